Context: an optimization exercise on an open-source flow, tuned for small area and a short achievable clock period. The choices shown serve that exercise and are no tape-out recipe. At most, simulation tests tie the RTL to the original design; equivalence was not proved. The runs stand in the order in which they began. Some may have run side by side, so a run need not build on the results above it, and the first need not be the original design. Some runs may be left out. An edit can pass the tests and still lose a function that they never use. No functional check of the RTL was part of run 8. Power and IR drop assume default switching activity.

File: design/flow/run.sh
#!/bin/bash
# synth_recipe.tcl (not shown) runs the flow's synth.tcl, then flattens the netlist and writes it again
# the make line also repeats each setting of config.mk as NAME=value (left out here)
make -C /OpenROAD-flow-scripts/flow DESIGN_CONFIG=/design/flow/config.mk WORK_HOME=/design/flow/orfs CLKGATE_MAP_FILE= SYNTH_SCRIPT=/design/flow/synth_recipe.tcl finish
File: design/flow/config.mk
export PLATFORM = sky130hd
export DESIGN_NAME = sssp_top
export DESIGN_NICKNAME = sssp_top
export VERILOG_FILES = /design/flow/design.v
export SDC_FILE = /design/flow/constraint.sdc
export NUM_CORES = 4
export LEC_CHECK = 0
export ABC_AREA = 1
export CAP_MARGIN = 20
export CORE_MARGIN = 2
export CORE_UTILIZATION = 40
export SLEW_MARGIN = 20
File: design/flow/constraint.sdc
create_clock -name core_clock -period 8.0 [get_ports {clk}]
set_input_delay 1.6000 -clock core_clock [delete_from_list [all_inputs] [get_ports {clk}]]
set_output_delay 1.6000 -clock core_clock [all_outputs]
set_load 0.01 [all_outputs]
File: design/flow/design.v
package sssp_pkg;
    localparam int LANE_COUNT = 8;
    localparam int LANE_W = 64;
    localparam int WORD_W = LANE_COUNT * LANE_W;
    localparam int LEVEL_W = 8;
    localparam int VERTEX_W = 32;
    localparam int LANE_PRESENT_BIT = 63;
    typedef logic [WORD_W-1:0] word_t;
    typedef logic [LANE_W-1:0] lane_t;
    typedef logic [LEVEL_W-1:0] level_t;
    typedef logic [VERTEX_W-1:0] vertex_t;
    typedef logic [LANE_COUNT-1:0] lane_mask_t;
    typedef logic [3:0] slot_count_t;
endpackage
`timescale 1ns/1ps
module sssp_lane #(
    parameter int ADDR_W = 6
) (
    input  logic              clk,
    input  logic              clr,
    input  logic              present,    
    input  logic [ADDR_W-1:0] idx,
    output logic              hit,        
    output logic [ADDR_W-1:0] hit_idx
);
    localparam int LO_W = ADDR_W / 2;
    localparam int HI_W = ADDR_W - LO_W;
    localparam int LO_N = 2 ** LO_W;
    localparam int HI_N = 2 ** HI_W;
    logic [HI_N*LO_N-1:0] visited;
    logic [LO_N-1:0]      sel_lo;
    logic [HI_N-1:0]      sel_hi;
    logic [HI_N-1:0]      seen_hi;
    logic                 seen;
    always_comb begin
        for (int j = 0; j < LO_N; j++) begin
            sel_lo[j] = present && idx[LO_W-1:0] == LO_W'(j);
        end
        for (int h = 0; h < HI_N; h++) begin
            sel_hi[h] = idx[ADDR_W-1:LO_W] == HI_W'(h);
        end
        for (int h = 0; h < HI_N; h++) begin
            seen_hi[h] = 1'b0;
            for (int j = 0; j < LO_N; j++) begin
                seen_hi[h] = seen_hi[h] | (visited[h * LO_N + j] & sel_lo[j]);
            end
        end
        seen = 1'b0;
        for (int h = 0; h < HI_N; h++) begin
            seen = seen | (seen_hi[h] & sel_hi[h]);
        end
    end
    always_ff @(posedge clk) begin
        for (int h = 0; h < HI_N; h++) begin
            for (int j = 0; j < LO_N; j++) begin
                visited[h * LO_N + j] <= (visited[h * LO_N + j] && !clr) || (sel_lo[j] && sel_hi[h]);
            end
        end
        hit <= present && !(seen && !clr);
        hit_idx <= idx;
    end
endmodule
`timescale 1ns/1ps
module update_compactor (
    input  logic                 clk,
    input  logic                 rst,
    input  sssp_pkg::lane_mask_t hit_in,
    output sssp_pkg::lane_mask_t hit,
    output logic [sssp_pkg::LANE_COUNT-1:0][2:0] pos,
    output logic [2:0]           fill,     
    output logic                 complete,  
    output logic                 any        
);
    localparam int LANES = sssp_pkg::LANE_COUNT;
    function automatic logic [8:0] merge(input logic [8:0] a, input logic [8:0] b);
        merge = '0;
        for (int i = 0; i <= 8; i++) begin
            for (int j = 0; j <= 8 - i; j++) begin
                merge[i + j] = merge[i + j] | (a[i] & b[j]);
            end
        end
    endfunction
    function automatic logic [2:0] pick(input logic [8:0] cnt, input logic [7:0][2:0] sum);
        pick = '0;
        for (int c = 0; c < 8; c++) begin
            pick = pick | (sum[c] & {3{cnt[c]}});
        end
    endfunction
    logic [2:0] f;
    logic [7:0][2:0] f_plus;    
    logic [8:0] f_wrap;         
    logic [8:0] one [LANES];
    logic [8:0] c01, c23, c45, c67, c0_3, c4_6, c4_7;
    logic [8:0] cnt [LANES+1];
    always_comb begin
        for (int c = 0; c < 8; c++) begin
            f_plus[c] = f + 3'(c);
        end
        for (int c = 0; c <= 8; c++) begin
            f_wrap[c] = (4'(f) + 4'(c)) >= 4'd8;
        end
        for (int k = 0; k < LANES; k++) begin
            one[k] = {7'b0, hit_in[k], !hit_in[k]};
        end
        c01 = merge(one[0], one[1]);
        c23 = merge(one[2], one[3]);
        c45 = merge(one[4], one[5]);
        c67 = merge(one[6], one[7]);
        c0_3 = merge(c01, c23);
        c4_6 = merge(c45, one[6]);
        c4_7 = merge(c45, c67);
        cnt[0] = 9'b1;
        cnt[1] = one[0];
        cnt[2] = c01;
        cnt[3] = merge(c01, one[2]);
        cnt[4] = c0_3;
        cnt[5] = merge(c0_3, one[4]);
        cnt[6] = merge(c0_3, c45);
        cnt[7] = merge(c0_3, c4_6);
        cnt[8] = merge(c0_3, c4_7);
    end
    always_ff @(posedge clk) begin
        if (rst) begin
            f <= '0;
            hit <= '0;
            fill <= '0;
            complete <= 1'b0;
            any <= 1'b0;
        end else begin
            f <= pick(cnt[LANES], f_plus) | (f & {3{cnt[LANES][8]}});
            hit <= hit_in;
            fill <= f;
            complete <= |(cnt[LANES] & f_wrap);
            any <= |(f_plus[0]) || |(cnt[LANES][8:1]);
        end
        for (int k = 0; k < LANES; k++) begin
            pos[k] <= pick(cnt[k], f_plus);
        end
    end
endmodule
`timescale 1ns/1ps
module update_packer (
    input  logic                 clk,
    input  logic                 rst,
    input  sssp_pkg::lane_mask_t hit,
    input  logic [sssp_pkg::LANE_COUNT-1:0][2:0] pos,
    input  logic [sssp_pkg::LANE_COUNT-1:0][5:0] idx,
    input  sssp_pkg::level_t     level,
    input  logic [2:0]           fill,
    input  logic                 complete,   
    input  logic                 any,        
    input  logic                 last_in,
    output sssp_pkg::word_t      word_out,
    output logic                 valid_out,
    output logic                 done
);
    localparam int LANES = sssp_pkg::LANE_COUNT;
    localparam int SLOT_W = sssp_pkg::LANE_W;
    localparam int TOP = sssp_pkg::WORD_W - 1;
    logic [8:0] d_vtx [LANES];
    logic [LANES-1:0] w_m;
    logic [8:0] m_vtx [LANES];
    logic [7:0] m_lvl [LANES];
    logic [8:0] v_vtx [LANES-1];
    logic [7:0] v_lvl;
    logic       mclr;
    logic       flushing;
    logic       flush_now;
    logic       show;
    always_comb begin
        for (int s = 0; s < LANES; s++) begin
            d_vtx[s] = '0;
            w_m[s] = 1'b0;
            for (int k = 0; k < LANES; k++) begin
                if (hit[k] && pos[k] == 3'(s)) begin
                    d_vtx[s] = d_vtx[s] | {idx[k], 3'(k)};
                    w_m[s] = 1'b1;
                end
            end
            if (3'(s) < fill) w_m[s] = 1'b0;
        end
    end
    assign flush_now = last_in || flushing;
    assign show = !done && (complete || (flush_now && any));
    always_ff @(posedge clk) begin
        if (rst) begin
            valid_out <= 1'b0;
            done <= 1'b0;
            flushing <= 1'b0;
            mclr <= 1'b1;
        end else begin
            valid_out <= show;
            mclr <= show;
            if (flush_now) flushing <= 1'b1;
            if (flush_now && !complete) done <= 1'b1;
        end
        for (int s = 0; s < LANES; s++) begin
            if (w_m[s]) begin
                m_vtx[s] <= d_vtx[s];
                m_lvl[s] <= level;
            end else if (mclr) begin
                if (s < LANES - 1 && 3'(s) < fill) begin
                    m_vtx[s] <= v_vtx[s];
                    m_lvl[s] <= v_lvl;
                end else begin
                    m_vtx[s] <= '0;
                    m_lvl[s] <= '0;
                end
            end
        end
        for (int s = 0; s < LANES - 1; s++) begin
            v_vtx[s] <= d_vtx[s];
        end
        v_lvl <= level;
    end
    always_comb begin
        word_out = '0;
        for (int s = 0; s < LANES; s++) begin
            word_out[TOP - s * SLOT_W - 23 -: 9] = m_vtx[s];
            word_out[TOP - s * SLOT_W - 56 -: 8] = m_lvl[s];
        end
    end
endmodule
`timescale 1ns/1ps
module sssp_top #(
    parameter int ADDR_W = 6
) (
    input  logic             clk,
    input  logic             rst,
    input  sssp_pkg::word_t  word_in,
    input  logic             word_in_valid,
    input  sssp_pkg::level_t current_level,
    input  logic             last_input_in,
    output sssp_pkg::word_t  word_out,
    output logic             valid_out,
    output logic             done
);
    localparam int LANES = sssp_pkg::LANE_COUNT;
    localparam int LANE_W = sssp_pkg::LANE_W;
    localparam int TOP = sssp_pkg::WORD_W - 1;
    logic                 ended;
    logic                 rst_d;
    sssp_pkg::lane_mask_t present;
    always_ff @(posedge clk) begin
        rst_d <= rst;
        if (rst) begin
            ended <= 1'b0;
        end else if (last_input_in) begin
            ended <= 1'b1;
        end
    end
    for (genvar k = 0; k < LANES; k++) begin : g_present
        assign present[k] = !rst && !ended && word_in_valid && word_in[TOP - k * LANE_W];
    end
    sssp_pkg::lane_mask_t r_hit;
    logic [ADDR_W-1:0]    r_idx [LANES];
    sssp_pkg::level_t     r_level;
    logic                 r_last;
    for (genvar k = 0; k < LANES; k++) begin : g_lane
        sssp_lane #(
            .ADDR_W (ADDR_W)
        ) u_lane (
            .clk     (clk),
            .clr     (rst_d),
            .present (present[k]),
            .idx     (word_in[TOP - k * LANE_W - (LANE_W - ADDR_W) -: ADDR_W]),
            .hit     (r_hit[k]),
            .hit_idx (r_idx[k])
        );
    end
    always_ff @(posedge clk) begin
        r_last <= !rst && !ended && last_input_in;
        r_level <= current_level;
    end
    sssp_pkg::lane_mask_t s_hit;
    logic [LANES-1:0][2:0] s_pos;
    logic [2:0]           s_fill;
    logic                 s_complete;
    logic                 s_any;
    logic [LANES-1:0][ADDR_W-1:0] s_idx;
    sssp_pkg::level_t     s_level;
    logic                 s_last;
    update_compactor u_compactor (
        .clk    (clk),
        .rst    (rst),
        .hit_in (r_hit),
        .hit    (s_hit),
        .pos    (s_pos),
        .fill   (s_fill),
        .complete (s_complete),
        .any      (s_any)
    );
    always_ff @(posedge clk) begin
        s_last <= !rst && r_last;
        s_level <= r_level;
        for (int k = 0; k < LANES; k++) begin
            s_idx[k] <= r_idx[k];
        end
    end
    update_packer u_packer (
        .clk       (clk),
        .rst       (rst),
        .hit       (s_hit),
        .pos       (s_pos),
        .idx       (s_idx),
        .level     (s_level),
        .fill      (s_fill),
        .complete  (s_complete),
        .any       (s_any),
        .last_in   (s_last),
        .word_out  (word_out),
        .valid_out (valid_out),
        .done      (done)
    );
endmodule
==> out/results.tsv, run 1 <==
metric	value	unit
setup_viol	0	
hpwl	93100	um
p_seq_frac	0.474	
synth_most_common_cell	nand2_1	
tns	0	ns
vias_per_cell	5.02	
cts.htree.levels	3	
synth_top_area_cell	dfxtp_1	
port_buffers	205	
cts_tree	done	
cap_violations	0	
netSwitchingFraction	0.277	
dr_wl_met3	10700	um
stdcell_area	43600	sq um
critPathRequiredTime	8.19	ns
grt_pass1_wl	189000	um
slew_violations	0	
cp-start-kind	flop	
synth-seq-area-share	0.497	
yosysUniqueCellTypes	47	
synth-edff-count	136	
crit_path_max_fanout	17	
post_drt_wl_per_cell	19.6	um
dieArea	98700	sq um
drtIter0Drc	3598	
path_class	flop to flop	
grt_pass1_vias	29575	
die_h	314	um
fill_cells	9646	
synthTopCellsByArea	dfxtp_1 (39%), nand2_1 (18%), edfxtp_1 (11%)	
ctsHoldBuffers	0	
ios	1038	
multi_input_area	16100	sq um
cts_buffers	93	
dr.pass1.iters	6	
area_growth	13.2	%
insertion_delay	0.71	ns
fp.dieW	314	um
antenna_found_initial	5	
drc	0	
cp_data_arrival_time	4.35	ns
ir_drop	154	uV
cts_buffer_depth	3	
p_leak	18.4	nW
fmax	240	MHz
rsz0062_at_grt	false	
start_util	0.405	
finalCritPeriodShare	0.520	
cts-root-buf	clkbuf_16	
cts.sinks	887	
fin_worst_skew	0.0585	ns
dpl_cell_area	40400	sq um
routabilityCongestion	1.04	
clk_pin_slew	0.06	ns
yosysWarnings	11	
postRouteAntennaNets	0	
end_kind	flop	
seqCellArea	19100	sq um
ys_async_sr_fraction	0	
syn_inst	5028	
p_int	7.60	mW
postCtsSetupBuffers	0	
grt_max_degree	229	
drt-total-wl	129000	um
cts_resized	0	
synth_common_cells	nand2_1 (1820), dfxtp_1 (751), o21ai_0 (590)	
finalNonFillerCells	6588	
top_layer_used	met5	
hold_path.class	flop to flop	
synth_top_area_share	0.391	
synth-seq-cells	887	
dr_total_vias	33098	
grt_usage	0.253	
final-hold-violation-count	0	
grt_remaining_overflow	0	
relSlewSlack	0.205	
final_nets	5783	
drive_above_1_share	0.0451	
syn_area_per_cell	7.66	sq um
synthFlopType	dfxtp_1	
fin_crit	4.16	ns
dpl.cell_count	6413	
wl_met1	58700	um
status	finished clean	
netSwitchingPower	2.91	mW
utilization	0.458	
max_slew.worst_pin.slew	1.19	ns
power_density	241	nW/um^2
rows	113	
comb_power_share	0.112	
core-area	95200	sq um
wl_met2	55700	um
clkPwrFrac	0.414	
syn_area	38500	sq um
-- placed cells by master (no fill, tap or decap), types with 8 or more instances in the layout --
master	n
o22ai_1	111
nand3_2	8
dfxtp_1	751
conb_1	376
clkdlybuf4s50_1	205
buf_4	9
inv_1	383
nand4_1	23
o2111ai_1	29
nand2_1	1820
a22o_1	13
clkinv_2	16
o221ai_1	18
nor3_1	76
clkbuf_1	22
edfxtp_1	136
a21oi_1	52
nand3_1	83
ha_1	16
clkinv_1	12
clkbuf_16	94
a221oi_1	48
o21ai_0	590
nor2_2	65
clkbuf_8	15
nor2_1	285
-- critical path, cell delays in order (launching register included) --
cell and delay (ns):
dfxtp_1 0.76, inv_1 0.42, a21oi_1 0.76, inv_1 0.54, nand2_2 0.45, nand2_1 0.70
-- path summary, 6_finish.rpt --
path,from,end,slack [ns],cells after the start
worst max-delay path,u_compactor.fill[2]$_SDFF_PP0_,u_packer.m_lvl[4][4]$_DFFE_PP_,3.84,5
worst min-delay path,g_lane[1].u_lane.hit_idx[3]$_DFF_P_,s_idx[9]$_DFF_P_,0.32,0
worst max register to register,u_compactor.fill[2]$_SDFF_PP0_,u_packer.m_lvl[4][4]$_DFFE_PP_,3.84,5
worst min register to register,g_lane[1].u_lane.hit_idx[3]$_DFF_P_,s_idx[9]$_DFF_P_,0.32,0
-- kinds of logic after synthesis --
family | count (synthesis) | share of synthesized area
AO/OA/AOI/OAI | 883 | 0.131
XOR/XNOR | 3 | 0.000683
adder cells (fa/ha/maj) | 16 | 0.00520
buffers and inverters | 861 | 0.121
flip-flops | 887 | 0.497
other | 1 | 0.0000974
AND/OR/NAND/NOR | 2377 | 0.246
-- routing by layer --
layer	up-vias	track usage
met3	255	0.0567
met5	-	0
met2	1373	0.378
met1	15443	0.361
met4	6	0.0808
li1	16021	-
-- power by group through the flow --
| stage | Combinational [mW] | Clock (mW) | Sequential (mW) |
|---|---|---|---|
| 2_1_floorplan | 0.725 | 0 | 5.01 |
| 3_3_place_gp | 1.14 | 0 | 5.07 |
| 6_report | 1.18 | 4.35 | 4.98 |
| 4_1_cts | 1.15 | 4.44 | 4.97 |
| 3_5_place_dp | 1.15 | 0 | 5.06 |
| 5_1_grt | 1.27 | 4.61 | 4.99 |
-- state kept, by name (all words and copies together), names as in the netlist, 24 cells and up --
name,cells
u_packer.v_vtx,63
u_packer.m_vtx,72
u_packer.m_lvl,64
g_lane.u_lane.hit_idx,48
u_compactor.pos,24
s_idx,48
g_lane.u_lane.visited,512
-- stage by stage --
stage          power (mW)  setup slack (ns)  hold WS [ns]
2_1_floorplan        5.73              5.10         0.310
6_report             10.5              3.84         0.324
3_5_place_dp         6.21              3.34         0.312
5_1_grt              10.9              3.60         0.327
4_1_cts              10.6              3.86         0.324
3_3_place_gp         6.21              3.33         0.311
-- final cells by class --
type	count	share of cell area
Antenna cell	2	0.000115
Clock buffer	131	0.0606
Clock inverter	42	0.0108
Inverter	391	0.0339
Multi-Input combinational cell	3655	0.370
Sequential cell	887	0.439
Tap cell	1265	0.0363
Timing Repair Buffer	215	0.0491
==> run 2, diff against run 1 <==
--- a/design/flow/config.mk
+++ b/design/flow/config.mk
@@ -9,4 +9,7 @@
 export CAP_MARGIN = 20
 export CORE_MARGIN = 2
 export CORE_UTILIZATION = 40
+export CTS_BUF_LIST = sky130_fd_sc_hd__clkbuf_8
+export CTS_CLUSTER_SIZE = 20
+export SETUP_SLACK_MARGIN = 5
 export SLEW_MARGIN = 20
==> out/results.tsv, run 2 <==
metric	value	unit	change
status	finished clean		
final_nets	5895		+1.9%
start_util	0.405		unchanged
fin_worst_skew	0.0432	ns	-0.0152 ns
postRouteAntennaNets	0		unchanged
routabilityCongestion	1.04		unchanged
yosysWarnings	11		unchanged
ios	1038		unchanged
synthFlopType	dfxtp_1		
cts-root-buf	clkbuf_8		
fin_crit	3.16	ns	-0.996 ns
ys_async_sr_fraction	0		unchanged
drive_above_1_share	0.0977		+0.0526
grt_max_degree	229		unchanged
post_drt_wl_per_cell	19.6	um	about the same
rsz0062_at_grt	true		
hpwl	93100	um	unchanged
crit_path_max_fanout	1		-16
grt_remaining_overflow	0		unchanged
die_h	314	um	unchanged
final-hold-violation-count	0		unchanged
rrSetupSlack	5.13	ns	+1.29 ns
fp.dieW	314	um	unchanged
synth_top_area_share	0.391		unchanged
synth-seq-cells	887		unchanged
path_class	flop to output port		
grt_usage	0.259		+0.00620
antenna_found_initial	4		-1
synthTopCellsByArea	dfxtp_1 (39%), nand2_1 (18%), edfxtp_1 (11%)		
syn_area	38500	sq um	unchanged
syn_area_per_cell	7.66	sq um	unchanged
dr.pass1.iters	6		unchanged
grt_pass1_vias	30580		+3.4%
hold_ws	0.309	ns	-0.0146 ns
slowest_delay	0.51	ns	-0.25 ns
setup_viol	0		unchanged
drtIter0Drc	3513		-2.4%
cts_buffers	150		+61%
cts.sinks	887		unchanged
synth-seq-area-share	0.497		unchanged
layout_commonest_cell	nand2_1		
synth-edff-count	136		unchanged
critPathRequiredTime	6.40	ns	-1.79 ns
slew_violations	0		unchanged
cts_buffer_depth	3		unchanged
synth_common_cells	nand2_1 (1820), dfxtp_1 (751), o21ai_0 (590)		
max_slew.worst_pin.slew	1.04	ns	-0.148 ns
critPathSlowestCell	edfxtp_1		
power_density	234	nW/um^2	-2.8%
cap_violations	0		unchanged
synth_most_common_cell	nand2_1		
dr_total_vias	34004		+2.7%
ctsHoldBuffers	0		unchanged
relSlewSlack	0.304		+0.0986
synth_top_area_cell	dfxtp_1		
cp_data_arrival_time	1.56	ns	-2.79 ns
port_buffers	205		unchanged
clk_pin_slew	0.07	ns	about the same
finalCritPeriodShare	0.395		-0.124
hold_path.class	flop to flop		
end_kind	output port		
drt-total-wl	132000	um	+2.4%
tns	0	ns	unchanged
core-area	95200	sq um	unchanged
fmax	316	MHz	+31%
layout_common_cells	nand2_1 (1811), dfxtp_1 (747), o21ai_0 (590)		
grt_pass1_wl	193000	um	+2.4%
yosysUniqueCellTypes	47		unchanged
path_delay_family	flip-flops		
utilization	0.464		+0.00651
dieArea	98700	sq um	unchanged
area_growth	14.8	%	
vias_per_cell	5.04		+0.32%
ir_drop	145	uV	-5.5%
cp-start-kind	flop		
insertion_delay	0.85	ns	+0.14 ns
rows	113		unchanged
largest_register_ff_count	512		unchanged
regMostFlops	g_lane.u_lane.visited		
critical_path_buf_inv_count	1		-1
top_regs	g_lane.u_lane.visited x512, u_packer.m_vtx x72, u_packer.m_lvl x64		
cts.htree.levels	4		+1
p_leak	19.2	nW	+4.3%
drc	0		unchanged
cts_tree	done		
finalNonFillerCells	6747		+2.4%
syn_inst	5028		unchanged
dpl.cell_count	6413		unchanged
crit_chain	buf_6		
## run 2: cell types whose count changed in the layout (fill, tap and decap cells not counted), moves of 22 or more
cell	previous run	this run
nor2_4	2	69
clkbuf_8	15	181
buf_2	0	121
clkdlybuf4s50_1	205	59
nor2_2	65	24
clkbuf_16	94	1
clkbuf_1	22	0
inv_1	383	432
## run 2: stage by stage
stage	total power [mW]	worst slack [ns]	cell area, sq um
after floorplan	5.73	5.10	39900
after global placement	6.21	3.33	40400
after detailed placement	6.21	3.34	40400
after CTS	10.4	4.71	43800
after global routing	10.8	4.77	44200
final	10.4	4.84	44200
## run 2: worst paths after layout
check | startpoint | to | cells past startpoint
worst min register to register | g_lane[3].u_lane.hit_idx[1]$_DFF_P_ | s_idx[19]$_DFF_P_ | 0
worst max-delay path | u_packer.m_lvl[1][0]$_DFFE_PP_ | word_out[384] | 1
worst max register to register | u_compactor.fill[0]$_SDFF_PP0_ | u_packer.m_vtx[4][5]$_DFFE_PP_ | 6
worst min-delay path | g_lane[3].u_lane.hit_idx[1]$_DFF_P_ | s_idx[19]$_DFF_P_ | 0
## run 2: report_power, final
| group | switching, mW | leakage, nW | internal, mW |
|---|---|---|---|
| Clock | 1.93 | 1.81 | 2.31 |
| Sequential | 0.203 | 7.53 | 4.78 |
| Combinational | 0.850 | 9.84 | 0.291 |
## run 2: metal layers
| layer | track usage | wire length [um] |
|---|---|---|
| met5 | 0 | 22 |
| met4 | 0.0995 | 4780 |
| met3 | 0.0648 | 12200 |
| met2 | 0.386 | 56700 |
| met1 | 0.360 | 58700 |
## run 2: repair_timing
action | CTS | global route
setup buffers | 17 | 13
endpoints found under the setup margin | 793 | 284
pin swaps | 28 | 11
gates cloned | 17 | 8
resized for setup | 660 | 34
## run 2: layout make-up
cell class,count,area (sq um)
inverter,391,1480
clock inverter,93,682
clock buffer,181,2490
multi-input combinational,3679,16700
sequential,887,19100
tap,1265,1580
fill,9654,51000
timing repair buffer,246,2050
antenna,5,12.5
## run 2: cells by family after synthesis
logic type | synth area share
adder cells (fa/ha/maj) | 0.00520
other | 0.0000974
AO/OA/AOI/OAI | 0.131
AND/OR/NAND/NOR | 0.246
flip-flops | 0.497
buffers and inverters | 0.121
XOR/XNOR | 0.000683
==> run 3, diff against run 2 <==
--- a/design/flow/config.mk
+++ b/design/flow/config.mk
@@ -9,7 +9,5 @@
 export CAP_MARGIN = 20
 export CORE_MARGIN = 2
 export CORE_UTILIZATION = 40
-export CTS_BUF_LIST = sky130_fd_sc_hd__clkbuf_8
-export CTS_CLUSTER_SIZE = 20
 export SETUP_SLACK_MARGIN = 5
 export SLEW_MARGIN = 20
==> out/results.tsv, run 3 <==
metric	value	unit	change
synth-seq-area-share	0.497		unchanged
p_seq_frac	0.474		-0.007
cts_tree	done		
path_class	flop to output port		
setup_viol	0		unchanged
cts.htree.levels	3		-1
drc	0		unchanged
slew_violations	0		unchanged
critical_path_buf_inv_count	1		unchanged
critPathSlowestCell	edfxtp_1		
ir_drop	154	uV	+6.3%
clk_pin_slew	0.07	ns	about the same
dr.pass1.iters	8		+2
wl_met1	59800	um	+1.9%
ys_async_sr_fraction	0		unchanged
relSlewSlack	0.193		-0.111
core-area	95200	sq um	unchanged
cts.sinks	887		unchanged
grt_pass1_vias	30088		-1.6%
cts-root-buf	clkbuf_16		
final_nets	5853		-0.71%
layout_common_cells	nand2_1 (1810), dfxtp_1 (748), o21ai_0 (590)		
power_density	235	nW/um^2	+0.39%
path_delay_family	flip-flops		
fp.dieW	314	um	unchanged
p_int	7.55	mW	+2.4%
synth_common_cells	nand2_1 (1820), dfxtp_1 (751), o21ai_0 (590)		
critPathRequiredTime	6.40	ns	about the same
die_h	314	um	unchanged
top_layer_used	met5		
crit_chain	buf_6		
tns	0	ns	unchanged
grt_max_degree	229		unchanged
pre_cts_slack	3.34	ns	unchanged
ctsHoldBuffers	0		unchanged
postRouteAntennaNets	0		unchanged
cts_buffer_depth	3		unchanged
final-hold-violation-count	0		unchanged
rsz0062_at_grt	true		
slowest_delay	0.52	ns	about the same
routabilityCongestion	1.04		unchanged
insertion_delay	0.71	ns	-0.14 ns
wl_met2	57400	um	+1.4%
top_regs	g_lane.u_lane.visited x512, u_packer.m_vtx x72, u_packer.m_lvl x64		
comb_power_share	0.111		about the same
synthTopCellsByArea	dfxtp_1 (39%), nand2_1 (18%), edfxtp_1 (11%)		
fill_cells	9624		-0.31%
finalCritPeriodShare	0.377		-0.0180
cap_violations	0		unchanged
drive_above_1_share	0.0703		-0.0274
vias_per_cell	5.07		+0.56%
port_buffers	205		unchanged
synth_top_area_cell	dfxtp_1		
syn_area	38500	sq um	unchanged
antenna_found_initial	6		+2
largest_register_ff_count	512		unchanged
syn_inst	5028		unchanged
end_kind	output port		
finalNonFillerCells	6659		-1.3%
layout_commonest_cell	nand2_1		
fin_crit	3.02	ns	-0.144 ns
hpwl	93100	um	unchanged
dr_total_vias	33748		-0.75%
drtIter0Drc	3662		+4.2%
fmax	331	MHz	+4.8%
p_leak	19.1	nW	-0.53%
synth_top_area_share	0.391		unchanged
synth-edff-count	136		unchanged
cp-start-kind	flop		
netSwitchingFraction	0.281		-0.00669
synth_most_common_cell	nand2_1		
grt_usage	0.258		-0.00109
drt-total-wl	133000	um	+0.46%
crit_path_max_fanout	1		unchanged
dpl.cell_count	6413		unchanged
start_util	0.405		unchanged
dr_wl_met3	11400	um	-6.8%
grt_remaining_overflow	0		unchanged
rows	113		unchanged
utilization	0.469		+0.00471
cp_data_arrival_time	1.42	ns	-0.14 ns
area_growth	15.9	%	
dieArea	98700	sq um	unchanged
grt_pass1_wl	193000	um	-0.30%
yosysUniqueCellTypes	47		unchanged
hold_path.class	flop to flop		
synthFlopType	dfxtp_1		
fin_worst_skew	0.0573	ns	+0.0141 ns
post_drt_wl_per_cell	20.0	um	+1.8%
yosysWarnings	11		unchanged
cts_buffers	93		-38%
netSwitchingPower	2.95	mW	-0.95%
max_slew.worst_pin.slew	1.21	ns	+0.166 ns
clkPwrFrac	0.415		+0.006
status	finished clean		
setup_ws	4.98	ns	+0.144 ns
regMostFlops	g_lane.u_lane.visited		
ios	1038		unchanged
syn_area_per_cell	7.66	sq um	unchanged
synth-seq-cells	887		unchanged
-- run 3: cell types whose count changed in the layout (fill, tap and decap cells not counted), sizes merged --
| cell | previous run | this run |
|---|---|---|
| dlymetal6s2s | 7 | 16 |
| clkdlybuf4s15 | 0 | 59 |
| dlygate4sd2 | 0 | 47 |
| bufbuf | 0 | 1 |
| bufinv | 7 | 4 |
| buf | 177 | 73 |
| clkinv | 26 | 32 |
| clkbuf | 184 | 140 |
| inv | 445 | 392 |
| clkinvlp | 6 | 5 |
| nor2 | 376 | 385 |
| clkdlybuf4s50 | 59 | 47 |
| diode | 5 | 3 |
-- run 3: power by group through the flow --
stage | clock network [mW] | logic (mW) | registers [mW]
global placement | 0 | 1.14 | 5.07
floorplan | 0 | 0.725 | 5.01
CTS | 4.44 | 1.13 | 4.97
global route | 4.61 | 1.26 | 4.99
detailed placement | 0 | 1.15 | 5.06
finish | 4.36 | 1.16 | 4.98
-- run 3: per-stage QoR --
stage                     power [mW]  hold slack (ns)  instance area [sq um]
final                           10.5            0.324                  44600
after floorplan                 5.73            0.310                  39900
after detailed placement        6.21            0.312                  40400
after CTS                       10.5            0.324                  44300
after global routing            10.9            0.327                  44600
after global placement          6.21            0.311                  40400
-- run 3: final timing paths --
kind,end,slack [ns],cells past startpoint,start
worst max register to register,u_packer.m_vtx[6][5]$_DFFE_PP_,5.10,8,u_compactor.fill[1]$_SDFF_PP0_
worst min-delay path,s_idx[9]$_DFF_P_,0.32,0,g_lane[1].u_lane.hit_idx[3]$_DFF_P_
worst max-delay path,word_out[384],4.98,1,u_packer.m_lvl[1][0]$_DFFE_PP_
worst min register to register,s_idx[9]$_DFF_P_,0.32,0,g_lane[1].u_lane.hit_idx[3]$_DFF_P_
-- run 3: metal layers --
layer  vias up  global-route usage
met5         -                   0
met3       256              0.0566
li1      16222                   -
met2      1397               0.387
met4         6              0.0828
met1     15867               0.368
-- run 3: cells by family (layout without fill, tap and decap cells) --
logic type / count (synthesis) / in the layout / synth area share
AO/OA/AOI/OAI: 883 / 883 / 0.131
XOR/XNOR: 3 / 3 / 0.000683
adder cells (fa/ha/maj): 16 / 16 / 0.00520
buffers and inverters: 861 / 816 / 0.121
flip-flops: 887 / 887 / 0.497
other: 1 / 379 / 0.0000974
AND/OR/NAND/NOR: 2377 / 2410 / 0.246
-- run 3: layout make-up --
cell class	count	area (sq um)	share of cell area
antenna	3	7.51	0.000168
clock buffer	131	2640	0.0592
clock inverter	42	469	0.0105
inverter	391	1480	0.0332
multi-input combinational	3688	16800	0.377
sequential	887	19100	0.429
tap	1265	1580	0.0355
timing repair buffer	252	2480	0.0557
-- run 3: timing repair --
action,4_1_cts,5_1_grt
pin swaps,28,17
gates resized for setup,399,51
gates cloned,22,12
endpoints found under the setup margin,793,171
setup buffers,20,16
==> run 4, diff against run 3 <==
--- a/design/flow/design.v
+++ b/design/flow/design.v
@@ -180,6 +180,16 @@
             if (3'(s) < fill) w_m[s] = 1'b0;
         end
     end
+    logic [LANES-1:0] take_v;
+    logic [LANES-1:0] keep;
+    logic [8:0]       v_vtx_x [LANES];
+    always_comb begin
+        for (int s = 0; s < LANES; s++) begin
+            take_v[s] = !w_m[s] && mclr && s < LANES - 1 && 3'(s) < fill;
+            keep[s] = !w_m[s] && !mclr;
+            v_vtx_x[s] = (s < LANES - 1) ? v_vtx[s < LANES - 1 ? s : 0] : '0;
+        end
+    end
     assign flush_now = last_in || flushing;
     assign show = !done && (complete || (flush_now && any));
     always_ff @(posedge clk) begin
@@ -195,18 +205,12 @@
             if (flush_now && !complete) done <= 1'b1;
         end
         for (int s = 0; s < LANES; s++) begin
-            if (w_m[s]) begin
-                m_vtx[s] <= d_vtx[s];
-                m_lvl[s] <= level;
-            end else if (mclr) begin
-                if (s < LANES - 1 && 3'(s) < fill) begin
-                    m_vtx[s] <= v_vtx[s];
-                    m_lvl[s] <= v_lvl;
-                end else begin
-                    m_vtx[s] <= '0;
-                    m_lvl[s] <= '0;
-                end
-            end
+            m_vtx[s] <= ({9{w_m[s]}} & d_vtx[s])
+                      | ({9{take_v[s]}} & v_vtx_x[s])
+                      | ({9{keep[s]}} & m_vtx[s]);
+            m_lvl[s] <= ({8{w_m[s]}} & level)
+                      | ({8{take_v[s]}} & v_lvl)
+                      | ({8{keep[s]}} & m_lvl[s]);
         end
         for (int s = 0; s < LANES - 1; s++) begin
             v_vtx[s] <= d_vtx[s];
--- a/design/flow/config.mk
+++ b/design/flow/config.mk
@@ -9,5 +9,7 @@
 export CAP_MARGIN = 20
 export CORE_MARGIN = 2
 export CORE_UTILIZATION = 40
+export CTS_CLUSTER_DIAMETER = 100
+export CTS_CLUSTER_SIZE = 30
 export SETUP_SLACK_MARGIN = 5
 export SLEW_MARGIN = 20
==> out/results.tsv, run 4 <==
metric	value	unit	change
antenna_found_initial	13		+7
syn_inst	5233		+4.1%
post_drt_wl_per_cell	19.8	um	-0.67%
largest_register_ff_count	512		unchanged
pre_cts_slack	3.56	ns	+0.217 ns
cap_violations	0		unchanged
fmax	338	MHz	+2.0%
synth-seq-area-share	0.463		-0.0342
clkPwrFrac	0.298		-0.117
path_class	flop to output port		
port_buffers	205		unchanged
cts-root-buf	clkbuf_16		
critPathRequiredTime	6.40	ns	about the same
synth_common_cells	nand2_1 (1923), dfxtp_1 (887), o21ai_0 (562)		
synth_comb_area_leader	simple AND/OR/NAND/NOR gates		
finalCritPeriodShare	0.370		-0.00748
multi_input_area	17900	sq um	+6.2%
setup_ws	5.04	ns	+0.0598 ns
routabilityCongestion	1.04		-0.62%
drive_above_1_share	0.0624		-0.00786
seqCellArea	17800	sq um	-6.8%
dr.pass1.iters	6		-2
rows	113		unchanged
relSlewSlack	0.295		+0.102
synth-seq-cells	887		unchanged
p_seq_frac	0.596		+0.122
synth.mux.area_fraction	0.000261		+0.000261
syn_area	38400	sq um	-0.26%
fill_cells	9907		+2.9%
synth_xor_area_frac	0.000684		+0.00000178
status	finished clean		
yosysWarnings	12		+1
synthAdderAreaFrac	0.00521		+0.0000136
synth_top_area_share	0.463		+0.0719
insertion_delay	0.62	ns	-0.09 ns
cp_data_arrival_time	1.36	ns	-0.06 ns
grt_usage	0.257		-0.00128
critPathSlowestCell	dfxtp_1		
drtIter0Drc	3004		-18%
netSwitchingPower	2.22	mW	-25%
critical_path_buf_inv_count	1		unchanged
synth_most_common_cell	nand2_1		
layout_common_cells	nand2_1 (1921), dfxtp_1 (837), o21ai_0 (562)		
comb_power_share	0.106		-0.005
netSwitchingFraction	0.280		-0.000413
postRouteAntennaNets	0		unchanged
dieArea	98500	sq um	-0.26%
crit_path_max_fanout	2		+1
cts.sinks	887		unchanged
max_slew.worst_pin.slew	1.06	ns	-0.153 ns
grt_pass1_vias	30329		+0.80%
ir_drop	191	uV	+24%
hold_path.class	flop to flop		
yosysUniqueCellTypes	54		+15%
grt_remaining_overflow	0		unchanged
drt-total-wl	134000	um	+0.61%
cts_buffers	37		-60%
cp-start-kind	flop		
top_usage_layer	met2		
fp.dieW	314	um	-0.13%
syn_area_per_cell	7.34	sq um	-4.2%
final-hold-violation-count	0		unchanged
grt_use_met3	0.0546		-0.00203
path_delay_family	flip-flops		
cts.htree.levels	2		-1
grt_use_met1	0.357		-0.0109
regMostFlops	g_lane.u_lane.visited		
synthSimpleGateAreaFrac	0.277		+0.0313
cts_tree	done		
synthFlopType	dfxtp_1		
grt_max_degree	196		-14%
drc	0		unchanged
fin_worst_skew	0.0325	ns	-0.0248 ns
p_leak	18.6	nW	-2.3%
final_nets	6005		+2.6%
end_kind	output port		
synth-edff-count	0		-100%
rsz0062_at_grt	false		
slew_violations	0		unchanged
power_density	187	nW/um^2	-21%
synth_compound_gate_area_share	0.130		-0.000506
die_h	314	um	-0.13%
area_growth	10.6	%	
p_int	5.70	mW	-25%
slowest_delay	0.42	ns	-0.10 ns
setup_viol	0		unchanged
hpwl	95500	um	+2.6%
clk_pin_slew	0.12	ns	+0.05 ns
tns	0	ns	unchanged
top_regs	g_lane.u_lane.visited x512, u_packer.m_vtx x72, u_packer.m_lvl x64		
crit_chain	dlygate4sd2_1		
layout_commonest_cell	nand2_1		
dr_total_vias	34007		+0.77%
cts_buffer_depth	3		unchanged
grt_pass1_wl	194000	um	+0.48%
synth_top_area_cell	dfxtp_1		
met2_usage	0.402		+0.0159
ys_async_sr_fraction	0		unchanged
synthTopCellsByArea	dfxtp_1 (46%), nand2_1 (19%), buf_4 (7.5%)		
ios	1038		unchanged
start_util	0.404		-0.000452
core-area	95000	sq um	-0.15%
fin_crit	2.96	ns	-0.0598 ns
vias_per_cell	5.04		-0.52%
run 4: power by group through the flow:
stage | logic [mW] | clock network (mW) | registers, mW
final | 0.841 | 2.36 | 4.72
after global routing | 0.911 | 2.58 | 4.73
after CTS | 0.812 | 2.43 | 4.71
after detailed placement | 0.813 | 0 | 4.81
after global placement | 0.814 | 0 | 4.81
after floorplan | 0.608 | 0 | 4.74
run 4: final timing paths:
check	startpoint	to	slack [ns]	cells past startpoint
setup / recovery	u_packer.m_vtx[5][8]$_DFF_P_	word_out[168]	5.04	1
hold / removal	g_lane[7].u_lane.hit_idx[4]$_DFF_P_	s_idx[46]$_DFF_P_	0.34	0
setup reg to reg	u_compactor.f[1]$_SDFF_PP0_	u_compactor.f[2]$_SDFF_PP0_	5.14	8
hold reg to reg	g_lane[7].u_lane.hit_idx[4]$_DFF_P_	s_idx[46]$_DFF_P_	0.34	0
run 4: what timing repair did:
| action | CTS | global route |
|---|---|---|
| hold buffers | 0 | 0 |
| gates resized for setup | 282 | 56 |
| pin swaps | 21 | 35 |
| cloned | 18 | 15 |
| endpoints found under the setup margin | 658 | 23 |
| setup buffers | 15 | 26 |
run 4: metrics by stage:
step / hold WS (ns) / cell area [sq um] / total power [mW] / cells / utilization
after floorplan: 0.310 / 39800 / 5.35 / 5608 / -
after global placement: 0.310 / 40300 / 5.63 / 6617 / 0.424
after detailed placement: 0.312 / 40300 / 5.62 / 6617 / 0.424
after CTS: 0.338 / 41900 / 7.96 / 6701 / 0.441
after global routing: 0.342 / 42500 / 8.22 / 6743 / 0.447
final: 0.335 / 42500 / 7.93 / 6745 / 0.447
run 4: cell type report:
type                            count  share of cell area
Multi-Input combinational cell   3884               0.421
Sequential cell                   887               0.420
Timing Repair Buffer              259              0.0607
Tap cell                         1265              0.0373
Inverter                          396              0.0353
Clock buffer                       43              0.0238
Clock inverter                      8             0.00224
Antenna cell                        3            0.000177
run 4: routing by layer:
layer | wire length [um] | vias to the layer above
met4 | 3690 | 6
li1 | - | 16632
met5 | 38 | -
met2 | 59200 | 1283
met3 | 10500 | 201
met1 | 60300 | 15885
run 4: cells by family (layout without fill, tap and decap cells):
group	after synthesis	in the layout
simple gates	2591	2622
flops	887	887
buf+inv	868	706
compound gates	866	866
fa+ha+maj	16	16
xor+xnor	3	3
other cells	1	379
mux	1	1
==> run 5, diff against run 4 <==
--- a/design/flow/config.mk
+++ b/design/flow/config.mk
@@ -8,8 +8,9 @@
 export ABC_AREA = 1
 export CAP_MARGIN = 20
 export CORE_MARGIN = 2
-export CORE_UTILIZATION = 40
+export CORE_UTILIZATION = 60
 export CTS_CLUSTER_DIAMETER = 100
 export CTS_CLUSTER_SIZE = 30
+export PLACE_DENSITY = 0.75
 export SETUP_SLACK_MARGIN = 5
 export SLEW_MARGIN = 20
==> out/results.tsv, run 5 <==
metric	value	unit	change
error	[ERROR PPL-0024] Number of IO pins (1038) exceeds maximum number of available positions (924). Increase the die perimeter from 1027.80um to 1411.68um.		
synthTopCellsByArea	dfxtp_1 (46%), nand2_1 (19%), buf_4 (7.5%)		
synth_compound_gate_area_share	0.130		unchanged
syn_area_per_cell	7.34	sq um	unchanged
syn_area	38400	sq um	unchanged
synthSimpleGateAreaFrac	0.277		unchanged
synth_comb_area_leader	simple AND/OR/NAND/NOR gates		
synth-seq-cells	887		unchanged
yosysUniqueCellTypes	54		unchanged
start_util	0.607		+0.203
fp.dieW	257	um	-18%
synthAdderAreaFrac	0.00521		unchanged
haltStage	3_2_place_iop		
rows	92		-19%
synth_common_cells	nand2_1 (1923), dfxtp_1 (887), o21ai_0 (562)		
synthFlopType	dfxtp_1		
synth_xor_area_frac	0.000684		unchanged
synth.mux.area_fraction	0.000261		unchanged
synth_top_area_share	0.463		unchanged
synth-seq-area-share	0.463		unchanged
syn_inst	5233		unchanged
synth_most_common_cell	nand2_1		
yosysWarnings	12		unchanged
status	stopped before the end		
die_h	257	um	-18%
synth_top_area_cell	dfxtp_1		
synth-edff-count	0		unchanged
ys_async_sr_fraction	0		unchanged
-- run 5: cells by family after synthesis --
kind of cell,after synthesis
muxes,1
and+or+nand+nor,2591
adders and majority gates,16
buffers and inverters,868
xor gates and xnor gates,3
AOI/OAI and AO/OA,866
DFF,887
other,1
==> run 6, diff against run 5 <==
==> design/flow/flow/run.sh (new file) <==
#!/bin/bash
set -euo pipefail
margin=$(tr -d ' \n' < flow/margin.txt)
sed "s|\"\${@:-finish}\"|SETUP_SLACK_MARGIN=${margin} \"\${@:-finish}\"|" standard.sh > standard_margin.sh
grep -q "SETUP_SLACK_MARGIN=${margin}" standard_margin.sh
bash standard_margin.sh > standard_flow.log 2>&1
==> design/flow/flow/margin.txt (new file) <==
5.3
==> design/flow/standard.sh (new file) <==
#!/bin/bash
# synth_recipe.tcl (not shown) runs the flow's synth.tcl, then flattens the netlist and writes it again
# the make line also repeats each setting of config.mk as NAME=value (left out here)
make -C /OpenROAD-flow-scripts/flow DESIGN_CONFIG=/design/flow/config.mk WORK_HOME=/design/flow/orfs CLKGATE_MAP_FILE= SYNTH_SCRIPT=/design/flow/synth_recipe.tcl "${@:-finish}"
--- a/design/flow/config.mk
+++ b/design/flow/config.mk
@@ -8,9 +8,8 @@
 export ABC_AREA = 1
 export CAP_MARGIN = 20
 export CORE_MARGIN = 2
-export CORE_UTILIZATION = 60
+export CORE_UTILIZATION = 40
 export CTS_CLUSTER_DIAMETER = 100
 export CTS_CLUSTER_SIZE = 30
-export PLACE_DENSITY = 0.75
 export SETUP_SLACK_MARGIN = 5
 export SLEW_MARGIN = 20
removed: design/flow/run.sh
==> out/results.tsv, run 6 <==
metric	value	unit	change
status	finished clean		
grt_pass1_vias	30312		
synth-seq-area-share	0.463		unchanged
syn_area_per_cell	7.34	sq um	unchanged
setup_ws	5.13	ns	
multi_input_area	18100	sq um	
netSwitchingFraction	0.280		
layout_commonest_cell	nand2_1		
insertion_delay	0.62	ns	
dieArea	98500	sq um	
area_growth	14.9	%	
dr.pass1.iters	6		
rrSetupSlack	5.41	ns	
final-hold-violation-count	0		
ios	1038		
utilization	0.464		
syn_area	38400	sq um	unchanged
cpMostUsedCell	nand2_1		
power.total	8.17	mW	
p_leak	19.0	nW	
dpl_cell_area	40300	sq um	
min_from	g_lane[2].u_lane.hit_idx[5]$_DFF_P_		
drtIter0Drc	3415		
start_util	0.404		-0.203
cp_data_arrival_time	3.33	ns	
cts_buffers	39		
path_class	input pin to flop		
worstHoldEndpoint	s_idx[17]$_DFF_P_		
cts_tree	done		
rsz0062_at_grt	true		
hold_ws	0.309	ns	
ir_drop	122	uV	
routabilityCongestion	1.01		
rows	113		+23%
setup_viol	0		
yosysUniqueCellTypes	54		unchanged
cts_buffer_depth	3		
cap_violations	0		
grt_usage	0.267		
path_delay_family	simple AND/OR/NAND/NOR gates		
p_int	5.88	mW	
comb_power_share	0.113		
grt_pass1_wl	200000	um	
cts.htree.levels	2		
final_nets	6080		
die_h	314	um	+22%
finalCritPeriodShare	0.359		
synthFlopType	dfxtp_1		
worstReg2RegEnd	u_packer.m_lvl[5][6]$_DFF_P_		
top_regs	g_lane.u_lane.visited x512, u_packer.m_vtx x72, u_packer.m_lvl x64		
fin_worst_skew	0.0344	ns	
yosysWarnings	12		unchanged
cts-root-buf	clkbuf_16		
fp.dieW	314	um	+22%
grt_remaining_overflow	0		
r2r.worst_path.cells	4		
max_slew.worst_pin.slew	1.05	ns	
post_drt_wl_per_cell	20.2	um	
critical_path_buf_inv_count	5		
critPathSlowestCell	nor2_4		
hold_depth	0		
fmax	348	MHz	
dr_total_vias	34415		
hpwl	98000	um	
drt-total-wl	138000	um	
fin_crit	2.87	ns	
synth_common_cells	nand2_1 (1923), dfxtp_1 (887), o21ai_0 (562)		
tns	0	ns	
slowest_delay	0.20	ns	
cp-start-kind	input pin		
clk_pin_slew	0.11	ns	
crit_chain	buf_8 > buf_12 > nor2_8 > buf_12 > nand3_4 > buf_12 > nor2_4 > buf_6 > nand2_1 > nand2_1 > nor2_1 > nand2_1 > nand2_1 > nand2_1 > nor2_1 > nand2_1 > a21oi_4		
antenna_found_initial	15		
synth-seq-cells	887		unchanged
stdcell_area	44100	sq um	
pre_cts_slack	3.50	ns	
seqCellArea	18000	sq um	
end_kind	flop		
grt_max_degree	213		
syn_inst	5233		unchanged
postRouteAntennaNets	0		
dpl.cell_count	6618		
power_density	185	nW/um^2	
core-area	95000	sq um	
critPathRequiredTime	8.46	ns	
finalNonFillerCells	6828		
synthTopCellsByArea	dfxtp_1 (46%), nand2_1 (19%), buf_4 (7.5%)		
slew_violations	0		
synth-edff-count	0		unchanged
largest_register_ff_count	512		
cts.sinks	887		
clkPwrFrac	0.310		
synth_top_area_cell	dfxtp_1		
synth_most_common_cell	nand2_1		
p_seq_frac	0.577		
ys_async_sr_fraction	0		unchanged
crit_path_max_fanout	8		
fill_cells	9756		
port_buffers	205		
ctsHoldBuffers	0		
rr_startpoint	u_packer.mclr$_SDFF_PP1_		
drive_above_1_share	0.126		
synth_top_area_share	0.463		unchanged
netSwitchingPower	2.29	mW	
vias_per_cell	5.04		
drc	0		
relSlewSlack	0.302		
layout_common_cells	nand2_1 (1891), dfxtp_1 (746), o21ai_0 (558)		
regMostFlops	g_lane.u_lane.visited		
hold_path.class	flop to flop		
run 6: cell counts after synthesis:
No cell type changed its count.
run 6: worst max-delay path by stage:
stage / slack, ns / from / endpoint / cells after the start
finish: 5.13 / rst / g_lane[4].u_lane.hit$_DFF_P_ / 17
floorplan: 5.15 / rst / g_lane[0].u_lane.hit$_DFF_P_ / 12
global placement: 3.50 / rst / g_lane[4].u_lane.hit$_DFF_P_ / 14
CTS: 5.17 / rst / g_lane[3].u_lane.hit$_DFF_P_ / 17
global route: 5.05 / rst / g_lane[3].u_lane.hit$_DFF_P_ / 17
detailed placement: 3.50 / rst / g_lane[0].u_lane.hit$_DFF_P_ / 14
run 6: final cells by class:
class | count | share of cell area
Inverter | 396 | 0.0342
Multi-Input combinational cell | 3891 | 0.411
Sequential cell | 887 | 0.408
Antenna cell | 6 | 0.000340
Timing Repair Buffer | 325 | 0.0819
Tap cell | 1265 | 0.0359
Clock inverter | 14 | 0.00477
Clock buffer | 44 | 0.0240
run 6: timing repair:
action,4_1_cts,5_1_grt
setup endpoints to repair,684,198
setup buffers,73,30
pin swaps,66,68
gates resized for setup,1041,110
gates cloned,32,11
run 6: kinds of logic (layout without fill, tap and decap cells):
logic type | Yosys count | in the layout | synth area share
AO/OA/AOI/OAI | 866 | 866 | 0.130
buffers and inverters | 868 | 779 | 0.124
other | 1 | 382 | 0.0000977
multiplexers | 1 | 1 | 0.000261
AND/OR/NAND/NOR | 2591 | 2629 | 0.277
adder cells (fa/ha/maj) | 16 | 16 | 0.00521
flip-flops | 887 | 887 | 0.463
XOR/XNOR | 3 | 3 | 0.000685
run 6: power groups by stage:
stage	Clock, mW	Sequential, mW	Combinational (mW)
finish	2.54	4.71	0.922
global placement	0	4.79	0.832
CTS	2.60	4.71	0.885
floorplan	0	4.74	0.609
global route	2.75	4.72	0.994
detailed placement	0	4.79	0.830
run 6: routing by layer:
layer,vias to the layer above,routed length (um),global-route usage
li1,16815,-,-
met3,176,11900,0.0664
met5,-,58,0
met2,1211,60800,0.412
met1,16203,62500,0.378
met4,10,2920,0.0545
==> run 7, diff against run 6 <==
--- a/design/flow/design.v
+++ b/design/flow/design.v
@@ -180,16 +180,6 @@
             if (3'(s) < fill) w_m[s] = 1'b0;
         end
     end
-    logic [LANES-1:0] take_v;
-    logic [LANES-1:0] keep;
-    logic [8:0]       v_vtx_x [LANES];
-    always_comb begin
-        for (int s = 0; s < LANES; s++) begin
-            take_v[s] = !w_m[s] && mclr && s < LANES - 1 && 3'(s) < fill;
-            keep[s] = !w_m[s] && !mclr;
-            v_vtx_x[s] = (s < LANES - 1) ? v_vtx[s < LANES - 1 ? s : 0] : '0;
-        end
-    end
     assign flush_now = last_in || flushing;
     assign show = !done && (complete || (flush_now && any));
     always_ff @(posedge clk) begin
@@ -205,12 +195,18 @@
             if (flush_now && !complete) done <= 1'b1;
         end
         for (int s = 0; s < LANES; s++) begin
-            m_vtx[s] <= ({9{w_m[s]}} & d_vtx[s])
-                      | ({9{take_v[s]}} & v_vtx_x[s])
-                      | ({9{keep[s]}} & m_vtx[s]);
-            m_lvl[s] <= ({8{w_m[s]}} & level)
-                      | ({8{take_v[s]}} & v_lvl)
-                      | ({8{keep[s]}} & m_lvl[s]);
+            if (w_m[s]) begin
+                m_vtx[s] <= d_vtx[s];
+                m_lvl[s] <= level;
+            end else if (mclr) begin
+                if (s < LANES - 1 && 3'(s) < fill) begin
+                    m_vtx[s] <= v_vtx[s];
+                    m_lvl[s] <= v_lvl;
+                end else begin
+                    m_vtx[s] <= '0;
+                    m_lvl[s] <= '0;
+                end
+            end
         end
         for (int s = 0; s < LANES - 1; s++) begin
             v_vtx[s] <= d_vtx[s];
==> design/flow/run.sh (new file) <==
#!/bin/bash
# synth_recipe.tcl (not shown) runs the flow's synth.tcl, then flattens the netlist and writes it again
# the make line also repeats each setting of config.mk as NAME=value (left out here)
make -C /OpenROAD-flow-scripts/flow DESIGN_CONFIG=/design/flow/config.mk WORK_HOME=/design/flow/orfs CLKGATE_MAP_FILE= SYNTH_SCRIPT=/design/flow/synth_recipe.tcl finish
removed: design/flow/flow/run.sh
removed: design/flow/flow/margin.txt
removed: design/flow/standard.sh
==> out/results.tsv, run 7 <==
metric	value	unit	change
path_class	flop to output port		
cts_tree	done		
synth_top_area_share	0.391		-0.0719
hold_path.class	flop to flop		
vias_per_cell	5.09		+0.95%
synth.mux.area_fraction	0		-0.000261
setup_viol	0		unchanged
slowest_delay	0.47	ns	+0.27 ns
ctsHoldBuffers	0		unchanged
dr.pass1.iters	6		unchanged
power_density	201	nW/um^2	+8.5%
yosysWarnings	11		-1
drc	0		unchanged
regMostFlops	g_lane.u_lane.visited		
clk_pin_slew	0.11	ns	about the same
synthFlopType	dfxtp_1		
p_leak	18.3	nW	-3.5%
dpl.cell_count	6413		-3.1%
final_nets	5807		-4.5%
synth_most_common_cell	nand2_1		
drive_above_1_share	0.0520		-0.0738
dr_total_vias	33353		-3.1%
drtIter0Drc	3574		+4.7%
finalNonFillerCells	6555		-4.0%
synth-seq-area-share	0.497		+0.0342
syn_area_per_cell	7.66	sq um	+4.3%
synth-edff-count	136		+136
hpwl	93100	um	-5.1%
antenna_found_initial	6		-9
netSwitchingFraction	0.299		+0.0183
grt_max_degree	229		+7.5%
syn_area	38500	sq um	+0.26%
cp_data_arrival_time	1.38	ns	-1.95 ns
final-hold-violation-count	0		unchanged
path_delay_family	flip-flops		
routabilityCongestion	1.04		+3.1%
grt_usage	0.255		-0.0121
postRouteAntennaNets	0		unchanged
insertion_delay	0.65	ns	+0.03 ns
layout_commonest_cell	nand2_1		
synthAdderAreaFrac	0.00520		-0.0000136
fin_crit	2.98	ns	+0.105 ns
rsz0062_at_grt	true		
netSwitchingPower	2.57	mW	+12%
clkPwrFrac	0.287		-0.023
crit_path_max_fanout	1		-7
start_util	0.405		+0.000452
crit_chain	clkdlybuf4s15_2		
grt_pass1_wl	191000	um	-4.4%
max_slew.worst_pin.slew	1.16	ns	+0.111 ns
cts.sinks	887		unchanged
p_int	6.05	mW	+2.9%
slew_violations	0		unchanged
ir_drop	142	uV	+17%
p_seq_frac	0.577		about the same
synth-seq-cells	887		unchanged
yosysUniqueCellTypes	47		-13%
power.total	8.62	mW	+5.6%
end_kind	output port		
largest_register_ff_count	512		unchanged
dieArea	98700	sq um	+0.26%
cts-root-buf	clkbuf_16		
cts.htree.levels	2		unchanged
drt-total-wl	132000	um	-4.4%
critical_path_buf_inv_count	1		-4
critPathRequiredTime	6.40	ns	-2.06 ns
synthSimpleGateAreaFrac	0.246		-0.0313
critPathSlowestCell	edfxtp_1		
port_buffers	205		unchanged
relSlewSlack	0.228		-0.0738
grt_remaining_overflow	0		unchanged
synth_compound_gate_area_share	0.131		+0.000506
top_regs	g_lane.u_lane.visited x512, u_packer.m_vtx x72, u_packer.m_lvl x64		
synth_xor_area_frac	0.000683		-0.00000178
cap_violations	0		unchanged
grt_pass1_vias	29557		-2.5%
cp-start-kind	flop		
finalCritPeriodShare	0.372		+0.0132
fmax	336	MHz	-3.5%
ys_async_sr_fraction	0		unchanged
cts_buffers	39		unchanged
synth_top_area_cell	dfxtp_1		
stdcell_area	42900	sq um	-2.7%
synth_comb_area_leader	simple AND/OR/NAND/NOR gates		
fp.dieW	314	um	+0.13%
area_growth	11.5	%	
synth_common_cells	nand2_1 (1820), dfxtp_1 (751), o21ai_0 (590)		
cts_buffer_depth	3		unchanged
tns	0	ns	unchanged
synthTopCellsByArea	dfxtp_1 (39%), nand2_1 (18%), edfxtp_1 (11%)		
ios	1038		unchanged
fin_worst_skew	0.0461	ns	+0.0117 ns
post_drt_wl_per_cell	20.1	um	-0.43%
rrSetupSlack	5.11	ns	-0.30 ns
dpl_cell_area	40400	sq um	+0.39%
comb_power_share	0.136		+0.023
fill_cells	9764		+0.082%
die_h	314	um	+0.13%
syn_inst	5028		-3.9%
core-area	95200	sq um	+0.15%
status	finished clean		
layout_common_cells	nand2_1 (1810), dfxtp_1 (748), o21ai_0 (590)		
rows	113		unchanged
-- run 7: cell count changes after synthesis, moves of 13 or more --
| cell | delta |
|---|---|
| a221oi_1 | +13 |
| dfxtp_1 | -136 |
| edfxtp_1 | +136 |
| nand2_1 | -103 |
| nand2_2 | -13 |
| nand3_1 | -87 |
| nor2_1 | +22 |
| o2111ai_1 | +16 |
| o211ai_1 | -24 |
| o21ai_0 | +28 |
| o221ai_1 | -34 |
| o22ai_1 | +33 |
-- run 7: routing by layer --
layer  track usage  share of wire  up-vias
met5             0        0.00028        -
met4        0.0692          0.030        6
met3        0.0503          0.083      249
met2         0.390           0.43     1313
met1         0.366           0.45    15715
li1              -              -    16070
-- run 7: final cells by class --
type	instances	area (sq um)	area share
Antenna cell	3	7.51	0.000175
Clock buffer	48	1010	0.0235
Clock inverter	13	213	0.00496
Inverter	391	1480	0.0346
Multi-Input combinational cell	3695	16900	0.394
Sequential cell	887	19100	0.446
Tap cell	1265	1580	0.0369
Timing Repair Buffer	253	2570	0.0600
-- run 7: worst register-to-register path, stage by stage (launching register included) --
cell	delay [ns]
dfxtp_1	0.39
inv_1	0.07
nor2_1	0.09
inv_1	0.11
nor2_1	0.56
inv_1	0.22
nand4_1	0.17
nand2_1	0.09
o21a_1	0.32
nand2_2	0.50
-- run 7: metrics by stage --
| stage | utilization | hold slack, ns | setup slack [ns] |
|---|---|---|---|
| final | 0.451 | 0.334 | 5.02 |
| after floorplan | - | 0.310 | 5.10 |
| after detailed placement | 0.425 | 0.312 | 3.34 |
| after global routing | 0.451 | 0.340 | 4.99 |
| after global placement | 0.425 | 0.311 | 3.33 |
| after CTS | 0.447 | 0.334 | 4.97 |
-- run 7: power groups by stage --
stage	clock, mW	sequential, mW	combinational, mW
3_3_place_gp	0	5.07	1.14
6_report	2.48	4.98	1.17
4_1_cts	2.54	4.97	1.13
2_1_floorplan	0	5.01	0.725
3_5_place_dp	0	5.06	1.15
5_1_grt	2.69	4.99	1.26
-- run 7: kinds of logic after synthesis --
kind of cell / Yosys count
AND/OR/NAND/NOR: 2377
flip-flops: 887
AO/OA/AOI/OAI: 883
other: 1
XOR/XNOR: 3
buffers and inverters: 861
adder cells (fa/ha/maj): 16
-- run 7: timing repair --
action,in CTS,in global routing
setup buffers,20,16
pin swaps,39,26
resized for setup,321,66
endpoints found under the setup margin,793,197
gates cloned,32,10
-- run 7: worst paths after layout --
kind,startpoint,end,cells after the start
max,u_packer.m_vtx[0][5]$_DFFE_PP_,word_out[485],1
min,g_lane[1].u_lane.hit_idx[3]$_DFF_P_,s_idx[9]$_DFF_P_,0
max reg2reg,u_compactor.pos[9]$_DFF_P_,u_packer.m_lvl[5][4]$_DFFE_PP_,9
min reg2reg,g_lane[1].u_lane.hit_idx[3]$_DFF_P_,s_idx[9]$_DFF_P_,0
==> run 8, diff against run 7 <==
--- a/design/flow/design.v
+++ b/design/flow/design.v
@@ -64,10 +64,9 @@
 module update_compactor (
     input  logic                 clk,
     input  logic                 rst,
-    input  sssp_pkg::lane_mask_t hit_in,
-    output sssp_pkg::lane_mask_t hit,
-    output logic [sssp_pkg::LANE_COUNT-1:0][2:0] pos,
-    output logic [2:0]           fill,     
+    input  sssp_pkg::lane_mask_t hit,
+    output logic [sssp_pkg::LANE_COUNT-1:0][sssp_pkg::LANE_COUNT-1:0] sel,  
+    output sssp_pkg::lane_mask_t below,     
     output logic                 complete,  
     output logic                 any        
 );
@@ -80,27 +79,26 @@
             end
         end
     endfunction
-    function automatic logic [2:0] pick(input logic [8:0] cnt, input logic [7:0][2:0] sum);
+    function automatic logic [2:0] pick(input logic [8:0] cnt, input logic [8:0][2:0] sum);
         pick = '0;
-        for (int c = 0; c < 8; c++) begin
+        for (int c = 0; c <= 8; c++) begin
             pick = pick | (sum[c] & {3{cnt[c]}});
         end
     endfunction
     logic [2:0] f;
-    logic [7:0][2:0] f_plus;    
+    logic [8:0][2:0] f_plus;    
     logic [8:0] f_wrap;         
+    logic [2:0] pos [LANES];
     logic [8:0] one [LANES];
     logic [8:0] c01, c23, c45, c67, c0_3, c4_6, c4_7;
     logic [8:0] cnt [LANES+1];
     always_comb begin
-        for (int c = 0; c < 8; c++) begin
-            f_plus[c] = f + 3'(c);
-        end
         for (int c = 0; c <= 8; c++) begin
+            f_plus[c] = f + 3'(c);
             f_wrap[c] = (4'(f) + 4'(c)) >= 4'd8;
         end
         for (int k = 0; k < LANES; k++) begin
-            one[k] = {7'b0, hit_in[k], !hit_in[k]};
+            one[k] = {7'b0, hit[k], !hit[k]};
         end
         c01 = merge(one[0], one[1]);
         c23 = merge(one[2], one[3]);
@@ -118,23 +116,23 @@
         cnt[6] = merge(c0_3, c45);
         cnt[7] = merge(c0_3, c4_6);
         cnt[8] = merge(c0_3, c4_7);
+        for (int k = 0; k < LANES; k++) begin
+            pos[k] = pick(cnt[k], f_plus);
+            for (int s = 0; s < LANES; s++) begin
+                sel[k][s] = hit[k] && pos[k] == 3'(s);
+            end
+        end
+        for (int s = 0; s < LANES; s++) begin
+            below[s] = 3'(s) < f;
+        end
+        complete = |(cnt[LANES] & f_wrap);
+        any = f != '0 || !cnt[LANES][0];
     end
     always_ff @(posedge clk) begin
         if (rst) begin
             f <= '0;
-            hit <= '0;
-            fill <= '0;
-            complete <= 1'b0;
-            any <= 1'b0;
         end else begin
-            f <= pick(cnt[LANES], f_plus) | (f & {3{cnt[LANES][8]}});
-            hit <= hit_in;
-            fill <= f;
-            complete <= |(cnt[LANES] & f_wrap);
-            any <= |(f_plus[0]) || |(cnt[LANES][8:1]);
-        end
-        for (int k = 0; k < LANES; k++) begin
-            pos[k] <= pick(cnt[k], f_plus);
+            f <= pick(cnt[LANES], f_plus);
         end
     end
 endmodule
@@ -142,11 +140,10 @@
 module update_packer (
     input  logic                 clk,
     input  logic                 rst,
-    input  sssp_pkg::lane_mask_t hit,
-    input  logic [sssp_pkg::LANE_COUNT-1:0][2:0] pos,
+    input  logic [sssp_pkg::LANE_COUNT-1:0][sssp_pkg::LANE_COUNT-1:0] sel,  
     input  logic [sssp_pkg::LANE_COUNT-1:0][5:0] idx,
     input  sssp_pkg::level_t     level,
-    input  logic [2:0]           fill,
+    input  sssp_pkg::lane_mask_t below,      
     input  logic                 complete,   
     input  logic                 any,        
     input  logic                 last_in,
@@ -172,12 +169,22 @@
             d_vtx[s] = '0;
             w_m[s] = 1'b0;
             for (int k = 0; k < LANES; k++) begin
-                if (hit[k] && pos[k] == 3'(s)) begin
+                if (sel[k][s]) begin
                     d_vtx[s] = d_vtx[s] | {idx[k], 3'(k)};
                     w_m[s] = 1'b1;
                 end
             end
-            if (3'(s) < fill) w_m[s] = 1'b0;
+            if (below[s]) w_m[s] = 1'b0;
+        end
+    end
+    logic [LANES-1:0] take_v;
+    logic [LANES-1:0] keep;
+    logic [8:0]       v_vtx_x [LANES];
+    always_comb begin
+        for (int s = 0; s < LANES; s++) begin
+            take_v[s] = !w_m[s] && mclr && s < LANES - 1 && below[s];
+            keep[s] = !w_m[s] && !mclr;
+            v_vtx_x[s] = (s < LANES - 1) ? v_vtx[s < LANES - 1 ? s : 0] : '0;
         end
     end
     assign flush_now = last_in || flushing;
@@ -195,18 +202,12 @@
             if (flush_now && !complete) done <= 1'b1;
         end
         for (int s = 0; s < LANES; s++) begin
-            if (w_m[s]) begin
-                m_vtx[s] <= d_vtx[s];
-                m_lvl[s] <= level;
-            end else if (mclr) begin
-                if (s < LANES - 1 && 3'(s) < fill) begin
-                    m_vtx[s] <= v_vtx[s];
-                    m_lvl[s] <= v_lvl;
-                end else begin
-                    m_vtx[s] <= '0;
-                    m_lvl[s] <= '0;
-                end
-            end
+            m_vtx[s] <= ({9{w_m[s]}} & d_vtx[s])
+                      | ({9{take_v[s]}} & v_vtx_x[s])
+                      | ({9{keep[s]}} & m_vtx[s]);
+            m_lvl[s] <= ({8{w_m[s]}} & level)
+                      | ({8{take_v[s]}} & v_lvl)
+                      | ({8{keep[s]}} & m_lvl[s]);
         end
         for (int s = 0; s < LANES - 1; s++) begin
             v_vtx[s] <= d_vtx[s];
@@ -272,42 +273,33 @@
         r_last <= !rst && !ended && last_input_in;
         r_level <= current_level;
     end
-    sssp_pkg::lane_mask_t s_hit;
-    logic [LANES-1:0][2:0] s_pos;
-    logic [2:0]           s_fill;
-    logic                 s_complete;
-    logic                 s_any;
-    logic [LANES-1:0][ADDR_W-1:0] s_idx;
-    sssp_pkg::level_t     s_level;
-    logic                 s_last;
+    logic [LANES-1:0][LANES-1:0] sel;
+    sssp_pkg::lane_mask_t        below;
+    logic                        complete;
+    logic                        any;
+    logic [LANES-1:0][ADDR_W-1:0] r_idx_p;
     update_compactor u_compactor (
-        .clk    (clk),
-        .rst    (rst),
-        .hit_in (r_hit),
-        .hit    (s_hit),
-        .pos    (s_pos),
-        .fill   (s_fill),
-        .complete (s_complete),
-        .any      (s_any)
+        .clk      (clk),
+        .rst      (rst),
+        .hit      (r_hit),
+        .sel      (sel),
+        .below    (below),
+        .complete (complete),
+        .any      (any)
     );
-    always_ff @(posedge clk) begin
-        s_last <= !rst && r_last;
-        s_level <= r_level;
-        for (int k = 0; k < LANES; k++) begin
-            s_idx[k] <= r_idx[k];
-        end
+    for (genvar k = 0; k < LANES; k++) begin : g_idx
+        assign r_idx_p[k] = r_idx[k];
     end
     update_packer u_packer (
         .clk       (clk),
         .rst       (rst),
-        .hit       (s_hit),
-        .pos       (s_pos),
-        .idx       (s_idx),
-        .level     (s_level),
-        .fill      (s_fill),
-        .complete  (s_complete),
-        .any       (s_any),
-        .last_in   (s_last),
+        .sel       (sel),
+        .idx       (r_idx_p),
+        .level     (r_level),
+        .below     (below),
+        .complete  (complete),
+        .any       (any),
+        .last_in   (r_last),
         .word_out  (word_out),
         .valid_out (valid_out),
         .done      (done)
==> out/results.tsv, run 8 <==
metric	value	unit	change
p_int	5.75	mW	-5.0%
worstSetupStartpoint	rst		
synth-seq-area-share	0.417		-0.0797
fin_crit	2.99	ns	+0.0127 ns
cp-start-kind	input pin		
stdcell_area	44700	sq um	+4.2%
netSwitchingPower	3.05	mW	+18%
status	finished clean		
grt_max_degree	138		-40%
worstReg2RegEnd	u_packer.m_lvl[5][5]$_DFF_P_		
cts.sinks	793		-11%
finalCritPeriodShare	0.374		+0.00159
grt_use_met3	0.0392		-0.0110
port_buffers	205		unchanged
cts_buffer_depth	3		unchanged
yosysWarnings	13		+2
syn_inst	5420		+7.8%
layout_common_cells	nand2_1 (1209), dfxtp_1 (757), nand3_1 (538)		
regMostFlops	g_lane.u_lane.visited		
setup_ws	5.01	ns	-0.0127 ns
power_density	197	nW/um^2	-2.1%
layout_commonest_cell	nand2_1		
top_regs	g_lane.u_lane.visited x512, u_packer.m_vtx x72, u_packer.m_lvl x64		
netSwitchingFraction	0.347		+0.0482
max_slew.worst_pin.slew	1.18	ns	+0.0260 ns
drt-total-wl	140000	um	+5.8%
final_nets	6256		+7.7%
ys_async_sr_fraction	0		unchanged
insertion_delay	0.65	ns	about the same
synth_most_common_cell	nand2_1		
fill_cells	9792		+0.29%
ir_drop	132	uV	-7.1%
comb_power_share	0.241		+0.105
grt_usage	0.267		+0.0113
core-area	94700	sq um	-0.45%
crit_path_max_fanout	7		+6
top_usage_layer	met2		
path_class	input pin to flop		
dr.pass1.iters	7		+1
grt_pass1_wl	201000	um	+5.3%
hold_path.class	flop to flop		
hpwl	92200	um	-0.99%
drive_above_1_share	0.135		+0.0834
cap_violations	0		unchanged
p_leak	19.0	nW	+4.0%
cts-root-buf	clkbuf_16		
setup.worst_path.end	g_lane[4].u_lane.hit$_DFF_P_		
area_growth	17.4	%	
syn_area_per_cell	7.02	sq um	-8.2%
synth_top_area_share	0.417		+0.0264
tns	0	ns	unchanged
fmax	334	MHz	-0.42%
synth_top_area_cell	dfxtp_1		
cts.htree.levels	2		unchanged
synthFlopType	dfxtp_1		
clkPwrFrac	0.266		-0.021
setup_viol	0		unchanged
postRouteAntennaNets	0		unchanged
critPathRequiredTime	8.50	ns	+2.10 ns
fp.dieW	313	um	-0.54%
syn_area	38100	sq um	-1.1%
fin_worst_skew	0.0698	ns	+0.0237 ns
end_kind	flop		
final-hold-violation-count	0		unchanged
grt_pass1_vias	32092		+8.6%
synth-edff-count	0		-100%
synth-seq-cells	793		-11%
relSlewSlack	0.209		-0.0184
pre_cts_slack	2.92	ns	-0.419 ns
post_drt_wl_per_cell	20.0	um	-0.82%
n_antenna_cell	0		-3
cp_data_arrival_time	3.50	ns	+2.12 ns
p_seq_frac	0.493		-0.084
rr_startpoint	g_lane[3].u_lane.hit$_DFF_P_		
dr_total_vias	36776		+10%
grt_use_met1	0.374		+0.00765
ios	1038		unchanged
synthTopCellsByArea	dfxtp_1 (42%), nand2_1 (13%), buf_4 (7.6%)		
clk_pin_slew	0.11	ns	about the same
antenna_found_initial	9		+3
cts_buffers	37		-5.1%
largest_register_ff_count	512		unchanged
dieArea	97700	sq um	-1.1%
start_util	0.402		-0.00260
hold_ws	0.426	ns	+0.0918 ns
synth_common_cells	nand2_1 (1285), dfxtp_1 (793), inv_1 (565)		
cts_tree	done		
rrSetupSlack	5.04	ns	-0.07 ns
grt_remaining_overflow	0		unchanged
dpl_cell_area	39800	sq um	-1.7%
drc	0		unchanged
yosysUniqueCellTypes	42		-11%
rsz0062_at_grt	true		
routabilityCongestion	1.01		-2.8%
power.total	8.80	mW	+2.0%
rows	113		unchanged
r2r.worst_path.cells	16		+7
die_h	313	um	-0.54%
met2_usage	0.417		+0.0273
drtIter0Drc	3759		+5.2%
slew_violations	0		unchanged
vias_per_cell	5.26		+3.3%
[run 8: cell count changes after synthesis, sizes merged, moves of 67 or more]
cell / change
o22ai: +226
nand2: -505
nand3: +493
inv: +201
edfxtp: -136
nor2: +134
o21ai: -182
buf: +67
[run 8: critical path, cell delays in order]
cell	delay [ns]
buf_12	0.11
clkinv_8	0.04
nand3_4	0.13
buf_12	0.20
buf_6	0.12
nor2_4	0.13
nand2_4	0.09
nor2_4	0.15
clkinvlp_4	0.23
o21ai_1	0.19
nor2_1	0.05
nand2_1	0.09
nand2_1	0.06
nand2_1	0.07
nor2_1	0.04
nand2_1	0.10
a21oi_2	0.07
[run 8: worst min path at each step]
stage | start | cells past startpoint | slack, ns | end
global route | u_packer.v_vtx[1][4]$_DFF_P_ | 2 | 0.46 | u_packer.m_vtx[1][4]$_DFF_P_
finish | ended$_SDFFE_PP0P_ | 1 | 0.43 | r_last$_DFF_P_
detailed placement | ended$_SDFFE_PP0P_ | 1 | 0.41 | r_last$_DFF_P_
floorplan | r_level[0]$_DFF_P_ | 0 | 0.33 | u_packer.v_lvl[0]$_DFF_P_
global placement | ended$_SDFFE_PP0P_ | 1 | 0.41 | r_last$_DFF_P_
CTS | ended$_SDFFE_PP0P_ | 1 | 0.43 | r_last$_DFF_P_
[run 8: power groups by stage]
stage	Combinational, mW	Clock, mW	Sequential [mW]
floorplan	1.12	0	4.36
global placement	1.72	0	4.42
detailed placement	1.72	0	4.41
CTS	1.84	2.40	4.33
global route	2.24	2.53	4.35
finish	2.12	2.34	4.34
[run 8: layout make-up]
type / instances / area, sq um / share of cell area
multi-input cells: 3821 / 19200 / 0.430
inverters: 593 / 2410 / 0.0539
repair buffers: 466 / 4310 / 0.0965
clock inverters: 13 / 233 / 0.00520
well taps: 1265 / 1580 / 0.0354
repair inverters: 2 / 10.0 / 0.000224
clock buffers: 41 / 972 / 0.0217
flip-flops and latches: 793 / 16000 / 0.357
[run 8: logic make-up (layout without fill, tap and decap cells)]
kind of cell / after synthesis / after routing / synth area share
and+or+nand+nor: 2556 / 2568 / 0.290
DFF: 793 / 793 / 0.417
other: 1 / 376 / 0.0000985
adders and majority gates: 18 / 18 / 0.00592
buffers and inverters: 1193 / 1115 / 0.160
AOI/OAI and AO/OA: 859 / 859 / 0.127
[run 8: repair_timing]
action	in CTS	in global routing
gates cloned	10	11
hold buffers	0	0
setup buffers	136	94
pin swaps	50	56
endpoints found under the setup margin	859	249
gates resized for setup	460	255
[run 8: per-layer routing]
layer,part of all wire,up-vias
li1,-,17555
met1,0.44,17432
met2,0.44,1526
met3,0.079,257
met4,0.038,6
met5,0.00026,-
[run 8: metrics by stage]
step / util / cells
6_report: 0.472 / 6994
3_3_place_gp: 0.420 / 6689
3_5_place_dp: 0.420 / 6689
5_1_grt: 0.472 / 6994
2_1_floorplan: - / 5795
4_1_cts: 0.454 / 6889
==> run 9, diff against run 8 <==
==> design/flow/design.v: back to that of run 4 <==
--- a/design/flow/config.mk
+++ b/design/flow/config.mk
@@ -11,5 +11,6 @@
 export CORE_UTILIZATION = 40
 export CTS_CLUSTER_DIAMETER = 100
 export CTS_CLUSTER_SIZE = 30
+export PLACE_DENSITY = 0.8
 export SETUP_SLACK_MARGIN = 5
 export SLEW_MARGIN = 20
==> out/results.tsv, run 9 <==
metric	value	unit	change
cp_data_arrival_time	3.58	ns	+0.08 ns
pre_cts_slack	3.55	ns	+0.626 ns
start_util	0.404		+0.00215
cts-root-buf	clkbuf_16		
ctsHoldBuffers	0		unchanged
rrSetupSlack	5.05	ns	about the same
grt_usage	0.251		-0.0150
stdcell_area	42600	sq um	-4.8%
regMostFlops	g_lane.u_lane.visited		
insertion_delay	0.64	ns	about the same
hold_depth	0		-1
path_delay_family	buffers and inverters		
fill_cells	9468		-3.3%
cts_buffer_depth	3		unchanged
synthTopCellsByArea	dfxtp_1 (46%), nand2_1 (19%), buf_4 (7.5%)		
min_from	g_lane[3].u_lane.hit_idx[2]$_DFF_P_		
post_drt_wl_per_cell	19.6	um	-2.0%
setup_ws	4.93	ns	-0.0825 ns
finalCritPeriodShare	0.384		+0.0103
hold_path.class	flop to flop		
critical_path_buf_inv_count	3		-2
syn_area_per_cell	7.34	sq um	+4.4%
synth_most_common_cell	nand2_1		
ir_drop	201	uV	+52%
area_growth	10.9	%	
yosysUniqueCellTypes	54		+29%
synth_top_area_cell	dfxtp_1		
end_kind	flop		
core-area	95000	sq um	+0.30%
setup_viol	0		unchanged
die_h	314	um	+0.41%
synth_top_area_share	0.463		+0.0456
final-hold-violation-count	0		unchanged
cp-start-kind	input pin		
dieArea	98500	sq um	+0.82%
top_regs	g_lane.u_lane.visited x512, u_packer.m_vtx x72, u_packer.m_lvl x64		
ios	1038		unchanged
critPathSlowestCell	clkdlybuf4s50_1		
p_leak	18.7	nW	-1.8%
fp.dieW	314	um	+0.41%
postRouteAntennaNets	0		unchanged
grt_remaining_overflow	0		unchanged
status	finished clean		
rr_startpoint	u_packer.mclr$_SDFF_PP1_		
routabilityCongestion	1.05		+3.7%
power_density	187	nW/um^2	-5.1%
layout_commonest_cell	nand2_1		
yosysWarnings	12		-1
crit_chain	clkdlybuf4s50_1 > inv_1 > nand3_1 > nor2_4 > buf_4 > nand2_1 > nand2_1 > nor2_1 > nand2_1 > nand2_1 > nand2_1 > nor2_1 > nand2_1 > a21oi_4		
max_slew.worst_pin.slew	1.11	ns	-0.0724 ns
fmax	325	MHz	-2.7%
relSlewSlack	0.259		+0.0493
clk_pin_slew	0.10	ns	about the same
rsz0062_at_grt	true		
worstReg2RegEnd	u_packer.m_lvl[4][0]$_DFF_P_		
cts.htree.levels	2		unchanged
seqCellArea	17800	sq um	+12%
largest_register_ff_count	512		unchanged
slew_violations	0		unchanged
utilization	0.448		-0.0240
drc	0		unchanged
ys_async_sr_fraction	0		unchanged
cts_buffers	39		+5.4%
layout_common_cells	nand2_1 (1923), dfxtp_1 (858), o21ai_0 (562)		
syn_inst	5233		-3.5%
tns	0	ns	unchanged
synth-seq-area-share	0.463		+0.0456
slowest_delay	0.60	ns	+0.37 ns
grt_pass1_vias	30585		-4.7%
r2r.worst_path.cells	5		-11
drive_above_1_share	0.0590		-0.0764
cts.sinks	887		+12%
final_nets	6015		-3.9%
path_class	input pin to flop		
grt_max_degree	196		+42%
rows	113		unchanged
grt_pass1_wl	190000	um	-5.8%
drtIter0Drc	3767		+0.21%
fin_worst_skew	0.0418	ns	-0.0280 ns
dr.pass1.iters	8		+1
drt-total-wl	132000	um	-5.3%
synth_common_cells	nand2_1 (1923), dfxtp_1 (887), o21ai_0 (562)		
worstHoldEndpoint	s_idx[20]$_DFF_P_		
cts_tree	done		
power.total	7.94	mW	-9.7%
vias_per_cell	5.17		-1.6%
syn_area	38400	sq um	+0.83%
cpMostUsedCell	nand2_1		
critPathRequiredTime	8.51	ns	about the same
synthFlopType	dfxtp_1		
port_buffers	205		unchanged
cap_violations	0		unchanged
crit_path_max_fanout	6		-1
fin_crit	3.07	ns	+0.0825 ns
antenna_found_initial	13		+4
synth-edff-count	0		unchanged
dpl_cell_area	40200	sq um	+1.2%
dr_total_vias	34947		-5.0%
synth-seq-cells	887		+12%
hpwl	95200	um	+3.3%
multi_input_area	18000	sq um	-6.7%
==> run 9: cell types whose count changed after synthesis, moves of 34 or more <==
cell,change
a221oi_1,+34
buf_2,-39
clkbuf_1,-71
dfxtp_1,+94
inv_1,-184
nand2_1,+638
nand3_1,-385
nor2_1,-195
nor2_2,+51
nor3_1,-40
o21ai_0,+159
o221ai_1,+52
o22ai_1,-261
==> run 9: layout make-up <==
| class | instances | share of cell area |
|---|---|---|
| repair buffers | 253 | 0.0598 |
| diodes | 1 | 0.0000588 |
| well taps | 1265 | 0.0372 |
| clock inverters | 15 | 0.00444 |
| multi-input cells | 3898 | 0.422 |
| clock buffers | 39 | 0.0229 |
| flip-flops and latches | 887 | 0.419 |
| inverters | 396 | 0.0352 |
==> run 9: worst max path at each step <==
stage                              from                      endpoint  slack, ns  cells past startpoint
after global routing       word_in[449]  g_lane[0].u_lane.hit$_DFF_P_       4.89                     14
after global placement              rst  g_lane[0].u_lane.hit$_DFF_P_       3.58                     14
after CTS                 word_in_valid  g_lane[0].u_lane.hit$_DFF_P_       4.90                     13
after floorplan           word_in_valid  g_lane[0].u_lane.hit$_DFF_P_       5.06                     12
final                      word_in[449]  g_lane[0].u_lane.hit$_DFF_P_       4.93                     14
after detailed placement            rst  g_lane[0].u_lane.hit$_DFF_P_       3.55                     14
==> run 9: logic make-up after synthesis <==
kind of cell / count (synthesis) / share of synthesized area
xor+xnor: 3 / 0.000685
buf+inv: 868 / 0.124
simple gates: 2591 / 0.277
mux: 1 / 0.000261
flops: 887 / 0.463
fa+ha+maj: 16 / 0.00521
other cells: 1 / 0.0000977
compound gates: 866 / 0.130
==> run 9: worst register-to-register path: stages (launching register included) <==
cell and delay [ns]:
dfxtp_1 0.87, clkinv_2 0.62, buf_4 0.43, nor2_2 0.43
inv_1 0.25, o221ai_1 0.27
==> run 9: power breakdown <==
group | total, mW | internal (mW) | switching, mW
registers | 4.70 | 4.55 | 0.149
logic | 0.847 | 0.217 | 0.631
clock network | 2.40 | 0.940 | 1.46
total | 7.94 | 5.71 | 2.24
==> run 9: metal layers <==
metal / up-vias / GRT usage / routed length (um)
li1: 16688 / - / -
met3: 242 / 0.0730 / 13300
met2: 1625 / 0.396 / 58600
met1: 16380 / 0.332 / 55900
met5: - / 0 / 72
met4: 12 / 0.0767 / 4480
==> run 9: stage by stage <==
step	hold WS, ns	cells
after floorplan	0.310	5608
after global placement	0.310	6615
after detailed placement	0.312	6615
after CTS	0.329	6714
after global routing	0.332	6754
final	0.327	6754
==> run 9: what timing repair did <==
item / in CTS / in global routing
cloned: 34 / 14
setup buffers: 11 / 25
gates resized for setup: 266 / 50
setup endpoints to repair: 717 / 30
hold endpoints to repair: 0 / 0
pin swaps: 43 / 25
==> run 10, diff against run 9 <==
==> design/flow/flow/run.sh (new file) <==
#!/bin/bash
# Own flow: the standard layout (standard.sh), stopped after global placement
# to let one tie-low cell drive a group of neighbouring constant-zero output
# ports (flow/merge_ties.tcl), then run on to the end unchanged.
set -euo pipefail
results=$(sed -n 's/^if \[\[ -f \(.*\)\/6_final.odb \]\]; then$/\1/p' standard.sh)
results=${results//\'/}
test -n "$results"
bash standard.sh 3_3_place_gp > standard_to_gp.log 2>&1
TIE_ODB="$results/3_3_place_gp.odb" TIE_GROUP=24 openroad -no_init -exit flow/merge_ties.tcl > merge_ties.log 2>&1
bash standard.sh > standard_finish.log 2>&1
==> design/flow/flow/merge_ties.tcl (new file) <==
# After global placement (pins placed, tie cells one per port), let one tie-low
# cell drive up to $group neighbouring constant-zero output ports: the tie cells
# whose LO net reaches only top-level ports are grouped by pin position along
# the die edge, and each group keeps one of them.
set odb $::env(TIE_ODB)
set group $::env(TIE_GROUP)
read_db $odb
set block [ord::get_db_block]
set die [$block getDieArea]
set W [$die xMax]
set H [$die yMax]
set items {}
foreach inst [$block getInsts] {
  if {[[$inst getMaster] getName] ne "sky130_fd_sc_hd__conb_1"} { continue }
  set lo [$inst findITerm LO]
  set net [$lo getNet]
  if {$net eq "NULL" || $net eq ""} { continue }
  set others 0
  foreach it [$net getITerms] { if {[[$it getInst] getName] ne [$inst getName]} { incr others } }
  set bterms [$net getBTerms]
  if {$others != 0 || [llength $bterms] != 1} { continue }
  set bb [[lindex $bterms 0] getBBox]
  set x [expr {([$bb xMin] + [$bb xMax]) / 2}]
  set y [expr {([$bb yMin] + [$bb yMax]) / 2}]
  # position along the die edge, counter-clockwise from the origin
  set d [list $y [expr {$W - $x}] [expr {$H - $y}] $x]
  set e [lsearch -exact $d [tcl::mathfunc::min {*}$d]]
  switch $e {
    0 { set t $x }
    1 { set t [expr {$W + $y}] }
    2 { set t [expr {$W + $H + $W - $x}] }
    3 { set t [expr {2 * $W + $H + $H - $y}] }
  }
  lappend items [list $t $inst $net [lindex $bterms 0]]
}
set items [lsort -real -index 0 $items]
set removed 0
set i 0
foreach it $items {
  if {$i % $group == 0} {
    set keep_net [lindex $it 2]
  } else {
    set bt [lindex $it 3]
    $bt disconnect
    $bt connect $keep_net
    odb::dbInst_destroy [lindex $it 1]
    odb::dbNet_destroy [lindex $it 2]
    incr removed
  }
  incr i
}
puts "merge_ties: [llength $items] port ties, removed $removed, groups of up to $group ports"
write_db $odb
==> design/flow/standard.sh (new file) <==
#!/bin/bash
# synth_recipe.tcl (not shown) runs the flow's synth.tcl, then flattens the netlist and writes it again
# the make line also repeats each setting of config.mk as NAME=value (left out here)
make -C /OpenROAD-flow-scripts/flow DESIGN_CONFIG=/design/flow/config.mk WORK_HOME=/design/flow/orfs CLKGATE_MAP_FILE= SYNTH_SCRIPT=/design/flow/synth_recipe.tcl "${@:-finish}"
--- a/design/flow/config.mk
+++ b/design/flow/config.mk
@@ -11,6 +11,5 @@
 export CORE_UTILIZATION = 40
 export CTS_CLUSTER_DIAMETER = 100
 export CTS_CLUSTER_SIZE = 30
-export PLACE_DENSITY = 0.8
 export SETUP_SLACK_MARGIN = 5
 export SLEW_MARGIN = 20
removed: design/flow/run.sh
==> out/results.tsv, run 10 <==
metric	value	unit	change
dieArea	98500	sq um	unchanged
end_kind	output port		
critPathSlowestCell	dfxtp_1		
crit_path_max_fanout	2		-4
post_drt_wl_per_cell	20.9	um	+6.5%
final-hold-violation-count	0		unchanged
syn_area_per_cell	7.34	sq um	unchanged
antenna_found_initial	13		unchanged
pre_cts_slack	3.54	ns	-0.00624 ns
cp_data_arrival_time	1.35	ns	-2.23 ns
cts.sinks	887		unchanged
cts_buffers	38		-2.6%
synth-seq-cells	887		unchanged
vias_per_cell	5.22		+0.95%
r2r.worst_path.cells	8		+3
hold_depth	0		unchanged
ctsHoldBuffers	0		unchanged
stdcell_area	41500	sq um	-2.6%
max_slew.worst_pin.slew	1.01	ns	-0.0980 ns
rsz0062_at_grt	true		
synth_common_cells	nand2_1 (1923), dfxtp_1 (887), o21ai_0 (562)		
routabilityCongestion	1.04		-1.4%
synth_most_common_cell	nand2_1		
syn_area	38400	sq um	unchanged
synth_top_area_share	0.463		unchanged
rrSetupSlack	5.07	ns	+0.02 ns
yosysWarnings	12		unchanged
utilization	0.437		-0.0114
setup_viol	0		unchanged
grt_pass1_wl	195000	um	+3.0%
cap_violations	0		unchanged
crit_chain	dlygate4sd2_1		
start_util	0.404		unchanged
slew_violations	0		unchanged
area_growth	8.05	%	
ys_async_sr_fraction	0		unchanged
grt_pass1_vias	30509		-0.25%
layout_common_cells	nand2_1 (1915), dfxtp_1 (834), o21ai_0 (562)		
top_regs	g_lane.u_lane.visited x512, u_packer.m_vtx x72, u_packer.m_lvl x64		
worstSetupStartpoint	u_packer.m_vtx[4][2]$_DFF_P_		
fin_worst_skew	0.0402	ns	-0.00164 ns
syn_inst	5233		unchanged
setup_ws	5.05	ns	+0.121 ns
hold_path.class	flop to flop		
path_class	flop to output port		
drt-total-wl	134000	um	+1.0%
dr_total_vias	33460		-4.3%
final_nets	5661		-5.9%
port_buffers	205		unchanged
grt_max_degree	196		unchanged
fp.dieW	314	um	unchanged
rr_startpoint	u_compactor.f[1]$_SDFF_PP0_		
synth_xor_area_frac	0.000684		unchanged
tns	0	ns	unchanged
cts.htree.levels	2		unchanged
fmax	339	MHz	+4.1%
cts_tree	done		
path_depth	1		-13
drc	0		unchanged
fill_cells	10009		+5.7%
slowest_delay	0.43	ns	-0.17 ns
synth-seq-area-share	0.463		unchanged
worstReg2RegEnd	u_compactor.f[2]$_SDFF_PP0_		
grt_usage	0.260		+0.00828
path_delay_family	flip-flops		
synthTopCellsByArea	dfxtp_1 (46%), nand2_1 (19%), buf_4 (7.5%)		
synthAdderAreaFrac	0.00521		unchanged
drive_above_1_share	0.0722		+0.0132
synthFlopType	dfxtp_1		
synth_compound_gate_area_share	0.130		unchanged
core-area	95000	sq um	unchanged
p_leak	17.6	nW	-6.0%
synthSimpleGateAreaFrac	0.277		unchanged
synth.mux.area_fraction	0.000261		unchanged
finalNonFillerCells	6406		-5.2%
cts-root-buf	clkbuf_16		
status	finished clean		
fin_crit	2.95	ns	-0.121 ns
synth_comb_area_leader	simple AND/OR/NAND/NOR gates		
dpl_cell_area	38900	sq um	-3.3%
synth_top_area_cell	dfxtp_1		
cp-start-kind	flop		
cts_buffer_depth	3		unchanged
postRouteAntennaNets	0		unchanged
regMostFlops	g_lane.u_lane.visited		
setup.worst_path.end	word_out[226]		
power_density	194	nW/um^2	+3.7%
largest_register_ff_count	512		unchanged
clk_pin_slew	0.12	ns	+0.02 ns
relSlewSlack	0.322		+0.0636
rows	113		unchanged
critPathRequiredTime	6.40	ns	-2.11 ns
drtIter0Drc	3386		-10%
dr.pass1.iters	6		-2
ios	1038		unchanged
critical_path_buf_inv_count	1		-2
layout_commonest_cell	nand2_1		
hpwl	94400	um	-0.90%
insertion_delay	0.63	ns	about the same
finalCritPeriodShare	0.369		-0.0151
dpl.cell_count	6257		-5.4%
ir_drop	161	uV	-20%
yosysUniqueCellTypes	54		unchanged
synth-edff-count	0		unchanged
grt_remaining_overflow	0		unchanged
die_h	314	um	unchanged
==> run 10: cell count changes in the layout (fill, tap and decap cells not counted), moves of 7 or more <==
cell / previous run / this run
conb_1: 376 / 16
dfxtp_1: 858 / 834
dfxtp_2: 20 / 46
nand2_1: 1923 / 1915
nand2_2: 14 / 22
nor2_2: 51 / 37
nor2_4: 72 / 79
==> run 10: cell type report <==
type                            count  area [sq um]  area share
Clock inverter                     13           153     0.00368
Multi-Input combinational cell   3532         16600       0.401
Inverter                          396          1500      0.0361
Antenna cell                        5          12.5    0.000302
Sequential cell                   887         17800       0.430
Clock buffer                       42          1030      0.0248
Timing Repair Buffer              266          2740      0.0661
Tap cell                         1265          1580      0.0382
==> run 10: worst min-delay path by stage <==
stage                                   startpoint                 to  slack (ns)
2_1_floorplan  g_lane[0].u_lane.hit_idx[0]$_DFF_P_   s_idx[0]$_DFF_P_        0.31
3_3_place_gp   g_lane[0].u_lane.hit_idx[3]$_DFF_P_   s_idx[3]$_DFF_P_        0.31
3_5_place_dp   g_lane[6].u_lane.hit_idx[5]$_DFF_P_  s_idx[41]$_DFF_P_        0.31
4_1_cts        g_lane[6].u_lane.hit_idx[5]$_DFF_P_  s_idx[41]$_DFF_P_        0.33
5_1_grt        g_lane[3].u_lane.hit_idx[0]$_DFF_P_  s_idx[18]$_DFF_P_        0.34
6_report       g_lane[5].u_lane.hit_idx[4]$_DFF_P_  s_idx[34]$_DFF_P_        0.33
==> run 10: repair_timing <==
item	4_1_cts	5_1_grt
pin swaps	27	65
gates cloned	19	24
setup endpoints to repair	658	21
setup buffers	30	15
gates resized for setup	289	82
==> run 10: metrics by stage <==
stage	total power, mW	hold slack (ns)
2_1_floorplan	5.35	0.310
3_3_place_gp	5.63	0.310
3_5_place_dp	5.62	0.312
4_1_cts	8.05	0.332
5_1_grt	8.31	0.339
6_report	8.03	0.330
==> run 10: where the power goes <==
part,internal (mW),switching [mW]
clock,0.995,1.47
combinational,0.218,0.628
sequential,4.56,0.168
total,5.77,2.26
==> run 10: cell families (layout without fill, tap and decap cells) <==
family,count (synthesis),after routing
multiplexers,1,1
AND/OR/NAND/NOR,2591,2630
adder cells (fa/ha/maj),16,16
XOR/XNOR,3,3
flip-flops,887,887
AO/OA/AOI/OAI,866,866
other,1,21
buffers and inverters,868,717
==> run 10: routing by layer <==
metal	track usage	up-vias	part of all wire
met1	0.360	15650	0.45
li1	-	16327	-
met2	0.404	1236	0.44
met5	0	-	0.00038
met3	0.0550	239	0.081
met4	0.0807	8	0.034
==> run 11, diff against run 10 <==
==> design/flow/flow/run.sh (replaced) <==
#!/bin/bash
# Own flow: the standard layout (standard.sh), stopped after global placement
# to let one tie-low cell drive a group of neighbouring constant-zero output
# ports (flow/merge_ties.tcl), then run on to the end unchanged. The ports are
# buffered with the smallest buffer, which the timing repair upsizes where needed.
set -euo pipefail
ports="BUFFER_PORTS_ARGS=-buffer_cell sky130_fd_sc_hd__buf_1"
results=$(sed -n 's/^if \[\[ -f \(.*\)\/6_final.odb \]\]; then$/\1/p' standard.sh)
results=${results//\'/}
test -n "$results"
bash standard.sh "$ports" 3_3_place_gp > standard_to_gp.log 2>&1
TIE_ODB="$results/3_3_place_gp.odb" TIE_GROUP=24 openroad -no_init -exit flow/merge_ties.tcl > merge_ties.log 2>&1
bash standard.sh "$ports" finish > standard_finish.log 2>&1
==> out/results.tsv, run 11 <==
metric	value	unit	change
fin_crit	2.94	ns	-0.0145 ns
port_buffers	205		unchanged
ys_async_sr_fraction	0		unchanged
antenna_found_initial	6		-7
finalNonFillerCells	6376		-0.47%
min_from	g_lane[5].u_lane.hit_idx[2]$_DFF_P_		
rrSetupSlack	5.21	ns	+0.14 ns
yosysUniqueCellTypes	54		unchanged
hpwl	94100	um	-0.32%
syn_area	38400	sq um	unchanged
rsz0062_at_grt	true		
synth_top_area_share	0.463		unchanged
rows	113		unchanged
largest_register_ff_count	512		unchanged
die_h	314	um	unchanged
rr_startpoint	u_compactor.hit[5]$_SDFF_PP0_		
crit_path_max_fanout	6		+4
power_density	200	nW/um^2	+3.2%
status	finished clean		
grt_max_degree	207		+5.6%
cpMostUsedCell	nand2_1		
crit_chain	buf_4 > buf_12 > nor2_8 > buf_12 > nand3_4 > buf_4 > nor2_4 > nand2_1 > nand2_1 > nor2_1 > nand2_1 > nand2_1 > nand2_1 > nor2_1 > nand2_1 > a21oi_4		
dr_total_vias	33152		-0.92%
cap_violations	0		unchanged
fin_worst_skew	0.0334	ns	-0.00682 ns
cts_tree	done		
hold_path.class	flop to flop		
synth-seq-area-share	0.463		unchanged
slowest_delay	0.21	ns	-0.22 ns
synth-edff-count	0		unchanged
regMostFlops	g_lane.u_lane.visited		
fp.dieW	314	um	unchanged
post_drt_wl_per_cell	20.6	um	-1.5%
ios	1038		unchanged
r2r.worst_path.cells	8		unchanged
final_nets	5633		-0.49%
critical_path_buf_inv_count	4		+3
setup_viol	0		unchanged
worstReg2RegEnd	u_packer.m_vtx[4][1]$_DFF_P_		
core-area	95000	sq um	unchanged
clk_pin_slew	0.11	ns	about the same
syn_area_per_cell	7.34	sq um	unchanged
path_depth	16		+15
dr.pass1.iters	6		unchanged
area_growth	3.93	%	
insertion_delay	0.63	ns	about the same
cp-start-kind	input pin		
slew_violations	0		unchanged
synthFlopType	dfxtp_1		
tns	0	ns	unchanged
drc	0		unchanged
vias_per_cell	5.20		-0.45%
cts.sinks	887		unchanged
end_kind	flop		
finalCritPeriodShare	0.367		-0.00181
synth_top_area_cell	dfxtp_1		
drt-total-wl	131000	um	-1.9%
path_delay_family	simple AND/OR/NAND/NOR gates		
clkPwrFrac	0.308		+0.002
drive_above_1_share	0.0546		-0.0176
postRouteAntennaNets	0		unchanged
final-hold-violation-count	0		unchanged
cts_buffer_depth	3		unchanged
cts-root-buf	clkbuf_16		
netSwitchingPower	2.26	mW	-0.21%
drtIter0Drc	3328		-1.7%
hold_depth	0		unchanged
power.total	7.97	mW	-0.72%
grt_pass1_vias	30300		-0.69%
critPathRequiredTime	8.47	ns	+2.07 ns
max_slew.worst_pin.slew	1.07	ns	+0.0523 ns
layout_common_cells	nand2_1 (1919), dfxtp_1 (887), o21ai_0 (562)		
p_seq_frac	0.590		+0.002
p_leak	16.3	nW	-7.5%
grt_pass1_wl	192000	um	-1.7%
dieArea	98500	sq um	unchanged
netSwitchingFraction	0.283		+0.00144
critPathSlowestCell	buf_4		
syn_inst	5233		unchanged
cts_buffers	38		unchanged
cts.htree.levels	2		unchanged
synthTopCellsByArea	dfxtp_1 (46%), nand2_1 (19%), buf_4 (7.5%)		
synth-seq-cells	887		unchanged
comb_power_share	0.102		-0.003
synth_common_cells	nand2_1 (1923), dfxtp_1 (887), o21ai_0 (562)		
relSlewSlack	0.289		-0.0332
grt_remaining_overflow	0		unchanged
start_util	0.404		unchanged
path_class	input pin to flop		
dpl.cell_count	6257		unchanged
ir_drop	174	uV	+8.2%
routabilityCongestion	1.06		+2.5%
cp_data_arrival_time	3.41	ns	+2.06 ns
yosysWarnings	12		unchanged
worstHoldEndpoint	s_idx[32]$_DFF_P_		
p_int	5.72	mW	-0.92%
synth_most_common_cell	nand2_1		
top_regs	g_lane.u_lane.visited x512, u_packer.m_vtx x72, u_packer.m_lvl x64		
fmax	340	MHz	+0.49%
grt_usage	0.254		-0.00575
layout_commonest_cell	nand2_1		
[run 11: changes by cell type in the layout (fill, tap and decap cells not counted), moves of 8 or more]
cell	change
clkdlybuf4s50_1	-43
dfxtp_1	+53
clkdlybuf4s15_2	-8
dlymetal6s2s_1	-17
nor2_4	-11
dfxtp_2	-46
dlygate4sd2_1	-125
buf_1	+195
nor2_2	-9
[run 11: through the flow]
step	utilization	worst slack, ns	area, sq um	hold WS [ns]
floorplan	-	5.06	39800	0.310
global placement	0.410	3.80	39000	0.311
detailed placement	0.396	3.82	37600	0.312
CTS	0.413	4.99	39200	0.337
global route	0.420	4.96	39900	0.338
finish	0.420	5.06	39900	0.334
[run 11: layout make-up]
| type | count | area [sq um] |
|---|---|---|
| fillers | 10044 | 55100 |
| flip-flops and latches | 887 | 17800 |
| multi-input cells | 3514 | 16400 |
| well taps | 1265 | 1580 |
| inverters | 396 | 1500 |
| repair buffers | 256 | 1420 |
| clock buffers | 39 | 976 |
| clock inverters | 16 | 230 |
| diodes | 3 | 7.51 |
[run 11: logic make-up after synthesis]
logic type,after synthesis,share of synthesized area
AO/OA/AOI/OAI,866,0.130
XOR/XNOR,3,0.000685
adder cells (fa/ha/maj),16,0.00521
buffers and inverters,868,0.124
flip-flops,887,0.463
multiplexers,1,0.000261
other,1,0.0000977
AND/OR/NAND/NOR,2591,0.277
[run 11: worst max path at each step]
| stage | slack, ns | start | endpoint |
|---|---|---|---|
| detailed placement | 3.82 | rst | g_lane[0].u_lane.hit$_DFF_P_ |
| global route | 4.96 | rst | g_lane[2].u_lane.hit$_DFF_P_ |
| CTS | 4.99 | rst | g_lane[0].u_lane.hit$_DFF_P_ |
| finish | 5.06 | rst | g_lane[4].u_lane.hit$_DFF_P_ |
| floorplan | 5.06 | word_in_valid | g_lane[0].u_lane.hit$_DFF_P_ |
| global placement | 3.80 | rst | g_lane[0].u_lane.hit$_DFF_P_ |
[run 11: power groups by stage]
stage               clock network, mW  registers (mW)  logic (mW)
floorplan                           0            4.74       0.608
finish                           2.46            4.70       0.813
global placement                    0            4.79       0.764
detailed placement                  0            4.80       0.761
CTS                              2.53            4.70       0.775
global route                     2.67            4.71       0.886
[run 11: worst reg2reg max path, delay by kind of cell, from the launching register on]
family                 cells  cell delay, ns
and+or+nand+nor            7            1.91
DFF                        1            0.37
buffers and inverters      1            0.46
[run 11: timing repair]
action,in CTS,in global routing
cloned,0,23
setup buffers,9,29
resized for setup,49,47
pin swaps,6,33
hold buffers,0,0
endpoints found under the setup margin,381,14
[run 11: metal layers]
layer,wire (um),track usage
met1,58000,0.345
met4,4270,0.0771
met3,11400,0.0662
met2,57400,0.395
met5,19,0
==> run 12, diff against run 11 <==
==> design/flow/flow/run.sh (replaced) <==
#!/bin/bash
set -euo pipefail
ports="BUFFER_PORTS_ARGS=-buffer_cell sky130_fd_sc_hd__buf_1"
margin="SETUP_SLACK_MARGIN=5.15"
results=$(sed -n 's/^if \[\[ -f \(.*\)\/6_final.odb \]\]; then$/\1/p' standard.sh)
results=${results//\'/}
test -n "$results"
bash standard.sh "$ports" "$margin" 3_3_place_gp > standard_to_gp.log 2>&1
TIE_ODB="$results/3_3_place_gp.odb" TIE_GROUP=24 openroad -no_init -exit flow/merge_ties.tcl > merge_ties.log 2>&1
bash standard.sh "$ports" "$margin" finish > standard_finish.log 2>&1
==> out/results.tsv, run 12 <==
metric	value	unit	change
regMostFlops	g_lane.u_lane.visited		
hold_depth	0		unchanged
grt_pass1_wl	197000	um	+2.5%
largest_register_ff_count	512		unchanged
core-area	95000	sq um	unchanged
syn_area	38400	sq um	unchanged
dieArea	98500	sq um	unchanged
cap_violations	0		unchanged
met2_usage	0.416		+0.0214
layout_commonest_cell	nand2_1		
cp_data_arrival_time	3.35	ns	-0.06 ns
synthFlopType	dfxtp_1		
cts.htree.levels	2		unchanged
yosysUniqueCellTypes	54		unchanged
synth-seq-area-share	0.463		unchanged
grt_use_met3	0.0592		-0.00699
relSlewSlack	0.258		-0.0311
grt_usage	0.263		+0.00896
fp.dieW	314	um	unchanged
utilization	0.426		+0.00561
grt_use_met1	0.360		+0.0156
fmax	346	MHz	+1.6%
end_kind	flop		
synth_top_area_cell	dfxtp_1		
critPathRequiredTime	8.46	ns	about the same
ios	1038		unchanged
fin_crit	2.89	ns	-0.0456 ns
max_slew.worst_pin.slew	1.11	ns	+0.0467 ns
hold_path.class	flop to flop		
setup_viol	0		unchanged
tns	0	ns	unchanged
hpwl	95700	um	+1.8%
die_h	314	um	unchanged
cts-root-buf	clkbuf_16		
finalCritPeriodShare	0.362		-0.00570
grt_pass1_vias	30431		+0.43%
slew_violations	0		unchanged
routabilityCongestion	1.04		-2.1%
clk_pin_slew	0.11	ns	about the same
grt_remaining_overflow	0		unchanged
final_nets	5659		+0.46%
syn_area_per_cell	7.34	sq um	unchanged
cts_tree	done		
port_buffers	205		unchanged
drtIter0Drc	3079		-7.5%
post_drt_wl_per_cell	21.2	um	+3.2%
drt-total-wl	136000	um	+3.6%
top_regs	g_lane.u_lane.visited x512, u_packer.m_vtx x72, u_packer.m_lvl x64		
cp-start-kind	input pin		
insertion_delay	0.63	ns	about the same
cts_buffers	40		+5.3%
ys_async_sr_fraction	0		unchanged
fill_cells	9943		-1.0%
vias_per_cell	5.25		+0.93%
finalNonFillerCells	6401		+0.39%
synth-edff-count	0		unchanged
path_class	input pin to flop		
dpl.cell_count	6259		+0.032%
top_usage_layer	met2		
start_util	0.404		unchanged
dpl_cell_area	37600	sq um	about the same
cts_buffer_depth	3		unchanged
synth_most_common_cell	nand2_1		
synth_common_cells	nand2_1 (1923), dfxtp_1 (887), o21ai_0 (562)		
postRouteAntennaNets	0		unchanged
grt_max_degree	204		-1.4%
r2r.worst_path.cells	12		+4
yosysWarnings	12		unchanged
dr_total_vias	33590		+1.3%
rsz0062_at_grt	true		
power.total	8.08	mW	+1.4%
synth_top_area_share	0.463		unchanged
layout_common_cells	nand2_1 (1914), dfxtp_1 (866), o21ai_0 (562)		
final-hold-violation-count	0		unchanged
rows	113		unchanged
drc	0		unchanged
drive_above_1_share	0.0779		+0.0233
cts.sinks	887		unchanged
dr.pass1.iters	8		+2
synth-seq-cells	887		unchanged
ir_drop	180	uV	+3.2%
fin_worst_skew	0.0419	ns	+0.00855 ns
status	finished clean		
power_density	200	nW/um^2	about the same
syn_inst	5233		unchanged
p_leak	16.7	nW	+2.6%
synthTopCellsByArea	dfxtp_1 (46%), nand2_1 (19%), buf_4 (7.5%)		
crit_path_max_fanout	5		-1
stdcell_area	40400	sq um	+1.3%
area_growth	5.32	%	
antenna_found_initial	5		-1
run 12: cell count changes in the layout (fill, tap and decap cells not counted), moves of 10 or more:
cell,change
buf_1,-60
dfxtp_1,-21
dfxtp_2,+21
buf_2,+41
clkbuf_2,+16
nor2_2,+10
run 12: through the flow:
step / hold slack, ns / setup slack (ns)
CTS: 0.335 / 5.02
global route: 0.341 / 5.04
floorplan: 0.310 / 5.15
finish: 0.329 / 5.11
detailed placement: 0.312 / 3.83
global placement: 0.311 / 3.82
run 12: timing repair:
action,CTS,global route
gates cloned,23,15
endpoints found under the setup margin,591,47
pin swaps,30,42
setup buffers,21,24
hold buffers,0,0
gates resized for setup,149,55
run 12: cells by family after synthesis:
| kind of cell | after synthesis | share of synthesized area |
|---|---|---|
| buffers and inverters | 868 | 0.124 |
| DFF | 887 | 0.463 |
| and+or+nand+nor | 2591 | 0.277 |
| xor gates and xnor gates | 3 | 0.000685 |
| adders and majority gates | 16 | 0.00521 |
| other | 1 | 0.0000977 |
| muxes | 1 | 0.000261 |
| AOI/OAI and AO/OA | 866 | 0.130 |
run 12: power by group:
part           total, mW  switching [mW]  internal (mW)
Clock               2.54            1.52           1.02
Combinational      0.837           0.651          0.186
Sequential          4.71           0.152           4.55
Total               8.08            2.32           5.76
run 12: worst paths after layout:
path	slack, ns	end	from
worst max register to register	5.31	u_packer.m_lvl[3][4]$_DFF_P_	u_compactor.pos[23]$_DFF_P_
worst min register to register	0.33	s_idx[13]$_DFF_P_	g_lane[2].u_lane.hit_idx[1]$_DFF_P_
worst max-delay path	5.11	g_lane[3].u_lane.hit$_DFF_P_	rst
worst min-delay path	0.33	s_idx[13]$_DFF_P_	g_lane[2].u_lane.hit_idx[1]$_DFF_P_
run 12: cell type report:
| cell class | count | area, sq um | area share |
|---|---|---|---|
| sequential | 887 | 17800 | 0.440 |
| multi-input combinational | 3527 | 16600 | 0.410 |
| timing repair buffer | 267 | 1710 | 0.0422 |
| tap | 1265 | 1580 | 0.0391 |
| inverter | 396 | 1500 | 0.0371 |
| clock buffer | 41 | 1030 | 0.0254 |
| clock inverter | 17 | 248 | 0.00613 |
| antenna | 1 | 2.50 | 0.0000619 |
run 12: layer usage:
layer	vias up	routed length, um
met5	-	40
li1	16306	-
met1	15853	59900
met4	6	3910
met3	220	11400
met2	1205	60500
run 12: critical path: stages:
cell and delay, ns:
buf_8 0.10, buf_12 0.12, nor2_8 0.09, buf_12 0.16, buf_8 0.13, nand3_4 0.11, buf_12 0.18, nor2_4 0.15
clkbuf_16 0.17, nand2_2 0.04, nand2_1 0.05, nor2_1 0.05, nand2_1 0.06, nand2_1 0.04, nand2_1 0.09, nor2_1 0.05
nand2_1 0.07, a21oi_2 0.07
==> run 13, diff against run 12 <==
--- a/design/flow/design.v
+++ b/design/flow/design.v
@@ -18,6 +18,7 @@
 ) (
     input  logic              clk,
     input  logic              clr,
+    input  logic              kill,       
     input  logic              present,    
     input  logic [ADDR_W-1:0] idx,
     output logic              hit,        
@@ -56,7 +57,7 @@
                 visited[h * LO_N + j] <= (visited[h * LO_N + j] && !clr) || (sel_lo[j] && sel_hi[h]);
             end
         end
-        hit <= present && !(seen && !clr);
+        hit <= present && !kill && !(seen && !clr);
         hit_idx <= idx;
     end
 endmodule
@@ -244,7 +245,10 @@
     localparam int TOP = sssp_pkg::WORD_W - 1;
     logic                 ended;
     logic                 rst_d;
-    sssp_pkg::lane_mask_t present;
+    sssp_pkg::lane_mask_t i_present;
+    logic [ADDR_W-1:0]    i_idx [LANES];
+    sssp_pkg::level_t     i_level;
+    logic                 i_last;
     always_ff @(posedge clk) begin
         rst_d <= rst;
         if (rst) begin
@@ -252,9 +256,12 @@
         end else if (last_input_in) begin
             ended <= 1'b1;
         end
-    end
-    for (genvar k = 0; k < LANES; k++) begin : g_present
-        assign present[k] = !rst && !ended && word_in_valid && word_in[TOP - k * LANE_W];
+        for (int k = 0; k < LANES; k++) begin
+            i_present[k] <= !rst && !ended && word_in_valid && word_in[TOP - k * LANE_W];
+            i_idx[k] <= word_in[TOP - k * LANE_W - (LANE_W - ADDR_W) -: ADDR_W];
+        end
+        i_level <= current_level;
+        i_last <= !rst && !ended && last_input_in;
     end
     sssp_pkg::lane_mask_t r_hit;
     logic [ADDR_W-1:0]    r_idx [LANES];
@@ -266,15 +273,16 @@
         ) u_lane (
             .clk     (clk),
             .clr     (rst_d),
-            .present (present[k]),
-            .idx     (word_in[TOP - k * LANE_W - (LANE_W - ADDR_W) -: ADDR_W]),
+            .kill    (rst),
+            .present (i_present[k]),
+            .idx     (i_idx[k]),
             .hit     (r_hit[k]),
             .hit_idx (r_idx[k])
         );
     end
     always_ff @(posedge clk) begin
-        r_last <= !rst && !ended && last_input_in;
-        r_level <= current_level;
+        r_last <= !rst && i_last;
+        r_level <= i_level;
     end
     sssp_pkg::lane_mask_t s_hit;
     logic [LANES-1:0][2:0] s_pos;
--- a/design/flow/flow/run.sh
+++ b/design/flow/flow/run.sh
@@ -1,7 +1,7 @@
 #!/bin/bash
 set -euo pipefail
 ports="BUFFER_PORTS_ARGS=-buffer_cell sky130_fd_sc_hd__buf_1"
-margin="SETUP_SLACK_MARGIN=5.15"
+margin="SETUP_SLACK_MARGIN=5.25"
 results=$(sed -n 's/^if \[\[ -f \(.*\)\/6_final.odb \]\]; then$/\1/p' standard.sh)
 results=${results//\'/}
 test -n "$results"
==> out/results.tsv, run 13 <==
metric	value	unit	change
status	finished clean		
crit_path_max_fanout	2		-3
p_leak	17.7	nW	+6.0%
slew_violations	0		unchanged
drive_above_1_share	0.0916		+0.0137
fmax	353	MHz	+2.2%
final-hold-violation-count	0		unchanged
die_h	321	um	+2.4%
dr_total_vias	34000		+1.2%
postRouteAntennaNets	0		unchanged
synthSimpleGateAreaFrac	0.278		+0.000697
synthAdderAreaFrac	0.00497		-0.000248
fill_cells	10420		+4.8%
min_from	g_lane[5].u_lane.hit_idx[2]$_DFF_P_		
power_density	207	nW/um^2	+3.6%
comb_power_share	0.108		+0.004
fin_worst_skew	0.0384	ns	-0.00352 ns
p_int	6.25	mW	+8.4%
setup_viol	0		unchanged
finalCritPeriodShare	0.354		-0.00782
synth_most_common_cell	nand2_1		
grt_usage	0.242		-0.0208
clk_pin_slew	0.11	ns	about the same
hold_depth	0		unchanged
synth_compound_gate_area_share	0.122		-0.00859
cp-start-kind	flop		
yosysWarnings	14		+2
rsz0062_at_grt	true		
rr_startpoint	u_packer.mclr$_SDFF_PP1_		
worstSetupStartpoint	u_packer.m_vtx[6][7]$_DFF_P_		
critPathRequiredTime	6.40	ns	-2.06 ns
synth_top_area_cell	dfxtp_1		
critPathSlowestCell	dfxtp_4		
insertion_delay	0.68	ns	+0.05 ns
syn_inst	5418		+3.5%
synth-seq-area-share	0.473		+0.0103
rows	116		+2.7%
synth.mux.area_fraction	0		-0.000261
ios	1038		unchanged
layout_commonest_cell	nand2_1		
cts-root-buf	clkbuf_16		
post_drt_wl_per_cell	19.7	um	-7.0%
cts_buffers	41		+2.5%
cts_buffer_depth	3		unchanged
ctsHoldBuffers	0		unchanged
tns	0	ns	unchanged
rrSetupSlack	5.36	ns	+0.05 ns
grt_remaining_overflow	0		unchanged
start_util	0.403		-0.000981
cts_tree	done		
grt_max_degree	238		+17%
layout_common_cells	nand2_1 (1703), dfxtp_1 (813), o21ai_0 (564)		
syn_area_per_cell	7.44	sq um	+1.4%
n_antenna_cell	0		-1
antenna_found_initial	0		-5
drtIter0Drc	3308		+7.4%
final_nets	5743		+1.5%
worstHoldEndpoint	s_idx[32]$_DFF_P_		
hpwl	93000	um	-2.8%
pre_cts_slack	4.24	ns	+0.409 ns
fp.dieW	321	um	+2.4%
ir_drop	186	uV	+3.5%
seqCellArea	19300	sq um	+8.5%
drt-total-wl	128000	um	-5.4%
area_growth	4.49	%	
syn_area	40300	sq um	+5.0%
dieArea	103000	sq um	+4.9%
grt_pass1_wl	194000	um	-1.7%
path_class	flop to output port		
dr.pass1.iters	6		-2
power.total	8.73	mW	+8.0%
synthFlopType	dfxtp_1		
multi_input_area	16400	sq um	-1.1%
slowest_delay	0.43	ns	+0.25 ns
path_delay_family	flip-flops		
fin_crit	2.83	ns	-0.0626 ns
max_slew.worst_pin.slew	1.26	ns	+0.145 ns
core-area	100000	sq um	+5.3%
synth_top_area_share	0.473		+0.0103
crit_chain	buf_6		
r2r.worst_path.cells	5		-7
p_seq_frac	0.588		+0.006
routabilityCongestion	1.01		-2.8%
synth_common_cells	nand2_1 (1703), dfxtp_1 (952), o21ai_0 (564)		
grt_pass1_vias	31336		+3.0%
cap_violations	0		unchanged
clkPwrFrac	0.304		-0.010
cp_data_arrival_time	1.23	ns	-2.12 ns
cts.htree.levels	2		unchanged
yosysUniqueCellTypes	56		+3.7%
critical_path_buf_inv_count	1		-5
worstReg2RegEnd	u_packer.m_lvl[1][6]$_DFF_P_		
synth_xor_area_frac	0.000652		-0.0000326
synthTopCellsByArea	dfxtp_1 (47%), nand2_1 (16%), buf_4 (7.1%)		
port_buffers	205		unchanged
stdcell_area	42100	sq um	+4.2%
relSlewSlack	0.161		-0.0966
cts.sinks	952		+7.3%
top_regs	g_lane.u_lane.visited x512, u_packer.m_vtx x72, u_packer.m_lvl x64		
synth-seq-cells	952		+7.3%
drc	0		unchanged
largest_register_ff_count	512		unchanged
setup_ws	5.17	ns	+0.0626 ns
regMostFlops	g_lane.u_lane.visited		
synth-edff-count	0		unchanged
ys_async_sr_fraction	0		unchanged
synth_comb_area_leader	simple AND/OR/NAND/NOR gates		
netSwitchingPower	2.48	mW	+6.9%
hold_path.class	flop to flop		
utilization	0.421		-0.00438
end_kind	output port		
dpl_cell_area	39300	sq um	+4.5%
vias_per_cell	5.22		-0.57%
netSwitchingFraction	0.284		-0.00287
[run 13: cell types whose count changed after synthesis, moves of 25 or more]
cell	change
dfxtp_1	+65
o22ai_1	+52
nand3_1	+261
nand2_1	-220
o211ai_1	+25
o221ai_1	-35
inv_1	-27
a221oi_1	-34
buf_2	+37
nor2_2	-55
nor2_1	+114
[run 13: worst max path at each step]
stage / end / slack, ns / depth (start not counted)
after global placement: i_present[1]$_DFF_P_ / 4.31 / 5
after floorplan: u_compactor.f[0]$_SDFF_PP0_ / 5.84 / 4
after global routing: word_out[103] / 5.12 / 1
final: word_out[103] / 5.17 / 1
after CTS: word_out[103] / 5.03 / 1
after detailed placement: i_present[3]$_DFF_P_ / 4.24 / 5
[run 13: layer usage]
metal  wire length [um]  up-vias  share of wire  GRT usage
li1                   -    16784              -          -
met1              57300    15853           0.45      0.334
met2              57400     1168           0.45      0.386
met3               9650      195          0.075     0.0388
met4               4130        0          0.032     0.0790
met5                  0        -              0          0
[run 13: final cells by class]
type | count | share of cell area
Clock inverter | 16 | 0.00665
Multi-Input combinational cell | 3594 | 0.390
Sequential cell | 952 | 0.458
Inverter | 378 | 0.0342
Timing Repair Buffer | 236 | 0.0486
Clock buffer | 42 | 0.0244
Tap cell | 1298 | 0.0386
[run 13: per-stage QoR]
stage | instances | hold WS [ns]
2_1_floorplan | 5793 | 0.310
3_3_place_gp | 6794 | 0.310
3_5_place_dp | 6434 | 0.312
4_1_cts | 6509 | 0.310
5_1_grt | 6516 | 0.313
6_report | 6516 | 0.319
[run 13: kinds of logic after synthesis]
logic type,count (synthesis)
buf+inv,887
other cells,1
xor+xnor,3
simple gates,2690
flops,952
fa+ha+maj,16
compound gates,869
[run 13: what timing repair did]
action / CTS / global route
gates resized for setup: 499 / 10
endpoints found under the setup margin: 181 / 132
hold endpoints to repair: 0 / 0
gates cloned: 0 / 0
setup buffers: 17 / 5
[run 13: power groups by stage]
stage | registers (mW) | logic (mW) | clock network, mW
final | 5.13 | 0.941 | 2.66
after global routing | 5.15 | 1.03 | 2.91
after CTS | 5.13 | 0.927 | 2.74
after detailed placement | 5.22 | 0.841 | 0
after global placement | 5.22 | 0.834 | 0
after floorplan | 5.14 | 0.717 | 0
==> run 14, diff against run 13 <==
--- a/design/flow/flow/run.sh
+++ b/design/flow/flow/run.sh
@@ -1,7 +1,7 @@
 #!/bin/bash
 set -euo pipefail
 ports="BUFFER_PORTS_ARGS=-buffer_cell sky130_fd_sc_hd__buf_1"
-margin="SETUP_SLACK_MARGIN=5.25"
+margin="SETUP_SLACK_MARGIN=5.15"
 results=$(sed -n 's/^if \[\[ -f \(.*\)\/6_final.odb \]\]; then$/\1/p' standard.sh)
 results=${results//\'/}
 test -n "$results"
==> out/results.tsv, run 14 <==
metric	value	unit	change
status	finished clean		
ios	1038		unchanged
synth_top_area_share	0.473		unchanged
insertion_delay	0.68	ns	about the same
power_density	210	nW/um^2	+1.6%
dieArea	103000	sq um	unchanged
path_depth	1		unchanged
path_class	flop to output port		
postRouteAntennaNets	0		unchanged
largest_register_ff_count	512		unchanged
layout_commonest_cell	nand2_1		
syn_area	40300	sq um	unchanged
syn_area_per_cell	7.44	sq um	unchanged
fp.dieW	321	um	unchanged
start_util	0.403		unchanged
synth_common_cells	nand2_1 (1703), dfxtp_1 (952), o21ai_0 (564)		
p_seq_frac	0.592		+0.004
regMostFlops	g_lane.u_lane.visited		
cts_buffers	41		unchanged
fmax	344	MHz	-2.7%
critPathRequiredTime	6.40	ns	about the same
syn_inst	5418		unchanged
fin_crit	2.91	ns	+0.0776 ns
end_kind	output port		
tns	0	ns	unchanged
grt_usage	0.241		-0.00116
hpwl	93000	um	unchanged
vias_per_cell	5.23		+0.30%
drtIter0Drc	3322		+0.42%
post_drt_wl_per_cell	19.7	um	about the same
routabilityCongestion	1.01		unchanged
dr.pass1.iters	6		unchanged
clk_pin_slew	0.11	ns	about the same
ir_drop	187	uV	+0.76%
drc	0		unchanged
final-hold-violation-count	0		unchanged
slowest_delay	0.42	ns	about the same
synth-edff-count	0		unchanged
cts_buffer_depth	3		unchanged
fin_worst_skew	0.0347	ns	-0.00372 ns
grt_remaining_overflow	0		unchanged
cts_tree	done		
synthFlopType	dfxtp_1		
area_growth	1.91	%	
cp-start-kind	flop		
cap_violations	0		unchanged
grt_max_degree	238		unchanged
grt_pass1_vias	31134		-0.64%
cts.htree.levels	2		unchanged
p_leak	17.3	nW	-2.3%
port_buffers	205		unchanged
clkPwrFrac	0.307		+0.003
path_delay_family	flip-flops		
core-area	100000	sq um	unchanged
crit_path_max_fanout	2		unchanged
rows	116		unchanged
antenna_found_initial	1		+1
yosysWarnings	14		unchanged
hold_path.class	flop to flop		
cp_data_arrival_time	1.31	ns	+0.08 ns
hold_ws	0.319	ns	+0.0000890 ns
cts-root-buf	clkbuf_16		
critPathSlowestCell	dfxtp_4		
finalCritPeriodShare	0.364		+0.00970
comb_power_share	0.101		-0.007
synth_most_common_cell	nand2_1		
max_slew.worst_pin.slew	1.21	ns	-0.0480 ns
synth-seq-cells	952		unchanged
cts.sinks	952		unchanged
relSlewSlack	0.193		+0.0320
r2r.worst_path.cells	6		+1
rsz0062_at_grt	true		
layout_common_cells	nand2_1 (1703), dfxtp_1 (901), o21ai_0 (564)		
synth_top_area_cell	dfxtp_1		
yosysUniqueCellTypes	56		unchanged
synth-seq-area-share	0.473		unchanged
hold_depth	0		unchanged
grt_pass1_wl	193000	um	-0.48%
n_antenna_cell	0		unchanged
postCtsSetupBuffers	0		-17
slew_violations	0		unchanged
top_regs	g_lane.u_lane.visited x512, u_packer.m_vtx x72, u_packer.m_lvl x64		
synthTopCellsByArea	dfxtp_1 (47%), nand2_1 (16%), buf_4 (7.1%)		
final_nets	5721		-0.38%
ys_async_sr_fraction	0		unchanged
power.total	8.65	mW	-0.94%
setup_viol	0		unchanged
drt-total-wl	128000	um	-0.34%
netSwitchingFraction	0.286		+0.00151
drive_above_1_share	0.0633		-0.0283
dr_total_vias	33986		-0.041%
p_int	6.18	mW	-1.2%
netSwitchingPower	2.47	mW	-0.42%
die_h	321	um	unchanged
critical_path_buf_inv_count	1		unchanged
crit_chain	buf_1		
==> run 14: metrics by stage <==
step	std cells	setup slack [ns]	cell area, sq um	utilization
6_report	6494	5.09	41100	0.411
2_1_floorplan	5793	5.84	41700	-
3_3_place_gp	6794	4.31	40700	0.407
5_1_grt	6494	5.04	41100	0.411
4_1_cts	6492	4.99	41000	0.410
3_5_place_dp	6434	4.24	39300	0.393
==> run 14: what timing repair did <==
item                                    CTS  global route
resized for setup                       195            29
pin swaps                                 0             0
endpoints found under the hold margin     0             0
endpoints found under the setup margin  139            79
hold buffers                              0             0
==> run 14: kinds of logic (layout without fill, tap and decap cells) <==
group | count (synthesis) | count (layout) | synth area share
buffers and inverters | 887 | 650 | 0.122
flip-flops | 952 | 952 | 0.473
XOR/XNOR | 3 | 3 | 0.000652
AO/OA/AOI/OAI | 869 | 869 | 0.122
other | 1 | 16 | 0.0000930
adder cells (fa/ha/maj) | 16 | 16 | 0.00497
AND/OR/NAND/NOR | 2690 | 2690 | 0.278
==> run 14: layer usage <==
metal	part of all wire	GRT usage
met1	0.45	0.334
met2	0.45	0.383
met3	0.072	0.0365
met4	0.033	0.0793
met5	0	0
==> run 14: final cells by class <==
class / count / area (sq um)
flip-flops and latches: 952 / 19200
clock inverters: 16 / 280
repair buffers: 214 / 1140
clock buffers: 42 / 1030
fillers: 10526 / 58900
multi-input cells: 3594 / 16400
inverters: 378 / 1430
well taps: 1298 / 1620
==> run 14: path summary, 6_finish.rpt <==
| path | startpoint | endpoint | slack (ns) |
|---|---|---|---|
| setup / recovery | u_packer.m_vtx[6][7]$_DFF_P_ | word_out[103] | 5.09 |
| hold reg to reg | g_lane[5].u_lane.hit_idx[2]$_DFF_P_ | s_idx[32]$_DFF_P_ | 0.32 |
| setup reg to reg | u_compactor.f[1]$_SDFF_PP0_ | u_compactor.pos[23]$_DFF_P_ | 5.37 |
| hold / removal | g_lane[5].u_lane.hit_idx[2]$_DFF_P_ | s_idx[32]$_DFF_P_ | 0.32 |
==> run 14: power by group through the flow <==
stage	combinational, mW	clock [mW]	sequential, mW
after floorplan	0.717	0	5.14
final	0.873	2.66	5.12
after CTS	0.859	2.74	5.11
after global placement	0.834	0	5.22
after global routing	0.960	2.91	5.13
after detailed placement	0.841	0	5.22
==> run 15, diff against run 14 <==
--- a/design/flow/flow/run.sh
+++ b/design/flow/flow/run.sh
@@ -1,7 +1,7 @@
 #!/bin/bash
 set -euo pipefail
 ports="BUFFER_PORTS_ARGS=-buffer_cell sky130_fd_sc_hd__buf_1"
-margin="SETUP_SLACK_MARGIN=5.15"
+margin="SETUP_SLACK_MARGIN=5.35"
 results=$(sed -n 's/^if \[\[ -f \(.*\)\/6_final.odb \]\]; then$/\1/p' standard.sh)
 results=${results//\'/}
 test -n "$results"
==> out/results.tsv, run 15 <==
metric	value	unit	change
status	finished clean		
drc	0		unchanged
final-hold-violation-count	0		unchanged
vias_per_cell	5.22		-0.24%
crit_path_max_fanout	2		unchanged
grt_pass1_vias	31336		+0.65%
syn_area_per_cell	7.44	sq um	unchanged
finalCritPeriodShare	0.354		-0.00952
top_regs	g_lane.u_lane.visited x512, u_packer.m_vtx x72, u_packer.m_lvl x64		
hpwl	93000	um	unchanged
ir_drop	186	uV	-0.65%
synthSimpleGateAreaFrac	0.278		unchanged
fin_crit	2.83	ns	-0.0761 ns
slew_violations	0		unchanged
fmax	353	MHz	+2.7%
cp_data_arrival_time	1.23	ns	-0.08 ns
largest_register_ff_count	512		unchanged
syn_area	40300	sq um	unchanged
start_util	0.403		unchanged
fp.dieW	321	um	unchanged
synth_comb_area_leader	simple AND/OR/NAND/NOR gates		
power_density	207	nW/um^2	-1.5%
die_h	321	um	unchanged
core-area	100000	sq um	unchanged
synth_top_area_cell	dfxtp_1		
crit_chain	buf_6		
rsz0062_at_grt	true		
yosysWarnings	14		unchanged
layout_common_cells	nand2_1 (1703), dfxtp_1 (811), o21ai_0 (564)		
synthAdderAreaFrac	0.00497		unchanged
cts.htree.levels	2		unchanged
fin_worst_skew	0.0385	ns	+0.00376 ns
antenna_found_initial	0		-1
grt_pass1_wl	194000	um	+0.48%
final_nets	5743		+0.38%
min_from	g_lane[5].u_lane.hit_idx[2]$_DFF_P_		
tns	0	ns	unchanged
drtIter0Drc	3302		-0.60%
r2r.worst_path.cells	8		+2
drt-total-wl	128000	um	+0.33%
grt_usage	0.242		+0.00116
synthFlopType	dfxtp_1		
cp-start-kind	flop		
cts_buffers	41		unchanged
post_drt_wl_per_cell	19.7	um	about the same
ios	1038		unchanged
postRouteAntennaNets	0		unchanged
routabilityCongestion	1.01		unchanged
synth_common_cells	nand2_1 (1703), dfxtp_1 (952), o21ai_0 (564)		
rows	116		unchanged
cts-root-buf	clkbuf_16		
hold_path.class	flop to flop		
synth_most_common_cell	nand2_1		
setup_viol	0		unchanged
synth_top_area_share	0.473		unchanged
synth-seq-area-share	0.473		unchanged
regMostFlops	g_lane.u_lane.visited		
synth.mux.area_fraction	0		unchanged
critPathRequiredTime	6.40	ns	about the same
cts_tree	done		
ctsHoldBuffers	0		unchanged
grt_remaining_overflow	0		unchanged
cts.sinks	952		unchanged
power.total	8.73	mW	+0.95%
cap_violations	0		unchanged
clk_pin_slew	0.11	ns	about the same
syn_inst	5418		unchanged
path_class	flop to output port		
dieArea	103000	sq um	unchanged
multi_input_area	16400	sq um	unchanged
end_kind	output port		
critPathSlowestCell	dfxtp_4		
synthTopCellsByArea	dfxtp_1 (47%), nand2_1 (16%), buf_4 (7.1%)		
synth_compound_gate_area_share	0.122		unchanged
hold_depth	0		unchanged
synth-edff-count	0		unchanged
cts_buffer_depth	3		unchanged
synth_xor_area_frac	0.000652		unchanged
worstReg2RegEnd	u_packer.m_lvl[7][0]$_DFF_P_		
slowest_delay	0.43	ns	about the same
max_slew.worst_pin.slew	1.24	ns	+0.0291 ns
insertion_delay	0.69	ns	about the same
relSlewSlack	0.174		-0.0194
rr_startpoint	u_compactor.pos[11]$_DFF_P_		
rrSetupSlack	5.51	ns	+0.14 ns
port_buffers	205		unchanged
worstHoldEndpoint	s_idx[32]$_DFF_P_		
area_growth	4.49	%	
drive_above_1_share	0.0920		+0.0287
critical_path_buf_inv_count	1		unchanged
fill_cells	10418		-1.0%
yosysUniqueCellTypes	56		unchanged
path_delay_family	flip-flops		
ys_async_sr_fraction	0		unchanged
seqCellArea	19300	sq um	+0.69%
grt_max_degree	238		unchanged
dr_total_vias	34018		+0.094%
n_antenna_cell	0		unchanged
p_leak	17.7	nW	+2.4%
layout_commonest_cell	nand2_1		
synth-seq-cells	952		unchanged
dr.pass1.iters	6		unchanged
==> run 15: how the worst max path moves through the flow <==
stage / from / to / slack, ns / cells after the start
detailed placement: rst / i_present[3]$_DFF_P_ / 4.24 / 5
global route: u_packer.m_vtx[6][7]$_DFF_P_ / word_out[103] / 5.12 / 1
finish: u_packer.m_vtx[6][7]$_DFF_P_ / word_out[103] / 5.17 / 1
CTS: u_packer.m_vtx[6][7]$_DFF_P_ / word_out[103] / 5.12 / 1
floorplan: rst / u_compactor.f[0]$_SDFF_PP0_ / 5.84 / 4
global placement: rst / i_present[1]$_DFF_P_ / 4.31 / 5
==> run 15: area by class of cell <==
| cell class | instances | area share |
|---|---|---|
| well taps | 1298 | 0.0386 |
| multi-input cells | 3594 | 0.390 |
| clock buffers | 42 | 0.0244 |
| repair buffers | 236 | 0.0486 |
| flip-flops and latches | 952 | 0.458 |
| clock inverters | 16 | 0.00665 |
| inverters | 378 | 0.0342 |
==> run 15: repair_timing <==
item | in CTS | in global routing
pin swaps | 0 | 0
endpoints found under the setup margin | 200 | 186
resized for setup | 503 | 8
setup buffers | 17 | 5
==> run 15: power by group <==
part           internal, mW  switching [mW]
Clock                  1.06            1.60
Sequential             4.92           0.211
Combinational         0.271           0.671
Total                  6.25            2.48
==> run 15: kinds of logic (layout without fill, tap and decap cells) <==
family	after synthesis	after routing
and+or+nand+nor	2690	2690
DFF	952	952
buffers and inverters	887	672
AOI/OAI and AO/OA	869	869
adders and majority gates	16	16
xor gates and xnor gates	3	3
other	1	16
==> run 15: routing by layer <==
metal  up-vias  track usage  routed length (um)
li1      16774            -                   -
met2      1129        0.386               57500
met4         0       0.0790                4160
met3       199       0.0388                9120
met1     15916        0.334               57700
met5         -            0                   0
==> run 15: metrics by stage <==
| step | hold WS, ns | cell area [sq um] | instances | utilization | setup WS (ns) |
|---|---|---|---|---|---|
| floorplan | 0.310 | 41700 | 5793 | - | 5.84 |
| global placement | 0.310 | 40700 | 6794 | 0.407 | 4.31 |
| detailed placement | 0.312 | 39300 | 6434 | 0.393 | 4.24 |
| CTS | 0.310 | 42000 | 6509 | 0.420 | 5.12 |
| global route | 0.313 | 42100 | 6516 | 0.421 | 5.12 |
| finish | 0.318 | 42100 | 6516 | 0.421 | 5.17 |

-- what the ideal ports hide --
In the flow no input, the clock included, has a driving cell. The finished layouts below were timed again as built, in two steps.
Step 1, drivers: a clkbuf_16 drives clk and a buf_2 each remaining input, both assumed.
Step 2 adds t to the input delays and takes it off the output delays; t is the mean of the earliest and latest rising clock arrival at the registers after step 1. Input paths then give back, and output paths get back, about the clock's delay inside the block.
Three values: no drivers, after step 1, after step 2; two values: the first two.
| run | shift t [ns] | slack for setup (ns) | worst register clock-pin slew, ns | worst data-port slew with drivers (ns) | pins driven straight from the clock port |
|---|---|---|---|---|---|
| run 1 | 0.749 | 3.840 / 3.840 / 3.309 | 0.07 / 0.07 | 0.13 | 1 |
| run 2 | 0.903 | 4.836 / 4.762 / 4.219 | 0.07 / 0.07 | 0.14 | 1 |
| run 3 | 0.752 | 4.981 / 4.905 / 4.317 | 0.07 / 0.07 | 0.14 | 1 |
| run 4 | 0.674 | 5.040 / 4.970 / 4.417 | 0.12 / 0.12 | 0.09 | 1 |
| run 6 | 0.676 | 5.127 / 5.152 / 4.486 | 0.12 / 0.12 | 0.12 | 1 |
| run 7 | 0.703 | 5.021 / 4.946 / 4.424 | 0.12 / 0.12 | 0.14 | 1 |
| run 8 | 0.694 | 5.009 / 4.951 / 4.320 | 0.12 / 0.12 | 0.17 | 1 |
| run 9 | 0.684 | 4.926 / 4.958 / 4.274 | 0.12 / 0.12 | 0.11 | 1 |
| run 10 | 0.681 | 5.047 / 4.976 / 4.424 | 0.12 / 0.12 | 0.10 | 1 |
| run 11 | 0.680 | 5.061 / 4.996 / 4.431 | 0.12 / 0.12 | 0.10 | 1 |
| run 12 | 0.682 | 5.107 / 5.097 / 4.459 | 0.12 / 0.12 | 0.12 | 1 |
| run 13 | 0.738 | 5.169 / 5.094 / 4.681 | 0.12 / 0.12 | 0.07 | 1 |
| run 14 | 0.738 | 5.092 / 5.016 / 4.521 | 0.12 / 0.12 | 0.06 | 1 |
| run 15 | 0.738 | 5.168 / 5.092 / 4.675 | 0.12 / 0.12 | 0.07 | 1 |
After both steps setup and hold are still met in every run listed. The setup slack of run 8, which loses most, moves by -0.058 ns with the drivers and by -0.689 ns with both steps.
